From an optimization exercise on the open Yosys and OpenROAD flow, aimed at small area and few clock cycles; shortcuts taken in it are not production practice.
Function was checked by simulation only, so behaviour that the tests miss may differ from the original.
The runs stand in the order in which they began. Some may have run side by side, so a run need not build on the results above it, and the first need not be the original design.
Not every run is shown, and edits may drop behaviour that the tests do not exercise.
Power and IR drop assume default switching activity.

--- design/flow/run.sh ---
#!/bin/bash
# synth_recipe.tcl (not shown) runs the flow's synth.tcl, then flattens the netlist and writes it again
# the make line also repeats each setting of config.mk as NAME=value (left out here)
make -C /OpenROAD-flow-scripts/flow DESIGN_CONFIG=/design/flow/config.mk WORK_HOME=/design/flow/orfs CLKGATE_MAP_FILE= SYNTH_SCRIPT=/design/flow/synth_recipe.tcl finish
--- design/flow/config.mk ---
export PLATFORM = sky130hd
export DESIGN_NAME = particle_grid_hash
export DESIGN_NICKNAME = particle_grid_hash
export VERILOG_FILES = /design/flow/design.v
export SDC_FILE = /design/flow/constraint.sdc
export NUM_CORES = 4
export LEC_CHECK = 0
export CAP_MARGIN = 20
export CORE_MARGIN = 2
export CORE_UTILIZATION = 45
export PLACE_DENSITY = 0.6
export SLEW_MARGIN = 20
--- design/flow/constraint.sdc ---
create_clock -name core_clock -period 11.0 [get_ports {clk}]
set_input_delay 2.2000 -clock core_clock [delete_from_list [all_inputs] [get_ports {clk}]]
set_output_delay 2.2000 -clock core_clock [all_outputs]
set_load 0.01 [all_outputs]
--- design/flow/design.v ---
package pgh_pkg;
  localparam int CFG_IDX_W = 4;
  typedef logic [CFG_IDX_W-1:0] cfg_idx_t;
  localparam cfg_idx_t REG_ORIGIN_X   = 4'd0;
  localparam cfg_idx_t REG_ORIGIN_Y   = 4'd1;
  localparam cfg_idx_t REG_ORIGIN_Z   = 4'd2;
  localparam cfg_idx_t REG_INV_CELL_X = 4'd3;
  localparam cfg_idx_t REG_INV_CELL_Y = 4'd4;
  localparam cfg_idx_t REG_INV_CELL_Z = 4'd5;
  localparam cfg_idx_t REG_AXIS_BITS  = 4'd6;
  localparam cfg_idx_t REG_TIME_STEP  = 4'd7;
  localparam logic [31:0] INV_CELL_RESET = 32'h0001_0000;
  localparam logic [31:0] DEAD_FLAG = 32'h8000_0000;
  typedef struct packed {
    logic [31:0] origin_x;
    logic [31:0] origin_y;
    logic [31:0] origin_z;
    logic [31:0] inv_cell_x;
    logic [31:0] inv_cell_y;
    logic [31:0] inv_cell_z;
    logic [11:0] axis_bits;
    logic [30:0] time_step;
  } cfg_regs_t;
  typedef struct packed {
    logic s1;
    logic s2;
    logic s3;
    logic s4;
  } stage_en_t;
  function automatic logic [3:0] sat_axis_bits(input logic [3:0] field,
                                               input logic [3:0] limit);
    sat_axis_bits = (field > limit) ? limit : field;
  endfunction
endpackage
module pgh_cfg (
  input  logic                clk,
  input  logic                rst,
  input  logic                cfg_valid,
  output logic                cfg_ready,
  input  pgh_pkg::cfg_idx_t   cfg_index,
  input  logic [31:0]         cfg_data,
  output pgh_pkg::cfg_regs_t  regs
);
  assign cfg_ready = 1'b1;
  always_ff @(posedge clk) begin
    if (rst) begin
      regs.origin_x   <= '0;
      regs.origin_y   <= '0;
      regs.origin_z   <= '0;
      regs.inv_cell_x <= pgh_pkg::INV_CELL_RESET;
      regs.inv_cell_y <= pgh_pkg::INV_CELL_RESET;
      regs.inv_cell_z <= pgh_pkg::INV_CELL_RESET;
      regs.axis_bits  <= '0;
      regs.time_step  <= '0;
    end else if (cfg_valid && cfg_ready) begin
      case (cfg_index)
        pgh_pkg::REG_ORIGIN_X:   regs.origin_x   <= cfg_data;
        pgh_pkg::REG_ORIGIN_Y:   regs.origin_y   <= cfg_data;
        pgh_pkg::REG_ORIGIN_Z:   regs.origin_z   <= cfg_data;
        pgh_pkg::REG_INV_CELL_X: regs.inv_cell_x <= cfg_data;
        pgh_pkg::REG_INV_CELL_Y: regs.inv_cell_y <= cfg_data;
        pgh_pkg::REG_INV_CELL_Z: regs.inv_cell_z <= cfg_data;
        pgh_pkg::REG_AXIS_BITS:  regs.axis_bits  <= cfg_data[11:0];
        pgh_pkg::REG_TIME_STEP:  regs.time_step  <= cfg_data[30:0];
        default: begin
        end
      endcase
    end
  end
endmodule
module pgh_axis #(
  parameter int FRAC_BITS     = 16,
  parameter int MAX_AXIS_BITS = 10
) (
  input  logic                      clk,
  input  pgh_pkg::stage_en_t        en,
  input  logic [31:0]               pos,
  input  logic [31:0]               origin,
  input  logic [31:0]               inv,
  input  logic [3:0]                bits,
  output logic [MAX_AXIS_BITS-1:0]  coord
);
  localparam int SHIFT = 2 * FRAC_BITS;
  logic [32:0]              diff;
  logic                     positive;
  logic [31:0]              mag;
  logic [63:0]              prod_next;
  logic [63:0]              prod;
  logic [63:0]              quot;
  logic [63:0]              above;
  logic [MAX_AXIS_BITS-1:0] cell_pow;
  logic [MAX_AXIS_BITS-1:0] max_cell;
  logic [MAX_AXIS_BITS-1:0] coord_next;
  assign diff     = {pos[31], pos} - {origin[31], origin};
  assign positive = !diff[32] && (diff[31:0] != 32'd0);
  always_ff @(posedge clk) begin
    if (en.s1) begin
      mag <= positive ? diff[31:0] : 32'd0;
    end
  end
  assign prod_next = 64'(mag) * 64'(inv);
  always_ff @(posedge clk) begin
    if (en.s2) begin
      prod <= prod_next;
    end
  end
  assign quot       = prod >> SHIFT;
  assign above      = quot >> bits;
  assign cell_pow   = MAX_AXIS_BITS'(1) << bits;
  assign max_cell   = cell_pow - MAX_AXIS_BITS'(1);
  assign coord_next = (above != 64'd0) ? max_cell : quot[MAX_AXIS_BITS-1:0];
  always_ff @(posedge clk) begin
    if (en.s3) begin
      coord <= coord_next;
    end
  end
endmodule
module pgh_pack #(
  parameter int MAX_AXIS_BITS = 10
) (
  input  logic                      clk,
  input  logic                      en,
  input  logic [MAX_AXIS_BITS-1:0]  cx,
  input  logic [MAX_AXIS_BITS-1:0]  cy,
  input  logic [MAX_AXIS_BITS-1:0]  cz,
  input  logic [3:0]                bx,
  input  logic [3:0]                bz,
  input  logic [30:0]               life,
  input  logic                      dead,
  output logic [31:0]               cell_hash,
  output logic [30:0]               life_out
);
  logic [4:0]  y_shift;
  logic [31:0] packed_cell;
  assign y_shift     = 5'(bx) + 5'(bz);
  assign packed_cell = 32'(cx) | (32'(cz) << bx) | (32'(cy) << y_shift);
  always_ff @(posedge clk) begin
    if (en) begin
      cell_hash <= dead ? (packed_cell | pgh_pkg::DEAD_FLAG) : packed_cell;
      life_out  <= life;
    end
  end
endmodule
module particle_grid_hash #(
  parameter int FRAC_BITS     = 16,
  parameter int MAX_AXIS_BITS = 10
) (
  input  logic                     clk,
  input  logic                     rst,
  input  logic                     pcl_valid,
  output logic                     pcl_stall,
  input  logic [31:0]              pos_x,
  input  logic [31:0]              pos_y,
  input  logic [31:0]              pos_z,
  input  logic [31:0]              life_in,
  output logic                     hash_valid,
  input  logic                     hash_stall,
  output logic [31:0]              cell_hash,
  output logic [30:0]              life_out,
  input  logic                     cfg_valid,
  output logic                     cfg_ready,
  input  pgh_pkg::cfg_idx_t        cfg_index,
  input  logic [31:0]              cfg_data
);
  pgh_pkg::cfg_regs_t       regs;
  pgh_pkg::stage_en_t       en;
  logic                     v1, v2, v3, v4;
  logic                     rdy1, rdy2, rdy3, rdy4;
  logic [3:0]               bx, by, bz;
  logic [32:0]              life_diff;
  logic [30:0]              life_next;
  logic [30:0]              life1, life2, life3;
  logic                     dead1, dead2, dead3;
  logic [MAX_AXIS_BITS-1:0] cx, cy, cz;
  pgh_cfg u_cfg (
    .clk       (clk),
    .rst       (rst),
    .cfg_valid (cfg_valid),
    .cfg_ready (cfg_ready),
    .cfg_index (cfg_index),
    .cfg_data  (cfg_data),
    .regs      (regs)
  );
  assign bx = pgh_pkg::sat_axis_bits(regs.axis_bits[3:0],  4'(MAX_AXIS_BITS));
  assign bz = pgh_pkg::sat_axis_bits(regs.axis_bits[7:4],  4'(MAX_AXIS_BITS));
  assign by = pgh_pkg::sat_axis_bits(regs.axis_bits[11:8], 4'(MAX_AXIS_BITS));
  assign rdy4 = !v4 || !hash_stall;
  assign rdy3 = !v3 || rdy4;
  assign rdy2 = !v2 || rdy3;
  assign rdy1 = !v1 || rdy2;
  assign en.s1 = rdy1;
  assign en.s2 = rdy2;
  assign en.s3 = rdy3;
  assign en.s4 = rdy4;
  assign pcl_stall  = !rdy1;
  assign hash_valid = v4;
  always_ff @(posedge clk) begin
    if (rst) begin
      v1 <= 1'b0;
      v2 <= 1'b0;
      v3 <= 1'b0;
      v4 <= 1'b0;
    end else begin
      if (en.s1) v1 <= pcl_valid;
      if (en.s2) v2 <= v1;
      if (en.s3) v3 <= v2;
      if (en.s4) v4 <= v3;
    end
  end
  assign life_diff = {life_in[31], life_in} - {2'b00, regs.time_step};
  assign life_next = life_diff[32] ? 31'd0 : life_diff[30:0];
  always_ff @(posedge clk) begin
    if (en.s1) begin
      life1 <= life_next;
      dead1 <= (life_next == 31'd0);
    end
    if (en.s2) begin
      life2 <= life1;
      dead2 <= dead1;
    end
    if (en.s3) begin
      life3 <= life2;
      dead3 <= dead2;
    end
  end
  pgh_axis #(.FRAC_BITS(FRAC_BITS), .MAX_AXIS_BITS(MAX_AXIS_BITS)) u_axis_x (
    .clk    (clk),
    .en     (en),
    .pos    (pos_x),
    .origin (regs.origin_x),
    .inv    (regs.inv_cell_x),
    .bits   (bx),
    .coord  (cx)
  );
  pgh_axis #(.FRAC_BITS(FRAC_BITS), .MAX_AXIS_BITS(MAX_AXIS_BITS)) u_axis_y (
    .clk    (clk),
    .en     (en),
    .pos    (pos_y),
    .origin (regs.origin_y),
    .inv    (regs.inv_cell_y),
    .bits   (by),
    .coord  (cy)
  );
  pgh_axis #(.FRAC_BITS(FRAC_BITS), .MAX_AXIS_BITS(MAX_AXIS_BITS)) u_axis_z (
    .clk    (clk),
    .en     (en),
    .pos    (pos_z),
    .origin (regs.origin_z),
    .inv    (regs.inv_cell_z),
    .bits   (bz),
    .coord  (cz)
  );
  pgh_pack #(.MAX_AXIS_BITS(MAX_AXIS_BITS)) u_pack (
    .clk       (clk),
    .en        (en.s4),
    .cx        (cx),
    .cy        (cy),
    .cz        (cz),
    .bx        (bx),
    .bz        (bz),
    .life      (life3),
    .dead      (dead3),
    .cell_hash (cell_hash),
    .life_out  (life_out)
  );
endmodule
==> reports/summary.txt, run 1 <==
Syn Std Cell Area: 127000 sq um
Max incr delay on CP: 1.07 ns
Hold EP: life2[27]$_DFFE_PP_
TritonCTS buffer count: 73
Postcts setup bufs: 0
# port buffers: 233
Finished Layout Cells: 17347
Placed insts: 17189
Tot GR Track Use: 0.278
CTS Sinks: 620
Number of synthesized flops with an enable pin: 381
Clock Latency Late Sink: 0.69 ns
Register-to-register setup slack: 1.76 ns
YS warnings: 4
Area of the core: 282000 sq um
Pleak: 65.9 nW
Relative slew slack: 0.0986
Tmin final: 9.24 ns
Dpl ws: 1.92 ns
DP Wirelength: 308000 um
Unique masters post-synth: 107
GR Overflow Total: 0
Clk root buf: clkbuf_16
Vias in the first global route: 96898
Area growth syn-to-layout: 7.09%
Dpl cell area: 134000 sq um
Top FF cell, synth: edfxtp_1
Width of the chip: 536 um
Reg2reg path depth: 29
Cells after Synth: 13672
First-pass GRT wire length: 603000 um
Reg2reg end: u_axis_z.prod[62]$_DFFE_PP_
# setup viols final: 0
Min-delay src: life1[27]$_DFFE_PN_
Worst Setup Start Kind: flop
Post-cts sizing count: 0
Post-route cell area: 136000 sq um
Final hold slack: 0.416 ns
Highest clock rate: 108 MHz
Top delay family on crit path: adder cells
Post-route clock period utilization: 0.840
Setup TNS: 0 ns
Cts hold-fix bufs: 0
WHS Path Cells: 0
Clock Skew: 0.0545 ns
CTS tree: built
WL/cell: 22.6 um
RePlAce Congestion: 0.940
Worst slew pin tran: 1.35 ns
Peak VDD IR: 0.117 mV
WS Path Type: reg -> reg
Largest net degree at the start of global routing: 124
Max-cap viol count: 0
DRC viols: 0
Initial antenna violation count: 28
Htree depth: 3
Worst Path Max Fanout: 20
Finished Core Util: 0.484
CP most frequent cell: fa_1
Power consumption: 8.98 mW
I/O pins: 235
Final nets: 17294
Crit path capture type: flop
CP Buf/Inv Count: 8
Clk pin slew, worst setup/hold paths: 0.06 ns
Status: timing/DRC/antenna clean
DR vias: 92148
Register bit total from synthesis: 620
Post-route worst setup slack: 1.76 ns
Power per cell area: 65.9 nW/um^2
Final hold vios: 0
Share of layout cells above drive strength 1: 0.0390
WL final: 391000 um
Vias per cell: 5.31
Data required, critical path: 11.39 ns
Crit path arrival time: 9.64 ns
Die Span Y: 536 um
Unrepaired setup endpoints after global routing: no
Num rows: 195
CTS Buffer Depth: 3
Antenna Violating Nets Remaining: 0
Synth async-reset ratio: 0
Slowest-stage cell, CP: dfxtp_1
Area of the die: 287000 sq um
Hold crit path type: reg -> reg
Sequential area share after synthesis: 0.128
DRT iter0 DRCs: 6772
Avg Synthesized Cell Area: 9.31 sq um
Max-slew violations: 0
Initial Util: 0.452
Drt pass-1 iters: 5
FF-to-FF Start: u_cfg.regs[53]$_SDFFE_PP0P_
how the worst max path moves through the flow:
stage / from / depth (start not counted) / slack [ns] / endpoint
2_1_floorplan: hash_stall / 3 / 2.65 / pcl_stall
3_3_place_gp: u_cfg.regs[87]$_SDFFE_PP0P_ / 23 / 1.76 / u_axis_y.prod[63]$_DFFE_PP_
3_5_place_dp: u_axis_y.mag[15]$_SDFFCE_PN0N_ / 23 / 1.92 / u_axis_y.prod[63]$_DFFE_PP_
4_1_cts: u_axis_y.mag[15]$_SDFFCE_PN0N_ / 23 / 1.88 / u_axis_y.prod[63]$_DFFE_PP_
5_1_grt: u_cfg.regs[83]$_SDFFE_PP0P_ / 23 / 1.46 / u_axis_y.prod[63]$_DFFE_PP_
6_report: u_cfg.regs[53]$_SDFFE_PP0P_ / 29 / 1.76 / u_axis_z.prod[62]$_DFFE_PP_
per-layer routing:
layer,track usage,vias up,part of all wire
met2,0.464,3128,0.48
li1,-,40775,-
met4,0.116,4,0.049
met5,0,-,0.000054
met1,0.367,47614,0.41
met3,0.0341,627,0.062
worst register-to-register path: cells and delay by family, from the launching register on:
kind / cells / cell delay [ns]
and+or+nand+nor: 6 / 1.04
DFF: 1 / 1.07
adders and majority gates: 9 / 4.09
AOI/OAI and AO/OA: 6 / 2.06
buffers and inverters: 8 / 0.75
layout make-up:
cell class,instances,area [sq um]
Antenna cell,22,55.1
Clock buffer,86,1930
Clock inverter,50,627
Fill cell,26800,146000
Inverter,2796,10500
Multi-Input combinational cell,9511,97800
Sequential cell,620,16200
Tap cell,3743,4680
Timing Repair Buffer,519,4490
power by group:
group          switching [mW]  leakage [nW]  internal (mW)
clock                    1.17          1.22           1.42
sequential              0.396          6.39           2.71
combinational            2.10          58.3           1.18
total                    3.67          65.9           5.31
Yosys cell counts (122+ instances only):
cell type,instances,share of area
a21o_1,149,0.0088
a21oi_1,503,0.020
and2_1,1804,0.089
clkbuf_1,704,0.021
dfxtp_1,239,0.038
edfxtp_1,381,0.090
fa_1,2690,0.42
ha_1,914,0.090
inv_1,2790,0.082
nand2_1,1912,0.056
nor2_1,308,0.0091
o21ai_0,164,0.0064
xnor2_1,122,0.0084
placed cells by master, fill, tap and decap left out, drive strengths merged, types with 26 or more instances in the layout:
| cell | synthesis | routed |
|---|---|---|
| nand3 | 66 | 66 |
| nor2 | 308 | 308 |
| o21a | 34 | 34 |
| nand4 | 43 | 43 |
| nand2b | 33 | 33 |
| inv | 2794 | 2800 |
| edfxtp | 381 | 381 |
| a2111oi | 26 | 26 |
| clkinv | 2 | 33 |
| ha | 914 | 914 |
| fa | 2690 | 2690 |
| buf | 31 | 289 |
| and3 | 39 | 39 |
| a31oi | 38 | 38 |
| mux2i | 66 | 66 |
| o21ai | 182 | 182 |
| nor2b | 46 | 46 |
| nor3 | 86 | 86 |
| a21oi | 505 | 505 |
| and2 | 1805 | 1805 |
| xor2 | 79 | 79 |
| a21o | 149 | 149 |
| xnor2 | 122 | 122 |
| nand2 | 1914 | 1914 |
| clkdlybuf4s50 | 0 | 229 |
| clkbuf | 714 | 87 |
| dfxtp | 239 | 239 |
kinds of logic after synthesis:
family / Yosys count / synth area share
compound gates: 1168 / 0.0581
mux: 92 / 0.00805
buf+inv: 3541 / 0.105
other cells: 1 / 0.0000295
flops: 620 / 0.128
simple gates: 4445 / 0.175
xor+xnor: 201 / 0.0138
fa+ha+maj: 3604 / 0.513
registers in the layout, summed over array words and instances (netlist names), 10 cells and up:
| name | count |
|---|---|
| life1 | 31 |
| life2 | 31 |
| life3 | 31 |
| u_axis_x.coord | 10 |
| u_axis_x.mag | 32 |
| u_axis_x.prod | 32 |
| u_axis_y.coord | 10 |
| u_axis_y.mag | 32 |
| u_axis_y.prod | 32 |
| u_axis_z.coord | 10 |
| u_axis_z.mag | 32 |
| u_axis_z.prod | 32 |
| u_cfg.regs | 235 |
| u_pack.cell_hash | 32 |
| u_pack.life_out | 31 |
Testbench counts, summed over its fixed seeds: cycles 16,032.
==> run 2: too many edits to list; what changed since run 1 <==
design/flow/design.v: 266 -> 4045 lines; modules unchanged: 0
  pgh_axis: edited, 47 -> 1972 lines, shown in part
  pgh_fa: new, 10 lines
  pgh_ha: new, 9 lines
  pgh_aoi222: new, 6 lines
  pgh_aoi22: new, 6 lines
  pgh_sub33: new, 607 lines, not shown
  pgh_add34: new, 451 lines
  pgh_add43: new, 805 lines, not shown
  pgh_nand2: new, 6 lines
  pgh_nor2: new, 6 lines
  pgh_xor2: new, 6 lines
  pgh_xnor2: new, 6 lines
  pgh_a21oi: new, 6 lines
  pgh_o21ai: new, 6 lines
  pgh_inv: new, 6 lines
  particle_grid_hash: edited, 123 -> 103 lines
  removed: pgh_cfg, pgh_pack
==> module pgh_axis, changes in run 2, first 69 of 2016 lines <==
@@ -1,47 +1,1972 @@
-module pgh_axis #(
-  parameter int FRAC_BITS     = 16,
-  parameter int MAX_AXIS_BITS = 10
-) (
-  input  logic                      clk,
-  input  pgh_pkg::stage_en_t        en,
-  input  logic [31:0]               pos,
-  input  logic [31:0]               origin,
-  input  logic [31:0]               inv,
-  input  logic [3:0]                bits,
-  output logic [MAX_AXIS_BITS-1:0]  coord
+module pgh_axis (
+  input  logic [31:0] pos,
+  input  logic [31:0] origin,
+  input  logic [31:0] inv,
+  output logic [10:0] prod,   
+  output logic        neg,    
+  output logic        hi      
 );
-  localparam int SHIFT = 2 * FRAC_BITS;
-  logic [32:0]              diff;
-  logic                     positive;
-  logic [31:0]              mag;
-  logic [63:0]              prod_next;
-  logic [63:0]              prod;
-  logic [63:0]              quot;
-  logic [63:0]              above;
-  logic [MAX_AXIS_BITS-1:0] cell_pow;
-  logic [MAX_AXIS_BITS-1:0] max_cell;
-  logic [MAX_AXIS_BITS-1:0] coord_next;
-  assign diff     = {pos[31], pos} - {origin[31], origin};
-  assign positive = !diff[32] && (diff[31:0] != 32'd0);
-  always_ff @(posedge clk) begin
-    if (en.s1) begin
-      mag <= positive ? diff[31:0] : 32'd0;
-    end
+  logic [32:0] d;         
+  logic [33:0] t;         
+  logic [15:0] s1, s2, s3;   
+  logic [31:0] inv_ge;    
+  logic pn1;
+  logic pn2;
+  logic pn3;
+  logic pn4;
+  logic pn5;
+  logic pn6;
+  logic pn7;
+  logic pn8;
+  logic pn9;
+  logic pn10;
+  logic pn11;
+  logic pn12;
+  logic pn13;
+  logic pn14;
+  logic pn15;
+  logic pn16;
+  logic pn17;
+  logic pn18;
+  logic pn19;
+  logic pn20;
+  logic pn21;
+  logic pn22;
+  logic pn23;
+  logic pn24;
+  logic pn25;
+  logic pn26;
+  logic pn27;
+  logic pn28;
==> module pgh_fa as of run 2 <==
module pgh_fa (
  input  logic a,
  input  logic b,
  input  logic c,
  output logic s,
  output logic co
);
  assign s  = a ^ b ^ c;
  assign co = (a & b) | (c & (a ^ b));
endmodule
==> module pgh_ha as of run 2 <==
module pgh_ha (
  input  logic a,
  input  logic b,
  output logic s,
  output logic co
);
  assign s  = a ^ b;
  assign co = a & b;
endmodule
==> module pgh_aoi222 as of run 2 <==
module pgh_aoi222 (
  input  logic a1, a2, b1, b2, c1, c2,
  output logic y
);
  assign y = ~((a1 & a2) | (b1 & b2) | (c1 & c2));
endmodule
==> module pgh_aoi22 as of run 2 <==
module pgh_aoi22 (
  input  logic a1, a2, b1, b2,
  output logic y
);
  assign y = ~((a1 & a2) | (b1 & b2));
endmodule
==> module pgh_add34 as of run 2 <==
module pgh_add34 (
  input  logic [33:0] a,
  input  logic [33:0] b,
  output logic [33:0] s
);
  logic g1;
  logic p2;
  logic g3;
  logic p4;
  logic g5;
  logic p6;
  logic g7;
  logic p8;
  logic g9;
  logic p10;
  logic g11;
  logic p12;
  logic g13;
  logic p14;
  logic g15;
  logic p16;
  logic g17;
  logic p18;
  logic g19;
  logic p20;
  logic g21;
  logic p22;
  logic g23;
  logic p24;
  logic g25;
  logic p26;
  logic g27;
  logic p28;
  logic g29;
  logic p30;
  logic g31;
  logic p32;
  logic g33;
  logic p34;
  logic g35;
  logic p36;
  logic g37;
  logic p38;
  logic g39;
  logic p40;
  logic g41;
  logic p42;
  logic g43;
  logic p44;
  logic g45;
  logic p46;
  logic g47;
  logic p48;
  logic g49;
  logic p50;
  logic g51;
  logic p52;
  logic g53;
  logic p54;
  logic g55;
  logic p56;
  logic g57;
  logic p58;
  logic g59;
  logic p60;
  logic g61;
  logic p62;
  logic g63;
  logic p64;
  logic g65;
  logic p66;
  logic g67;
  logic p68;
  logic G69;
  logic P70;
  logic G71;
  logic P72;
  logic G73;
  logic P74;
  logic G75;
  logic P76;
  logic G77;
  logic P78;
  logic G79;
  logic P80;
  logic G81;
  logic P82;
  logic G83;
  logic P84;
  logic G85;
  logic P86;
  logic G87;
  logic P88;
  logic G89;
  logic P90;
  logic G91;
  logic P92;
  logic G93;
  logic P94;
  logic G95;
  logic P96;
  logic G97;
  logic P98;
  logic G99;
  logic P100;
  logic G101;
  logic P102;
  logic G103;
  logic P104;
  logic G105;
  logic P106;
  logic G107;
  logic P108;
  logic G109;
  logic P110;
  logic G111;
  logic P112;
  logic G113;
  logic P114;
  logic G115;
  logic P116;
  logic G117;
  logic P118;
  logic G119;
  logic P120;
  logic G121;
  logic P122;
  logic G123;
  logic P124;
  logic G125;
  logic P126;
  logic G127;
  logic P128;
  logic G129;
  logic P130;
  logic G131;
  logic P132;
  logic G133;
  logic P134;
  logic G135;
  logic P136;
  logic G137;
  logic P138;
  logic G139;
  logic P140;
  logic G141;
  logic P142;
  logic G143;
  logic P144;
  logic G145;
  logic P146;
  logic G147;
  logic P148;
  logic G149;
  logic P150;
  logic G151;
  logic P152;
  logic G153;
  logic P154;
  logic G155;
  logic P156;
  logic G157;
  logic P158;
  logic G159;
  logic P160;
  logic G161;
  logic P162;
  logic G163;
  logic P164;
  logic G165;
  logic P166;
  logic G167;
  logic P168;
  logic G169;
  logic P170;
  logic G171;
  logic P172;
  logic G173;
  logic P174;
  logic G175;
  logic P176;
  logic G177;
  logic P178;
  logic G179;
  logic P180;
  logic G181;
  logic P182;
  logic G183;
  logic P184;
  logic G185;
  logic P186;
  logic G187;
  logic P188;
  logic s189;
  logic s190;
  logic s191;
  logic s192;
  logic s193;
  logic s194;
  logic s195;
  logic s196;
  logic s197;
  logic s198;
  logic s199;
  logic s200;
  logic s201;
  logic s202;
  logic s203;
  logic s204;
  logic s205;
  logic s206;
  logic s207;
  logic s208;
  logic s209;
  logic s210;
  logic s211;
  logic s212;
  logic s213;
  logic s214;
  logic s215;
  logic s216;
  logic s217;
  logic s218;
  logic s219;
  logic s220;
  logic s221;
  logic s222;
  assign g1 = a[0] & b[0];
  assign p2 = a[0] ^ b[0];
  assign g3 = a[1] & b[1];
  assign p4 = a[1] ^ b[1];
  assign g5 = a[2] & b[2];
  assign p6 = a[2] ^ b[2];
  assign g7 = a[3] & b[3];
  assign p8 = a[3] ^ b[3];
  assign g9 = a[4] & b[4];
  assign p10 = a[4] ^ b[4];
  assign g11 = a[5] & b[5];
  assign p12 = a[5] ^ b[5];
  assign g13 = a[6] & b[6];
  assign p14 = a[6] ^ b[6];
  assign g15 = a[7] & b[7];
  assign p16 = a[7] ^ b[7];
  assign g17 = a[8] & b[8];
  assign p18 = a[8] ^ b[8];
  assign g19 = a[9] & b[9];
  assign p20 = a[9] ^ b[9];
  assign g21 = a[10] & b[10];
  assign p22 = a[10] ^ b[10];
  assign g23 = a[11] & b[11];
  assign p24 = a[11] ^ b[11];
  assign g25 = a[12] & b[12];
  assign p26 = a[12] ^ b[12];
  assign g27 = a[13] & b[13];
  assign p28 = a[13] ^ b[13];
  assign g29 = a[14] & b[14];
  assign p30 = a[14] ^ b[14];
  assign g31 = a[15] & b[15];
  assign p32 = a[15] ^ b[15];
  assign g33 = a[16] & b[16];
  assign p34 = a[16] ^ b[16];
  assign g35 = a[17] & b[17];
  assign p36 = a[17] ^ b[17];
  assign g37 = a[18] & b[18];
  assign p38 = a[18] ^ b[18];
  assign g39 = a[19] & b[19];
  assign p40 = a[19] ^ b[19];
  assign g41 = a[20] & b[20];
  assign p42 = a[20] ^ b[20];
  assign g43 = a[21] & b[21];
  assign p44 = a[21] ^ b[21];
  assign g45 = a[22] & b[22];
  assign p46 = a[22] ^ b[22];
  assign g47 = a[23] & b[23];
  assign p48 = a[23] ^ b[23];
  assign g49 = a[24] & b[24];
  assign p50 = a[24] ^ b[24];
  assign g51 = a[25] & b[25];
  assign p52 = a[25] ^ b[25];
  assign g53 = a[26] & b[26];
  assign p54 = a[26] ^ b[26];
  assign g55 = a[27] & b[27];
  assign p56 = a[27] ^ b[27];
  assign g57 = a[28] & b[28];
  assign p58 = a[28] ^ b[28];
  assign g59 = a[29] & b[29];
  assign p60 = a[29] ^ b[29];
  assign g61 = a[30] & b[30];
  assign p62 = a[30] ^ b[30];
  assign g63 = a[31] & b[31];
  assign p64 = a[31] ^ b[31];
  assign g65 = a[32] & b[32];
  assign p66 = a[32] ^ b[32];
  assign g67 = a[33] & b[33];
  assign p68 = a[33] ^ b[33];
  assign G69 = g3 | (p4 & g1);
  assign P70 = p4 & p2;
  assign G71 = g7 | (p8 & g5);
  assign P72 = p8 & p6;
  assign G73 = g11 | (p12 & g9);
  assign P74 = p12 & p10;
  assign G75 = g15 | (p16 & g13);
  assign P76 = p16 & p14;
  assign G77 = g19 | (p20 & g17);
  assign P78 = p20 & p18;
  assign G79 = g23 | (p24 & g21);
  assign P80 = p24 & p22;
  assign G81 = g27 | (p28 & g25);
  assign P82 = p28 & p26;
  assign G83 = g31 | (p32 & g29);
  assign P84 = p32 & p30;
  assign G85 = g35 | (p36 & g33);
  assign P86 = p36 & p34;
  assign G87 = g39 | (p40 & g37);
  assign P88 = p40 & p38;
  assign G89 = g43 | (p44 & g41);
  assign P90 = p44 & p42;
  assign G91 = g47 | (p48 & g45);
  assign P92 = p48 & p46;
  assign G93 = g51 | (p52 & g49);
  assign P94 = p52 & p50;
  assign G95 = g55 | (p56 & g53);
  assign P96 = p56 & p54;
  assign G97 = g59 | (p60 & g57);
  assign P98 = p60 & p58;
  assign G99 = g63 | (p64 & g61);
  assign P100 = p64 & p62;
  assign G101 = g67 | (p68 & g65);
  assign P102 = p68 & p66;
  assign G103 = G71 | (P72 & G69);
  assign P104 = P72 & P70;
  assign G105 = G75 | (P76 & G73);
  assign P106 = P76 & P74;
  assign G107 = G79 | (P80 & G77);
  assign P108 = P80 & P78;
  assign G109 = G83 | (P84 & G81);
  assign P110 = P84 & P82;
  assign G111 = G87 | (P88 & G85);
  assign P112 = P88 & P86;
  assign G113 = G91 | (P92 & G89);
  assign P114 = P92 & P90;
  assign G115 = G95 | (P96 & G93);
  assign P116 = P96 & P94;
  assign G117 = G99 | (P100 & G97);
  assign P118 = P100 & P98;
  assign G119 = G105 | (P106 & G103);
  assign P120 = P106 & P104;
  assign G121 = G109 | (P110 & G107);
  assign P122 = P110 & P108;
  assign G123 = G113 | (P114 & G111);
  assign P124 = P114 & P112;
  assign G125 = G117 | (P118 & G115);
  assign P126 = P118 & P116;
  assign G127 = G121 | (P122 & G119);
  assign P128 = P122 & P120;
  assign G129 = G125 | (P126 & G123);
  assign P130 = P126 & P124;
  assign G131 = G129 | (P130 & G127);
  assign P132 = P130 & P128;
  assign G133 = G123 | (P124 & G127);
  assign P134 = P124 & P128;
  assign G135 = G107 | (P108 & G119);
  assign P136 = P108 & P120;
  assign G137 = G111 | (P112 & G127);
  assign P138 = P112 & P128;
  assign G139 = G115 | (P116 & G133);
  assign P140 = P116 & P134;
  assign G141 = G73 | (P74 & G103);
  assign P142 = P74 & P104;
  assign G143 = G77 | (P78 & G119);
  assign P144 = P78 & P120;
  assign G145 = G81 | (P82 & G135);
  assign P146 = P82 & P136;
  assign G147 = G85 | (P86 & G127);
  assign P148 = P86 & P128;
  assign G149 = G89 | (P90 & G137);
  assign P150 = P90 & P138;
  assign G151 = G93 | (P94 & G133);
  assign P152 = P94 & P134;
  assign G153 = G97 | (P98 & G139);
  assign P154 = P98 & P140;
  assign G155 = G101 | (P102 & G131);
  assign P156 = P102 & P132;
  assign G157 = g5 | (p6 & G69);
  assign P158 = p6 & P70;
  assign G159 = g9 | (p10 & G103);
  assign P160 = p10 & P104;
  assign G161 = g13 | (p14 & G141);
  assign P162 = p14 & P142;
  assign G163 = g17 | (p18 & G119);
  assign P164 = p18 & P120;
  assign G165 = g21 | (p22 & G143);
  assign P166 = p22 & P144;
  assign G167 = g25 | (p26 & G135);
  assign P168 = p26 & P136;
  assign G169 = g29 | (p30 & G145);
  assign P170 = p30 & P146;
  assign G171 = g33 | (p34 & G127);
  assign P172 = p34 & P128;
  assign G173 = g37 | (p38 & G147);
  assign P174 = p38 & P148;
  assign G175 = g41 | (p42 & G137);
  assign P176 = p42 & P138;
  assign G177 = g45 | (p46 & G149);
  assign P178 = p46 & P150;
  assign G179 = g49 | (p50 & G133);
  assign P180 = p50 & P134;
  assign G181 = g53 | (p54 & G151);
  assign P182 = p54 & P152;
  assign G183 = g57 | (p58 & G139);
  assign P184 = p58 & P140;
  assign G185 = g61 | (p62 & G153);
  assign P186 = p62 & P154;
  assign G187 = g65 | (p66 & G131);
  assign P188 = p66 & P132;
  assign s189 = p2 ^ 1'b0;
  assign s190 = p4 ^ g1;
  assign s191 = p6 ^ G69;
  assign s192 = p8 ^ G157;
  assign s193 = p10 ^ G103;
  assign s194 = p12 ^ G159;
  assign s195 = p14 ^ G141;
  assign s196 = p16 ^ G161;
  assign s197 = p18 ^ G119;
  assign s198 = p20 ^ G163;
  assign s199 = p22 ^ G143;
  assign s200 = p24 ^ G165;
  assign s201 = p26 ^ G135;
  assign s202 = p28 ^ G167;
  assign s203 = p30 ^ G145;
  assign s204 = p32 ^ G169;
  assign s205 = p34 ^ G127;
  assign s206 = p36 ^ G171;
  assign s207 = p38 ^ G147;
  assign s208 = p40 ^ G173;
  assign s209 = p42 ^ G137;
  assign s210 = p44 ^ G175;
  assign s211 = p46 ^ G149;
  assign s212 = p48 ^ G177;
  assign s213 = p50 ^ G133;
  assign s214 = p52 ^ G179;
  assign s215 = p54 ^ G151;
  assign s216 = p56 ^ G181;
  assign s217 = p58 ^ G139;
  assign s218 = p60 ^ G183;
  assign s219 = p62 ^ G153;
  assign s220 = p64 ^ G185;
  assign s221 = p66 ^ G131;
  assign s222 = p68 ^ G187;
  assign s = {s222, s221, s220, s219, s218, s217, s216, s215, s214, s213, s212, s211, s210, s209, s208, s207, s206, s205, s204, s203, s202, s201, s200, s199, s198, s197, s196, s195, s194, s193, s192, s191, s190, s189};
endmodule
==> module pgh_nand2 as of run 2 <==
module pgh_nand2 (
  input  logic a, b,
  output logic y
);
  assign y = ~(a & b);
endmodule
==> module pgh_nor2 as of run 2 <==
module pgh_nor2 (
  input  logic a, b,
  output logic y
);
  assign y = ~(a | b);
endmodule
==> module pgh_xor2 as of run 2 <==
module pgh_xor2 (
  input  logic a, b,
  output logic y
);
  assign y = a ^ b;
endmodule
==> module pgh_xnor2 as of run 2 <==
module pgh_xnor2 (
  input  logic a, b,
  output logic y
);
  assign y = ~(a ^ b);
endmodule
==> module pgh_a21oi as of run 2 <==
module pgh_a21oi (
  input  logic a1, a2, b1,
  output logic y
);
  assign y = ~((a1 & a2) | b1);
endmodule
==> module pgh_o21ai as of run 2 <==
module pgh_o21ai (
  input  logic a1, a2, b1,
  output logic y
);
  assign y = ~((a1 | a2) & b1);
endmodule
==> module pgh_inv as of run 2 <==
module pgh_inv (
  input  logic a,
  output logic y
);
  assign y = ~a;
endmodule
==> module particle_grid_hash as of run 2 <==
module particle_grid_hash #(
  parameter int FRAC_BITS     = 16,
  parameter int MAX_AXIS_BITS = 10
) (
  input  logic                     clk,
  input  logic                     rst,
  input  logic                     pcl_valid,
  output logic                     pcl_stall,
  input  logic [31:0]              pos_x,
  input  logic [31:0]              pos_y,
  input  logic [31:0]              pos_z,
  input  logic [31:0]              life_in,
  output logic                     hash_valid,
  input  logic                     hash_stall,
  output logic [31:0]              cell_hash,
  output logic [30:0]              life_out,
  input  logic                     cfg_valid,
  output logic                     cfg_ready,
  input  pgh_pkg::cfg_idx_t        cfg_index,
  input  logic [31:0]              cfg_data
);
  logic [31:0] origin_x, origin_y, origin_z;
  logic [31:0] inv_x, inv_y, inv_z;
  logic [11:0] axis_bits;
  logic [30:0] time_step;
  logic        v;
  logic        load;
  logic [3:0]  bx, by, bz;
  logic [32:0] life_diff;
  logic [10:0] px_n, py_n, pz_n;
  logic        nx_n, ny_n, nz_n;
  logic        hx_n, hy_n, hz_n;
  logic [10:0] px, py, pz;
  logic        nx, ny, nz;
  logic        hx, hy, hz;
  logic        dead;
  logic [9:0]  cx, cy, cz;
  logic [4:0]  y_shift;
  logic [29:0] packed_cell;
  assign cfg_ready = 1'b1;
  always_ff @(posedge clk) begin
    if (rst) begin
      origin_x  <= '0;
      origin_y  <= '0;
      origin_z  <= '0;
      inv_x     <= pgh_pkg::INV_CELL_RESET;
      inv_y     <= pgh_pkg::INV_CELL_RESET;
      inv_z     <= pgh_pkg::INV_CELL_RESET;
      axis_bits <= '0;
      time_step <= '0;
    end else if (cfg_valid) begin
      case (cfg_index)
        pgh_pkg::REG_ORIGIN_X:   origin_x  <= cfg_data;
        pgh_pkg::REG_ORIGIN_Y:   origin_y  <= cfg_data;
        pgh_pkg::REG_ORIGIN_Z:   origin_z  <= cfg_data;
        pgh_pkg::REG_INV_CELL_X: inv_x     <= cfg_data;
        pgh_pkg::REG_INV_CELL_Y: inv_y     <= cfg_data;
        pgh_pkg::REG_INV_CELL_Z: inv_z     <= cfg_data;
        pgh_pkg::REG_AXIS_BITS:  axis_bits <= cfg_data[11:0];
        pgh_pkg::REG_TIME_STEP:  time_step <= cfg_data[30:0];
        default: begin
        end
      endcase
    end
  end
  assign bx = pgh_pkg::sat_axis_bits(axis_bits[3:0],  4'(MAX_AXIS_BITS));
  assign bz = pgh_pkg::sat_axis_bits(axis_bits[7:4],  4'(MAX_AXIS_BITS));
  assign by = pgh_pkg::sat_axis_bits(axis_bits[11:8], 4'(MAX_AXIS_BITS));
  assign load       = !(v && hash_stall);
  assign pcl_stall  = !load;
  assign hash_valid = v;
  always_ff @(posedge clk) begin
    if (rst) v <= 1'b0;
    else if (load) v <= pcl_valid;
  end
  assign life_diff = {life_in[31], life_in} - {2'b00, time_step};
  pgh_axis u_ax (.pos(pos_x), .origin(origin_x), .inv(inv_x), .prod(px_n), .neg(nx_n), .hi(hx_n));
  pgh_axis u_ay (.pos(pos_y), .origin(origin_y), .inv(inv_y), .prod(py_n), .neg(ny_n), .hi(hy_n));
  pgh_axis u_az (.pos(pos_z), .origin(origin_z), .inv(inv_z), .prod(pz_n), .neg(nz_n), .hi(hz_n));
  always_ff @(posedge clk) begin
    if (load) begin
      life_out <= life_diff[32] ? 31'd0 : life_diff[30:0];
      dead     <= life_diff[32] || (life_diff[30:0] == 31'd0);
      px <= px_n; nx <= nx_n; hx <= hx_n;
      py <= py_n; ny <= ny_n; hy <= hy_n;
      pz <= pz_n; nz <= nz_n; hz <= hz_n;
    end
  end
  function automatic logic [9:0] axis_cell(input logic [10:0] p, input logic neg,
                                      input logic hi, input logic [3:0] bits);
    logic [9:0] max_cell;
    max_cell = ~(10'h3FF << bits);
    if (neg) axis_cell = 10'd0;
    else if (hi || p[10] || ((p[9:0] & ~max_cell) != 10'd0)) axis_cell = max_cell;
    else axis_cell = p[9:0];
  endfunction
  assign cx = axis_cell(px, nx, hx, bx);
  assign cy = axis_cell(py, ny, hy, by);
  assign cz = axis_cell(pz, nz, hz, bz);
  assign y_shift     = 5'(bx) + 5'(bz);
  assign packed_cell = 30'(cx) | (30'(cz) << bx) | (30'(cy) << y_shift);
  assign cell_hash   = {dead, 1'b0, packed_cell};
endmodule
--- a/design/flow/config.mk
+++ b/design/flow/config.mk
@@ -8,5 +8,8 @@
 export CAP_MARGIN = 20
+export CELL_PAD_IN_SITES_DETAIL_PLACEMENT = 1
+export CELL_PAD_IN_SITES_GLOBAL_PLACEMENT = 1
 export CORE_MARGIN = 2
-export CORE_UTILIZATION = 45
-export PLACE_DENSITY = 0.6
+export CORE_UTILIZATION = 35
+export PLACE_DENSITY = 0.5
 export SLEW_MARGIN = 20
+export SYNTH_HIERARCHICAL = 1
==> reports/summary.txt, run 2 <==
Status: timing/DRC/antenna clean
Top FF cell, synth: dfxtp_1
Antenna Violating Nets Remaining: 0 (unchanged)
Area growth syn-to-layout: 12.4%
# setup viols final: 0 (unchanged)
# port buffers: 232 (-0.43%)
Postcts setup bufs: 0 (unchanged)
Post-cts sizing count: 0 (unchanged)
Max-slew violations: 0 (unchanged)
Highest clock rate: 97.3 MHz (-10%)
Reg2reg path depth: 27 (-6.9%)
Combinational power share: 0.493 (+0.128)
Data required, critical path: 11.36 ns (-0.03 ns)
Placed insts: 10009 (-42%)
WHS Path Cells: 2 (+2)
Cts hold-fix bufs: 0 (unchanged)
Synth top cells by count: a222oi_1 (1193), fa_1 (1009), nand2_1 (900)
Share of the synthesized area in the top cell type: 0.306 (-0.118)
TritonCTS buffer count: 45 (-38%)
Clk root buf: clkbuf_16
Vias per cell: 6.75 (+27%)
Simple-Gate Fraction of Synth Area: 0.113 (-0.0612)
Synth area leaders: fa_1 (31%), a222oi_1 (18%), dfxtp_1 (7.1%)
Number of synthesized flops with an enable pin: 71 (-81%)
YS warnings: 8 (+4)
Worst slew pin tran: 1.38 ns (+0.0363 ns)
Min-delay src: origin_z[30]$_SDFFE_PP0P_
DP Wirelength: 245000 um (-20%)
RePlAce Congestion: 0.943 (+0.36%)
Switching pwr: 2.79 mW (-24%)
Max-cap viol count: 0 (unchanged)
WL/cell: 34.4 um (+53%)
Width of the chip: 439 um (-18%)
Power consumption: 6.11 mW (-32%)
Register-to-register setup slack: 1.64 ns (-0.12 ns)
Initial Util: 0.352 (-0.0997)
DR vias: 68223 (-26%)
Final hold slack: 0.455 ns (+0.0391 ns)
Clock Latency Late Sink: 0.67 ns (-0.02 ns)
I/O pins: 235 (unchanged)
Multiplexer share of the synthesized area: 0.00918 (+0.00113)
Hold crit path type: reg -> reg
Tmin final: 10.28 ns (+1.04 ns)
Clk pin slew, worst setup/hold paths: 0.06 ns (about the same)
Crit path capture type: flop
Initial antenna violation count: 29 (+3.6%)
Power per cell area: 82.2 nW/um^2 (+25%)
WL final: 348000 um (-11%)
Share of layout cells above drive strength 1: 0.115 (+0.0757)
Int Pwr: 3.32 mW (-38%)
Tot GR Track Use: 0.349 (+0.0709)
Final nets: 8925 (-48%)
CP Buf/Inv Count: 5 (-3)
Register bit total from synthesis: 307 (-50%)
Synth async-reset ratio: 0 (unchanged)
Clock Skew: 0.0526 ns (-0.00189 ns)
CTS Buffer Depth: 3 (unchanged)
First-pass GRT wire length: 501000 um (-17%)
Top delay family on crit path: compound AO/OA/AOI/OAI gates
Reg2reg end: px[10]$_DFFE_PN_
Most common cell after layout, fill and taps aside: a222oi_1
Crit path arrival time: 10.64 ns (+1.00 ns)
Fillers: 21771 (-19%)
Setup TNS: 0 ns (unchanged)
Post-route worst setup slack: 0.719 ns (-1.04 ns)
Max incr delay on CP: 0.78 ns (-0.29 ns)
Unrepaired setup endpoints after global routing: no
Adder-Cell Fraction of Synth Area: 0.341 (-0.172)
Relative slew slack: 0.0761 (-0.0225)
Slowest-stage cell, CP: a21oi_2
Main combinational cell family by area after synthesis: adder cells
Xor and xnor area share after synthesis: 0.0530 (+0.0392)
Finished Layout Cells: 10107 (-42%)
Pleak: 23.8 nW (-64%)
Area of the die: 192000 sq um (-33%)
Die Span Y: 439 um (-18%)
Sequential area share after synthesis: 0.104 (-0.0238)
Unique masters post-synth: 98 (-8.4%)
WS Path Type: in -> reg
FF-to-FF Start: inv_x[1]$_SDFFE_PP0P_
Syn Std Cell Area: 66100 sq um (-48%)
Num rows: 159 (-18%)
Part of the power in the clock network: 0.278 (-0.011)
Most common cell in the synthesized netlist: a222oi_1
Area of the core: 188000 sq um (-33%)
Htree depth: 2 (-1)
Switching share of power: 0.457 (+0.0478)
Most frequent cells in the layout: a222oi_1 (1193), fa_1 (1008), nand2_1 (899), inv_1 (861), nor2_1 (502)
Dpl ws: -0.0378 ns (-1.96 ns)
Final hold vios: 0 (unchanged)
Post-route clock period utilization: 0.935 (+0.0945)
Avg Synthesized Cell Area: 9.12 sq um (-2.0%)
Post-synthesis compound-gate area fraction: 0.295 (+0.237)
Largest area contributor in the netlist: fa_1
Worst Setup Start Kind: input port
Worst Path Max Fanout: 17 (-15%)
GR Overflow Total: 0 (unchanged)
DRC viols: 0 (unchanged)
DRT iter0 DRCs: 15146 (+120%)
Largest net degree at the start of global routing: 76 (-39%)
Drt pass-1 iters: 30 (+25)
Hold EP: origin_z[30]$_SDFFE_PP0P_
Cells after Synth: 7243 (-47%)
CP most frequent cell: fa_1
Sequential Power Share: 0.229 (-0.117)
CTS tree: built
CTS Sinks: 307 (-50%)
Peak VDD IR: 0.116 mV (-0.83%)
Vias in the first global route: 70619 (-27%)
-- run 2: worst min-delay path: stages, from the launching register on --
cell,delay [ns]
dfxtp_1,0.31
nand2_1,0.05
a21oi_1,0.05
-- run 2: power by group through the flow --
| stage | clock network [mW] | logic [mW] | registers [mW] |
|---|---|---|---|
| after floorplan | 0 | 2.05 | 1.38 |
| after global placement | 0 | 2.92 | 1.42 |
| after detailed placement | 0 | 2.96 | 1.42 |
| final | 1.70 | 3.01 | 1.40 |
| after global routing | 1.78 | 3.28 | 1.40 |
| after CTS | 1.75 | 2.97 | 1.39 |
-- run 2: Yosys stat by module, one instance, submodules excluded, excerpt --
module / flip-flops and latches / times used
particle_grid_hash: 307 / 1
pgh_axis: 0 / 3
pgh_sub33: 0 / 3
pgh_add43: 0 / 3
pgh_aoi22: 0 / 66
pgh_aoi222: 0 / 1188
pgh_xnor2: 0 / 66
pgh_a21oi: 0 / 186
pgh_xor2: 0 / 195
pgh_o21ai: 0 / 222
pgh_inv: 0 / 174
pgh_nor2: 0 / 369
-- run 2: layout make-up --
class / count / area [sq um] / share of cell area
clock buffer: 55 / 1210 / 0.0163
inverter: 864 / 3240 / 0.0436
tap: 2495 / 3120 / 0.0420
multi-input combinational: 5716 / 54100 / 0.727
antenna: 13 / 32.5 / 0.000438
sequential: 307 / 6860 / 0.0923
timing repair buffer: 628 / 5340 / 0.0718
clock inverter: 29 / 442 / 0.00594
-- run 2: how the worst max path moves through the flow --
stage,from,end,slack [ns],depth (start not counted)
after floorplan,pos_x[0],px[10]$_DFFE_PN_,0.96,26
after global placement,pos_x[0],px[10]$_DFFE_PN_,0.1,28
after detailed placement,pos_x[0],px[10]$_DFFE_PN_,-0.04,28
after CTS,pos_x[0],px[10]$_DFFE_PN_,0.65,28
after global routing,pos_x[0],px[10]$_DFFE_PN_,0.30,27
final,pos_x[0],px[10]$_DFFE_PN_,0.72,27
-- run 2: metrics by stage --
step                instance area, sq um  utilization
finish                             74300        0.396
floorplan                          66200            -
detailed placement                 72600        0.386
global placement                   72600        0.386
global route                       74300        0.396
CTS                                74200        0.395
-- run 2: cell families after synthesis --
| family | after synthesis |
|---|---|
| AO/OA/AOI/OAI | 2294 |
| AND/OR/NAND/NOR | 1748 |
| buffers and inverters | 1238 |
| adder cells (fa/ha/maj) | 1195 |
| XOR/XNOR | 400 |
| flip-flops | 307 |
| multiplexers | 56 |
| other | 5 |
-- run 2: per-layer routing --
metal | GRT usage | wire, um
met5 | 0.00149 | 37
met4 | 0.163 | 18900
met3 | 0.0861 | 38600
met2 | 0.550 | 155000
met1 | 0.450 | 135000
Testbench counts for the RTL of run 2, summed over its fixed seeds: cycles 16,008.
==> run 3: too many edits to list; what changed since run 2 <==
design/flow/design.v: 4045 -> 4028 lines; modules unchanged: 12
  pgh_axis: edited, 1972 -> 1972 lines
  pgh_add34: edited, 451 -> 561 lines, not shown
  pgh_add43: edited, 805 -> 685 lines, shown in part
  particle_grid_hash: edited, 103 -> 96 lines
==> module pgh_axis, changes in run 3 <==
@@ -1171,3 +1171,3 @@
   assign s3[15] = d[31] & d[30];
-  pgh_aoi22 u_pn1 (.a1(s1[0]), .a2(inv[0]), .b1(s3[0]), .b2(t[0]), .y(pn1));
+  assign pn1 = ~(d[0] & inv[0]);
   pgh_aoi222 u_pn2 (.a1(s1[0]), .a2(inv[1]), .b1(s2[0]), .b2(inv[0]), .c1(s3[0]), .c2(t[1]), .y(pn2));
@@ -1205,3 +1205,3 @@
   assign pn34 = ~(s3[0] & t[33]);
-  pgh_aoi22 u_pn35 (.a1(s1[1]), .a2(inv[0]), .b1(s3[1]), .b2(t[0]), .y(pn35));
+  assign pn35 = ~(d[2] & inv[0]);
   pgh_aoi222 u_pn36 (.a1(s1[1]), .a2(inv[1]), .b1(s2[1]), .b2(inv[0]), .c1(s3[1]), .c2(t[1]), .y(pn36));
@@ -1239,3 +1239,3 @@
   assign pn68 = ~(s3[1] & t[33]);
-  pgh_aoi22 u_pn69 (.a1(s1[2]), .a2(inv[0]), .b1(s3[2]), .b2(t[0]), .y(pn69));
+  assign pn69 = ~(d[4] & inv[0]);
   pgh_aoi222 u_pn70 (.a1(s1[2]), .a2(inv[1]), .b1(s2[2]), .b2(inv[0]), .c1(s3[2]), .c2(t[1]), .y(pn70));
@@ -1273,3 +1273,3 @@
   assign pn102 = ~(s3[2] & t[33]);
-  pgh_aoi22 u_pn103 (.a1(s1[3]), .a2(inv[0]), .b1(s3[3]), .b2(t[0]), .y(pn103));
+  assign pn103 = ~(d[6] & inv[0]);
   pgh_aoi222 u_pn104 (.a1(s1[3]), .a2(inv[1]), .b1(s2[3]), .b2(inv[0]), .c1(s3[3]), .c2(t[1]), .y(pn104));
@@ -1307,3 +1307,3 @@
   assign pn136 = ~(s3[3] & t[33]);
-  pgh_aoi22 u_pn137 (.a1(s1[4]), .a2(inv[0]), .b1(s3[4]), .b2(t[0]), .y(pn137));
+  assign pn137 = ~(d[8] & inv[0]);
   pgh_aoi222 u_pn138 (.a1(s1[4]), .a2(inv[1]), .b1(s2[4]), .b2(inv[0]), .c1(s3[4]), .c2(t[1]), .y(pn138));
@@ -1341,3 +1341,3 @@
   assign pn170 = ~(s3[4] & t[33]);
-  pgh_aoi22 u_pn171 (.a1(s1[5]), .a2(inv[0]), .b1(s3[5]), .b2(t[0]), .y(pn171));
+  assign pn171 = ~(d[10] & inv[0]);
   pgh_aoi222 u_pn172 (.a1(s1[5]), .a2(inv[1]), .b1(s2[5]), .b2(inv[0]), .c1(s3[5]), .c2(t[1]), .y(pn172));
@@ -1374,3 +1374,3 @@
   pgh_aoi22 u_pn203 (.a1(s2[5]), .a2(inv[31]), .b1(s3[5]), .b2(t[32]), .y(pn203));
-  pgh_aoi22 u_pn204 (.a1(s1[6]), .a2(inv[0]), .b1(s3[6]), .b2(t[0]), .y(pn204));
+  assign pn204 = ~(d[12] & inv[0]);
   pgh_aoi222 u_pn205 (.a1(s1[6]), .a2(inv[1]), .b1(s2[6]), .b2(inv[0]), .c1(s3[6]), .c2(t[1]), .y(pn205));
@@ -1405,3 +1405,3 @@
   pgh_aoi222 u_pn234 (.a1(s1[6]), .a2(inv[30]), .b1(s2[6]), .b2(inv[29]), .c1(s3[6]), .c2(t[30]), .y(pn234));
-  pgh_aoi22 u_pn235 (.a1(s1[7]), .a2(inv[0]), .b1(s3[7]), .b2(t[0]), .y(pn235));
+  assign pn235 = ~(d[14] & inv[0]);
   pgh_aoi222 u_pn236 (.a1(s1[7]), .a2(inv[1]), .b1(s2[7]), .b2(inv[0]), .c1(s3[7]), .c2(t[1]), .y(pn236));
@@ -1434,3 +1434,3 @@
   pgh_aoi222 u_pn263 (.a1(s1[7]), .a2(inv[28]), .b1(s2[7]), .b2(inv[27]), .c1(s3[7]), .c2(t[28]), .y(pn263));
-  pgh_aoi22 u_pn264 (.a1(s1[8]), .a2(inv[0]), .b1(s3[8]), .b2(t[0]), .y(pn264));
+  assign pn264 = ~(d[16] & inv[0]);
   pgh_aoi222 u_pn265 (.a1(s1[8]), .a2(inv[1]), .b1(s2[8]), .b2(inv[0]), .c1(s3[8]), .c2(t[1]), .y(pn265));
@@ -1461,3 +1461,3 @@
   pgh_aoi222 u_pn290 (.a1(s1[8]), .a2(inv[26]), .b1(s2[8]), .b2(inv[25]), .c1(s3[8]), .c2(t[26]), .y(pn290));
-  pgh_aoi22 u_pn291 (.a1(s1[9]), .a2(inv[0]), .b1(s3[9]), .b2(t[0]), .y(pn291));
+  assign pn291 = ~(d[18] & inv[0]);
   pgh_aoi222 u_pn292 (.a1(s1[9]), .a2(inv[1]), .b1(s2[9]), .b2(inv[0]), .c1(s3[9]), .c2(t[1]), .y(pn292));
@@ -1486,3 +1486,3 @@
   pgh_aoi222 u_pn315 (.a1(s1[9]), .a2(inv[24]), .b1(s2[9]), .b2(inv[23]), .c1(s3[9]), .c2(t[24]), .y(pn315));
-  pgh_aoi22 u_pn316 (.a1(s1[10]), .a2(inv[0]), .b1(s3[10]), .b2(t[0]), .y(pn316));
+  assign pn316 = ~(d[20] & inv[0]);
   pgh_aoi222 u_pn317 (.a1(s1[10]), .a2(inv[1]), .b1(s2[10]), .b2(inv[0]), .c1(s3[10]), .c2(t[1]), .y(pn317));
@@ -1509,3 +1509,3 @@
   pgh_aoi222 u_pn338 (.a1(s1[10]), .a2(inv[22]), .b1(s2[10]), .b2(inv[21]), .c1(s3[10]), .c2(t[22]), .y(pn338));
-  pgh_aoi22 u_pn339 (.a1(s1[11]), .a2(inv[0]), .b1(s3[11]), .b2(t[0]), .y(pn339));
+  assign pn339 = ~(d[22] & inv[0]);
   pgh_aoi222 u_pn340 (.a1(s1[11]), .a2(inv[1]), .b1(s2[11]), .b2(inv[0]), .c1(s3[11]), .c2(t[1]), .y(pn340));
@@ -1530,3 +1530,3 @@
   pgh_aoi222 u_pn359 (.a1(s1[11]), .a2(inv[20]), .b1(s2[11]), .b2(inv[19]), .c1(s3[11]), .c2(t[20]), .y(pn359));
-  pgh_aoi22 u_pn360 (.a1(s1[12]), .a2(inv[0]), .b1(s3[12]), .b2(t[0]), .y(pn360));
+  assign pn360 = ~(d[24] & inv[0]);
   pgh_aoi222 u_pn361 (.a1(s1[12]), .a2(inv[1]), .b1(s2[12]), .b2(inv[0]), .c1(s3[12]), .c2(t[1]), .y(pn361));
@@ -1549,3 +1549,3 @@
   pgh_aoi222 u_pn378 (.a1(s1[12]), .a2(inv[18]), .b1(s2[12]), .b2(inv[17]), .c1(s3[12]), .c2(t[18]), .y(pn378));
-  pgh_aoi22 u_pn379 (.a1(s1[13]), .a2(inv[0]), .b1(s3[13]), .b2(t[0]), .y(pn379));
+  assign pn379 = ~(d[26] & inv[0]);
   pgh_aoi222 u_pn380 (.a1(s1[13]), .a2(inv[1]), .b1(s2[13]), .b2(inv[0]), .c1(s3[13]), .c2(t[1]), .y(pn380));
@@ -1566,3 +1566,3 @@
   pgh_aoi222 u_pn395 (.a1(s1[13]), .a2(inv[16]), .b1(s2[13]), .b2(inv[15]), .c1(s3[13]), .c2(t[16]), .y(pn395));
-  pgh_aoi22 u_pn396 (.a1(s1[14]), .a2(inv[0]), .b1(s3[14]), .b2(t[0]), .y(pn396));
+  assign pn396 = ~(d[28] & inv[0]);
   pgh_aoi222 u_pn397 (.a1(s1[14]), .a2(inv[1]), .b1(s2[14]), .b2(inv[0]), .c1(s3[14]), .c2(t[1]), .y(pn397));
@@ -1581,3 +1581,3 @@
   pgh_aoi222 u_pn410 (.a1(s1[14]), .a2(inv[14]), .b1(s2[14]), .b2(inv[13]), .c1(s3[14]), .c2(t[14]), .y(pn410));
-  pgh_aoi22 u_pn411 (.a1(s1[15]), .a2(inv[0]), .b1(s3[15]), .b2(t[0]), .y(pn411));
+  assign pn411 = ~(d[30] & inv[0]);
   pgh_aoi222 u_pn412 (.a1(s1[15]), .a2(inv[1]), .b1(s2[15]), .b2(inv[0]), .c1(s3[15]), .c2(t[1]), .y(pn412));
@@ -1961,3 +1961,3 @@
   assign xs1109 = fc957 ^ xs1032 ^ fc1031;
-  pgh_add43 u_fin (.a({~xs1109, ~fs1107, ~fs1105, ~fs1103, ~fs1101, ~fs1099, ~fs1097, ~fs1095, ~fs1093, ~fs1091, ~fs1089, ~fs1087, ~fs1085, ~fs1083, ~fs1081, ~fs1079, ~fs1077, ~fs1075, ~fs1073, ~fs1071, ~fs1069, ~fs1067, ~fs1065, ~fs1063, ~fs1061, ~fs1059, ~fs1057, ~fs1055, ~fs1053, ~fs1051, ~fs1049, ~fs1047, ~fs1045, ~fs1043, ~fs1041, ~fs1039, ~fs1037, ~fs1035, ~pn69, ~pn4, ~pn3, ~pn2, ~pn1}), .b({~fc1108, ~fc1106, ~fc1104, ~fc1102, ~fc1100, ~fc1098, ~fc1096, ~fc1094, ~fc1092, ~fc1090, ~fc1088, ~fc1086, ~fc1084, ~fc1082, ~fc1080, ~fc1078, ~fc1076, ~fc1074, ~fc1072, ~fc1070, ~fc1068, ~fc1066, ~fc1064, ~fc1062, ~fc1060, ~fc1058, ~fc1056, ~fc1054, ~fc1052, ~fc1050, ~fc1048, ~fc1046, ~fc1044, ~fc1042, ~fc1040, ~fc1038, ~fc1036, ~hc1034, ~hs1033, ~pn36, ~pn35, 1'b0, 1'b0}), .s(prod));
+  pgh_add43 u_fin (.a({xs1109, fs1107, fs1105, fs1103, fs1101, fs1099, fs1097, fs1095, fs1093, fs1091, fs1089, fs1087, fs1085, fs1083, fs1081, fs1079, fs1077, fs1075, fs1073, fs1071, fs1069, fs1067, fs1065, fs1063, fs1061, fs1059, fs1057, fs1055, fs1053, fs1051, fs1049, fs1047, fs1045, fs1043, fs1041, fs1039, fs1037, fs1035, pn69, pn4, pn3, pn2, pn1}), .b({fc1108, fc1106, fc1104, fc1102, fc1100, fc1098, fc1096, fc1094, fc1092, fc1090, fc1088, fc1086, fc1084, fc1082, fc1080, fc1078, fc1076, fc1074, fc1072, fc1070, fc1068, fc1066, fc1064, fc1062, fc1060, fc1058, fc1056, fc1054, fc1052, fc1050, fc1048, fc1046, fc1044, fc1042, fc1040, fc1038, fc1036, hc1034, hs1033, pn36, pn35, 1'b1, 1'b1}), .s(prod));
   assign inv_ge[31] = inv[31];
==> module pgh_add43 as of run 3, first 134 of 685 lines <==
module pgh_add43 (
  input  logic [42:0] a,
  input  logic [42:0] b,
  output logic [42:32] s
);
  logic c1;
  logic c2;
  logic c3;
  logic c4;
  logic c5;
  logic c6;
  logic c7;
  logic c8;
  logic c9;
  logic c10;
  logic c11;
  logic c12;
  logic c13;
  logic c14;
  logic c15;
  logic c16;
  logic c17;
  logic c18;
  logic c19;
  logic c20;
  logic c21;
  logic c22;
  logic c23;
  logic c24;
  logic c25;
  logic c26;
  logic c27;
  logic c28;
  logic c29;
  logic c30;
  logic c31;
  logic c32;
  logic c33;
  logic c34;
  logic c35;
  logic c36;
  logic c37;
  logic c38;
  logic c39;
  logic c40;
  logic c41;
  logic c42;
  logic c43;
  logic c44;
  logic c45;
  logic c46;
  logic c47;
  logic c48;
  logic c49;
  logic c50;
  logic c51;
  logic c52;
  logic c53;
  logic c54;
  logic c55;
  logic c56;
  logic c57;
  logic c58;
  logic c59;
  logic c60;
  logic c61;
  logic c62;
  logic c63;
  logic c64;
  logic c65;
  logic c66;
  logic c67;
  logic c68;
  logic c69;
  logic c70;
  logic c71;
  logic c72;
  logic c73;
  logic c74;
  logic c75;
  logic c76;
  logic c77;
  logic c78;
  logic c79;
  logic c80;
  logic c81;
  logic c82;
  logic c83;
  logic c84;
  logic c85;
  logic c86;
  logic c87;
  logic c88;
  logic c89;
  logic c90;
  logic c91;
  logic c92;
  logic c93;
  logic c94;
  logic c95;
  logic c96;
  logic c97;
  logic c98;
  logic c99;
  logic c100;
  logic c101;
  logic c102;
  logic c103;
  logic c104;
  logic c105;
  logic c106;
  logic c107;
  logic c108;
  logic c109;
  logic c110;
  logic c111;
  logic c112;
  logic c113;
  logic c114;
  logic c115;
  logic c116;
  logic c117;
  logic c118;
  logic c119;
  logic c120;
  logic c121;
  logic c122;
  logic c123;
  logic c124;
  logic c125;
  logic c126;
  logic c127;
  logic c128;
  logic c129;
==> module particle_grid_hash, changes in run 3 <==
@@ -40,26 +40,19 @@
   assign cfg_ready = 1'b1;
+  logic [31:0] wdata;        
+  logic [31:0] wdata_inv;    
+  logic [7:0]  wen;
+  assign wdata     = rst ? 32'd0 : cfg_data;
+  assign wdata_inv = rst ? pgh_pkg::INV_CELL_RESET : cfg_data;
+  for (genvar r = 0; r < 8; r++) begin : g_wen
+    assign wen[r] = rst || (cfg_valid && cfg_index == 4'(r));
+  end
   always_ff @(posedge clk) begin
-    if (rst) begin
-      origin_x  <= '0;
-      origin_y  <= '0;
-      origin_z  <= '0;
-      inv_x     <= pgh_pkg::INV_CELL_RESET;
-      inv_y     <= pgh_pkg::INV_CELL_RESET;
-      inv_z     <= pgh_pkg::INV_CELL_RESET;
-      axis_bits <= '0;
-      time_step <= '0;
-    end else if (cfg_valid) begin
-      case (cfg_index)
-        pgh_pkg::REG_ORIGIN_X:   origin_x  <= cfg_data;
-        pgh_pkg::REG_ORIGIN_Y:   origin_y  <= cfg_data;
-        pgh_pkg::REG_ORIGIN_Z:   origin_z  <= cfg_data;
-        pgh_pkg::REG_INV_CELL_X: inv_x     <= cfg_data;
-        pgh_pkg::REG_INV_CELL_Y: inv_y     <= cfg_data;
-        pgh_pkg::REG_INV_CELL_Z: inv_z     <= cfg_data;
-        pgh_pkg::REG_AXIS_BITS:  axis_bits <= cfg_data[11:0];
-        pgh_pkg::REG_TIME_STEP:  time_step <= cfg_data[30:0];
-        default: begin
-        end
-      endcase
-    end
+    if (wen[pgh_pkg::REG_ORIGIN_X])   origin_x  <= wdata;
+    if (wen[pgh_pkg::REG_ORIGIN_Y])   origin_y  <= wdata;
+    if (wen[pgh_pkg::REG_ORIGIN_Z])   origin_z  <= wdata;
+    if (wen[pgh_pkg::REG_INV_CELL_X]) inv_x     <= wdata_inv;
+    if (wen[pgh_pkg::REG_INV_CELL_Y]) inv_y     <= wdata_inv;
+    if (wen[pgh_pkg::REG_INV_CELL_Z]) inv_z     <= wdata_inv;
+    if (wen[pgh_pkg::REG_AXIS_BITS])  axis_bits <= wdata[11:0];
+    if (wen[pgh_pkg::REG_TIME_STEP])  time_step <= wdata[30:0];
   end
==> reports/summary.txt, run 3 <==
Drt pass-1 iters: 14 (-53%)
Postcts setup bufs: 0 (unchanged)
Share of layout cells above drive strength 1: 0.134 (+0.0192)
WS Path Type: in -> reg
Post-route clock period utilization: 0.906 (-0.0288)
Die Span Y: 432 um (-1.5%)
YS warnings: 8 (unchanged)
Register-to-register setup slack: 1.66 ns (+0.02 ns)
Tmin final: 9.96 ns (-0.317 ns)
Area of the die: 187000 sq um (-2.9%)
Worst Setup Start Kind: input port
Register Area: 9210 sq um (+34%)
DP Wirelength: 246000 um (+0.26%)
Tot GR Track Use: 0.346 (-0.00311)
Clock Skew: 0.0738 ns (+0.0211 ns)
Reg2reg end: pz[10]$_DFFE_PN_
Fillers: 20582 (-5.5%)
Slowest-stage cell, CP: xor2_1
Relative slew slack: 0.159 (+0.0825)
Vias in the first global route: 65346 (-7.5%)
Unrepaired setup endpoints after global routing: no
FF-to-FF Start: inv_z[3]$_DFFE_PP_
Highest clock rate: 100 MHz (+3.2%)
Area growth syn-to-layout: 13.3%
Htree depth: 2 (unchanged)
Antenna Violating Nets Remaining: 0 (unchanged)
DRT iter0 DRCs: 14000 (-7.6%)
Multi-input logic area: 51300 sq um (-5.2%)
Max-cap viol count: 0 (unchanged)
Final hold vios: 0 (unchanged)
Clock Latency Late Sink: 0.68 ns (about the same)
Width of the chip: 432 um (-1.5%)
Initial Util: 0.351 (-0.000672)
RePlAce Congestion: 0.965 (+2.3%)
DR vias: 64130 (-6.0%)
CTS Sinks: 307 (unchanged)
Hold crit path type: reg -> reg
I/O pins: 235 (unchanged)
Status: timing/DRC/antenna clean
Clk root buf: clkbuf_16
Num rows: 157 (-1.3%)
Area of the core: 183000 sq um (-2.7%)
Cts hold-fix bufs: 0 (unchanged)
Max incr delay on CP: 0.82 ns (+0.04 ns)
Clk pin slew, worst setup/hold paths: 0.07 ns (about the same)
Cells after Synth: 6502 (-10%)
Top delay family on crit path: adder cells
Most frequent cells in the layout: a222oi_1 (1192), fa_1 (958), nor2_1 (627), nand2_1 (592), inv_1 (580)
Worst slew pin tran: 1.26 ns (-0.126 ns)
CTS Buffer Depth: 3 (unchanged)
Syn Std Cell Area: 64200 sq um (-2.9%)
TritonCTS buffer count: 46 (+2.2%)
Final nets: 8155 (-8.6%)
Worst Path Max Fanout: 27 (+10)
Data required, critical path: 11.40 ns (+0.04 ns)
Crit path arrival time: 10.37 ns (-0.27 ns)
DRC viols: 0 (unchanged)
Min-delay src: time_step[0]$_DFFE_PP_
# port buffers: 232 (unchanged)
Initial antenna violation count: 39 (+34%)
Max-slew violations: 0 (unchanged)
Largest net degree at the start of global routing: 43 (-43%)
WL/cell: 35.7 um (+3.9%)
Avg Synthesized Cell Area: 9.87 sq um (+8.2%)
Most common cell after layout, fill and taps aside: a222oi_1
Vias per cell: 6.84 (+1.4%)
First-pass GRT wire length: 476000 um (-4.9%)
# setup viols final: 0 (unchanged)
Post-cts sizing count: 0 (unchanged)
CP Buf/Inv Count: 4 (-1)
WHS Path Cells: 2 (unchanged)
Crit path capture type: flop
Hold EP: life_out[0]$_SDFFCE_PP0N_
GR Overflow Total: 0 (unchanged)
CTS tree: built
WL final: 335000 um (-3.7%)
Setup TNS: 0 ns (unchanged)
Reg2reg path depth: 23 (-15%)
run 3: cell count changes in the layout (fill, tap and decap cells not counted), moves of 50 or more:
cell / before / now
edfxtp_1: 71 / 306
nor2_1: 502 / 627
dfxtp_1: 235 / 1
xor2_1: 230 / 362
nand2_1: 899 / 592
fa_1: 1008 / 958
o21ai_1: 242 / 348
inv_1: 861 / 580
a21oi_1: 323 / 70
ha_1: 185 / 92
run 3: metrics by stage:
step | utilization | setup slack (ns) | hold WS [ns] | cells | cell area, sq um
2_1_floorplan | - | 1.13 | 0.638 | 6523 | 64200
3_3_place_gp | 0.389 | 0.579 | 0.726 | 9273 | 71100
3_5_place_dp | 0.389 | 0.421 | 0.705 | 9273 | 71100
4_1_cts | 0.398 | 1.13 | 0.730 | 9358 | 72600
5_1_grt | 0.398 | 0.635 | 0.760 | 9368 | 72700
6_report | 0.398 | 1.04 | 0.734 | 9373 | 72700
run 3: worst max path at each step:
stage	startpoint	to	slack, ns	cells past startpoint
after global routing	pos_x[0]	px[10]$_DFFE_PN_	0.63	25
after floorplan	pos_x[0]	px[4]$_DFFE_PN_	1.13	26
after CTS	pos_x[0]	px[10]$_DFFE_PN_	1.13	25
after detailed placement	pos_x[0]	px[10]$_DFFE_PN_	0.42	25
after global placement	pos_x[0]	px[10]$_DFFE_PN_	0.58	25
final	pos_x[0]	px[10]$_DFFE_PN_	1.04	25
run 3: worst reg2reg max path, cell delays in order (launching register included):
cell and delay [ns]:
edfxtp_1 0.88, nor2_1 0.19, nor2_1 0.23, nand2_1 0.07
o21ai_1 0.69, a21oi_2 0.42, o21ai_1 0.45, a21oi_2 0.13
o21ai_1 0.18, xor2_1 0.92, a222oi_1 0.26, fa_1 0.63
fa_1 0.47, fa_1 0.63, fa_1 0.48, fa_1 0.55
fa_1 0.59, nand2_1 0.09, o21ai_1 0.37, a21oi_2 0.17
o21ai_1 0.38, a21oi_2 0.09, o21ai_1 0.11, xnor2_1 0.10
run 3: layer usage:
layer | GRT usage | up-vias | wire length, um
li1 | - | 26146 | -
met1 | 0.468 | 33020 | 137000
met2 | 0.525 | 4267 | 148000
met3 | 0.0954 | 667 | 37800
met4 | 0.131 | 30 | 12400
met5 | 0.00104 | - | 191
run 3: layout make-up:
cell class,instances,share of cell area
clock buffer,53,0.0162
multi-input combinational,5344,0.705
clock inverter,32,0.00487
sequential,307,0.127
timing repair buffer,654,0.0756
tap,2385,0.0410
antenna,15,0.000516
inverter,583,0.0301
Testbench counts for the RTL of run 3, summed over its fixed seeds: cycles 16,008.
Power of run 3 is left out: the tool's default activity adds up to more than one toggle a clock period on the data nets, which glitch-free logic cannot reach.

re-timing with driven ports:
The flow's constraints put no driver on any port. The routed layouts listed below were extracted and timed again, unchanged, in two steps. Step 1 sets driving cells, clkbuf_16 on the clock port and buf_2 on the other inputs (assumed; they add their load-dependent delay and slew). Step 2, shift: input delay + t, output delay - t, t = (earliest + latest rising clock arrival at the registers) / 2. This alone moves slack from input paths to output paths. Slacks: ideal / step 1 / step 2; pairs: ideal / step 1.
run	shift t [ns]	setup WS [ns]	slew at the worst register clock pin (ns)
run 1	0.764	1.758 / 1.758 / 1.758	0.07 / 0.07
run 2	0.717	0.719 / 0.766 / 0.050	0.08 / 0.08
run 3	0.738	1.036 / 1.092 / 0.354	0.08 / 0.08
After both steps every run listed still meets setup and hold. The setup slack of run 3, which loses most, moves by +0.056 ns with the drivers and by -0.682 ns with both steps.
